Source: an optimization exercise on an open RTL-to-GDS flow (aim: small area, a short achievable clock period and few clock cycles per item). Production flows keep margins and buffers that such runs may drop. Function was checked by simulation only, so behaviour that the tests miss may differ from the original. The runs stand in the order in which they began. Some may have run side by side, so a run need not build on the results above it, and the first need not be the original design. Some runs may be left out. An edit can pass the tests and still lose a function that they never use. Power is estimated from default activity; no workload was simulated.

<file path="flow/run.sh">
#!/bin/bash
# synth_recipe.tcl (not shown) runs the flow's synth.tcl, then flattens the netlist and writes it again
# the make line also repeats each setting of config.mk as NAME=value (left out here)
make -C /OpenROAD-flow-scripts/flow DESIGN_CONFIG=/design/flow/config.mk WORK_HOME=/design/flow/orfs CLKGATE_MAP_FILE= SYNTH_SCRIPT=/design/flow/synth_recipe.tcl finish
</file>
<file path="flow/config.mk">
export PLATFORM = sky130hd
export DESIGN_NAME = mips_core
export DESIGN_NICKNAME = mips_core
export VERILOG_FILES = /design/flow/design.v
export SDC_FILE = /design/flow/constraint.sdc
export NUM_CORES = 4
export LEC_CHECK = 0
export CAP_MARGIN = 20
export CORE_MARGIN = 2
export CORE_UTILIZATION = 40
export SLEW_MARGIN = 20
</file>
<file path="flow/constraint.sdc">
create_clock -name core_clock -period 6.0 [get_ports {clk}]
set_input_delay 1.2000 -clock core_clock [delete_from_list [all_inputs] [get_ports {clk}]]
set_output_delay 1.2000 -clock core_clock [all_outputs]
set_load 0.01 [all_outputs]
</file>
<file path="flow/design.v">
package mips_pkg;
   localparam logic [5:0] op_rtype = 6'h00;
   localparam logic [5:0] op_addiu = 6'h09;
   localparam logic [5:0] op_andi  = 6'h0c;
   localparam logic [5:0] op_ori   = 6'h0d;
   localparam logic [5:0] op_xori  = 6'h0e;
   localparam logic [5:0] op_lw    = 6'h23;
   localparam logic [5:0] op_sw    = 6'h2b;
   localparam logic [5:0] fn_sll  = 6'h00;
   localparam logic [5:0] fn_srl  = 6'h02;
   localparam logic [5:0] fn_sra  = 6'h03;
   localparam logic [5:0] fn_add  = 6'h20;
   localparam logic [5:0] fn_addu = 6'h21;
   localparam logic [5:0] fn_sub  = 6'h22;
   localparam logic [5:0] fn_subu = 6'h23;
   localparam logic [5:0] fn_and  = 6'h24;
   localparam logic [5:0] fn_or   = 6'h25;
   localparam logic [5:0] fn_xor  = 6'h26;
endpackage
`timescale 1ns/10ps
module alu (
   input  logic [31:0] a,
   input  logic [31:0] b,
   input  logic        cin,
   input  logic [4:0]  shamt,
   input  logic [6:0]  sel,     
   output logic [31:0] result
);
   logic [32:0] sum;
   logic [31:0] sra_r;
   assign sum   = {a, 1'b1} + {b, cin};
   assign sra_r = $signed(b) >>> shamt;
   assign result = ({32{sel[0]}} & sum[32:1]) |
                   ({32{sel[1]}} & (a & b)) |
                   ({32{sel[2]}} & (a | b)) |
                   ({32{sel[3]}} & (a ^ b)) |
                   ({32{sel[4]}} & (b << shamt)) |
                   ({32{sel[5]}} & (b >> shamt)) |
                   ({32{sel[6]}} & sra_r);
endmodule
`timescale 1ns/10ps
module regfile (
   input  logic        clk,
   input  logic [31:1] rs_sel,
   input  logic [31:1] rt_sel,
   input  logic [31:1] wen,
   input  logic [31:0] wdata,
   output logic [31:0] rs_data,
   output logic [31:0] rt_data
);
   logic [31:0] regs [1:31];
   always_ff @(posedge clk) begin
      for (int i = 1; i < 32; i++)
         if (wen[i])
            regs[i] <= wdata;
   end
   always_comb begin
      rs_data = '0;
      rt_data = '0;
      for (int i = 1; i < 32; i++) begin
         rs_data = rs_data | ({32{rs_sel[i]}} & regs[i]);
         rt_data = rt_data | ({32{rt_sel[i]}} & regs[i]);
      end
   end
endmodule
`timescale 1ns/10ps
module mips_core #(
   parameter logic [31:0] text_start = 32'h0040_0000
) (
   input  logic        clk,
   input  logic        rst_b,
   output logic [29:0] imem_addr,
   input  logic [31:0] imem_data,
   output logic [29:0] dmem_addr,
   output logic [31:0] dmem_wdata,
   output logic        dmem_we,
   input  logic [31:0] dmem_rdata,
   output logic        halted
);
   logic [29:0] pc;
   logic        run;       
   logic [31:1] valid;     
   logic [5:0]  op, fn;
   logic [4:0]  rs, rt, rd;
   logic        is_r;
   logic        f_add, f_sub, f_and, f_or, f_xor, f_sll, f_srl, f_sra;
   logic        i_addiu, i_andi, i_ori, i_xori, i_lw, i_sw;
   logic        legal, stop_f;
   logic [31:1] rs_dec, rt_dec;
   assign imem_addr = pc;
   assign op = imem_data[31:26];
   assign rs = imem_data[25:21];
   assign rt = imem_data[20:16];
   assign rd = imem_data[15:11];
   assign fn = imem_data[5:0];
   assign is_r    = (op == mips_pkg::op_rtype);
   assign f_add   = is_r && (fn == mips_pkg::fn_add || fn == mips_pkg::fn_addu);
   assign f_sub   = is_r && (fn == mips_pkg::fn_sub || fn == mips_pkg::fn_subu);
   assign f_and   = is_r && (fn == mips_pkg::fn_and);
   assign f_or    = is_r && (fn == mips_pkg::fn_or);
   assign f_xor   = is_r && (fn == mips_pkg::fn_xor);
   assign f_sll   = is_r && (fn == mips_pkg::fn_sll);
   assign f_srl   = is_r && (fn == mips_pkg::fn_srl);
   assign f_sra   = is_r && (fn == mips_pkg::fn_sra);
   assign i_addiu = (op == mips_pkg::op_addiu);
   assign i_andi  = (op == mips_pkg::op_andi);
   assign i_ori   = (op == mips_pkg::op_ori);
   assign i_xori  = (op == mips_pkg::op_xori);
   assign i_lw    = (op == mips_pkg::op_lw);
   assign i_sw    = (op == mips_pkg::op_sw);
   assign legal  = f_add | f_sub | f_and | f_or | f_xor | f_sll | f_srl | f_sra |
                   i_addiu | i_andi | i_ori | i_xori | i_lw | i_sw;
   assign stop_f = run & ~legal;
   always_comb begin
      for (int i = 1; i < 32; i++) begin
         rs_dec[i] = (rs == i[4:0]) & valid[i];
         rt_dec[i] = (rt == i[4:0]) & valid[i];
      end
   end
   always_ff @(posedge clk or negedge rst_b) begin
      if (!rst_b) begin
         pc  <= text_start[31:2];
         run <= 1'b1;
      end else begin
         pc <= pc + 30'd1;
         if (!legal)
            run <= 1'b0;
      end
   end
   logic [31:1] r_rs_sel, r_rt_sel;
   logic [15:0] r_imm;
   logic        r_imm_hi;    
   logic        r_use_imm;
   logic        r_sub;
   logic [4:0]  r_shamt;
   logic [6:0]  r_alu;
   logic [4:0]  r_dest;
   logic        r_we, r_ld, r_st, r_stop;
   always_ff @(posedge clk or negedge rst_b) begin
      if (!rst_b) begin
         r_we   <= 1'b0;
         r_st   <= 1'b0;
         r_stop <= 1'b0;
      end else begin
         r_we   <= run & legal & ~i_sw;
         r_st   <= run & i_sw;
         r_stop <= stop_f;
      end
   end
   always_ff @(posedge clk) begin
      r_rs_sel  <= rs_dec;
      r_rt_sel  <= rt_dec;
      r_imm     <= imem_data[15:0];
      r_imm_hi  <= imem_data[15] & (i_addiu | i_lw | i_sw);
      r_use_imm <= ~is_r;
      r_sub     <= f_sub;
      r_shamt   <= imem_data[10:6];
      r_alu     <= {f_sra, f_srl, f_sll, f_xor | i_xori, f_or | i_ori, f_and | i_andi,
                    f_add | f_sub | i_addiu | i_lw | i_sw};
      r_dest    <= is_r ? rd : rt;
      r_ld      <= i_lw;
   end
   logic [31:0] rs_data, rt_data;
   logic [31:1] m_wen;
   logic [31:0] m_wdata;
   regfile u_regfile (
      .clk     (clk),
      .rs_sel  (r_rs_sel),
      .rt_sel  (r_rt_sel),
      .wen     (m_wen),
      .wdata   (m_wdata),
      .rs_data (rs_data),
      .rt_data (rt_data)
   );
   logic [31:0] e_a, e_b, e_sd;
   logic        e_cin;
   logic [4:0]  e_shamt;
   logic [6:0]  e_alu;
   logic [4:0]  e_dest;
   logic        e_we, e_ld, e_st, e_stop;
   always_ff @(posedge clk or negedge rst_b) begin
      if (!rst_b) begin
         e_we   <= 1'b0;
         e_st   <= 1'b0;
         e_stop <= 1'b0;
      end else begin
         e_we   <= r_we;
         e_st   <= r_st;
         e_stop <= r_stop;
      end
   end
   always_ff @(posedge clk) begin
      e_a     <= rs_data;
      e_b     <= r_use_imm ? {{16{r_imm_hi}}, r_imm} : (rt_data ^ {32{r_sub}});
      e_sd    <= rt_data;
      e_cin   <= r_sub;
      e_shamt <= r_shamt;
      e_alu   <= r_alu;
      e_dest  <= r_dest;
      e_ld    <= r_ld;
   end
   logic [31:0] e_res;
   alu u_alu (
      .a      (e_a),
      .b      (e_b),
      .cin    (e_cin),
      .shamt  (e_shamt),
      .sel    (e_alu),
      .result (e_res)
   );
   logic [31:1] e_wdec;
   always_comb begin
      for (int i = 1; i < 32; i++)
         e_wdec[i] = e_we & (e_dest == i[4:0]);
   end
   always_ff @(posedge clk or negedge rst_b) begin
      if (!rst_b)
         valid <= '0;
      else
         valid <= valid | e_wdec;
   end
   logic [31:0] m_res, m_sd;
   logic [4:0]  m_dest;
   logic        m_we, m_ld, m_st;
   always_ff @(posedge clk or negedge rst_b) begin
      if (!rst_b) begin
         m_we   <= 1'b0;
         m_st   <= 1'b0;
         halted <= 1'b0;
      end else begin
         m_we <= e_we;
         m_st <= e_st;
         if (e_stop)
            halted <= 1'b1;
      end
   end
   always_ff @(posedge clk) begin
      m_res  <= e_res;
      m_sd   <= e_sd;
      m_dest <= e_dest;
      m_ld   <= e_ld;
   end
   assign dmem_addr  = m_res[31:2];
   assign dmem_wdata = m_sd;
   assign dmem_we    = m_st;
   assign m_wdata = m_ld ? dmem_rdata : m_res;
   always_comb begin
      for (int i = 1; i < 32; i++)
         m_wen[i] = m_we & (m_dest == i[4:0]);
   end
endmodule
</file>
==> run notes, run 1 <==
Outcome -> no timing/DRC/antenna violations
Clock Tree Buf Depth -> 3
CTS tree -> built
Drt via density -> 7.473
Number of clock sinks -> 1,342
Horiz. Die Dim -> 382.4 um
CP Launch Type -> register
Final design utilization -> 46.24%
Worst-Skew Late Latency -> 0.79 ns
Syn_area_per_cell -> 13.61 um2
Post-DP HPWL -> 146,800 um
Post-route insts no fill -> 6,312
Die Span Y -> 382.4 um
Post-synth top area cell -> edfxtp_1
H-tree Lvls -> 4
1st-iter DRT viols -> 10,910
Sequential share of the synthesized area -> 64.88%
First-pass DRT Iterations -> 13
DRC violations left -> 0
Vias in the first global route -> 43,760
Setup TNS -> 0 ns
Worst Tran Pin Value -> 1.285 ns
Resized cells post-CTS -> 0
Clock skew -> 0.03650 ns
Final setup fails -> 0
Warnings, synthesis -> 3
CTS clock-pin slew for the worst setup and hold paths -> 0.07 ns
PD cells -> 289.1 nW/um2
EDFF count, synth -> 992
Share of cells above drive strength 1 -> 12.10%
Static leakage -> 20.67 nW
Setup bufs post-CTS -> 0
Distinct cells, synth -> 81
Slew HR -> 14.33%
Max cap viols -> 0
Worst vdd ir -> 216.0 uV
Total Nets Final -> 4,434
CP peak stage delay -> 0.88 ns
Unrepaired setup endpoints after global routing -> no
Post-synth top flop -> edfxtp_1
CP dominant cell by count -> mux4_2
Largest net degree at the start of global routing -> 72
Grt total ovfl -> 0
Worst setup EP type -> register
Initial Util -> 40.40%
Buffers on Ports -> 159
CTS Hold Bufs -> 0
Fmax -> 275.0 MHz
WL/cell -> 42.54 um
Gpl congestion -> 0.9799
Period utilisation layout -> 60.60%
Post-Synthesis Cells -> 4,209
Period minus WS final -> 3.636 ns
Arrival @ worst endpoint -> 4.31 ns
Placed Cells -> 6,054
TritonCTS buffer count -> 135
Post-detailed-route count of antenna-violating nets -> 0
Io pins -> 160
FF+latch count, synth -> 1,342
Row count -> 138
Final wirelength -> 268,500 um
Core area -> 141,800 um2
CP Class -> register to register
Synth area leaders -> edfxtp_1, dfxtp_1, a22oi_1, dfrtp_1, mux4_2
Worst path cell trace -> buf_4 -> mux4_2 -> mux4_2 -> nor2_1 -> a211oi_1 -> or4_1 -> a211o_1
Worst min-delay path category -> register to register
CP max FO -> 40
Clock Tree Root -> clkbuf_16
Final Hold Fails -> 0
Vias -> 47,170
Tot GR Track Use -> 35.64%
Layout Area Growth over Synthesis -> 14.47%
Synth Cell Area -> 57,270 um2
Slew Limit Fails -> 0
CP Data Required Time -> 6.67 ns
Die area -> 146,200 um2
Async S/R FF share, synth -> 5.291%
First-pass GRT wire length -> 359,300 um
Area share of the largest cell type after synthesis -> 52.02%
CP max-delay cell -> dfxtp_2
Initial antenna violation count -> 12
-- per-layer routing --
layer / routed length (um) / part of all wire [%] / global-route usage [%]
met1: 90370 / 34 / 44.56
met2: 107400 / 40 / 49.23
met3: 49590 / 18 / 17.84
met4: 20910 / 7.8 / 20.92
met5: 208 / 0.077 / 0.4960
-- synth_stat cells, types with 29 or more instances --
cell / number
a21o_1: 29
a21oi_1: 80
a221oi_1: 143
a222oi_1: 64
a22o_1: 134
a22oi_1: 639
and3_1: 69
buf_1: 41
buf_4: 33
clkbuf_1: 223
dfrtp_1: 69
dfxtp_1: 279
edfxtp_1: 992
ha_1: 65
inv_1: 93
mux2_2: 46
mux2i_1: 48
mux4_2: 63
nand2_1: 130
nand3_1: 235
nand4_1: 76
nor2_1: 149
o21ai_0: 83
or4_1: 65
xnor2_1: 62
-- area by class of cell --
cell class,instances,area (um2)
fillers,12390,76210
flip-flops and latches,1342,37270
multi-input cells,2460,18650
clock buffers,192,3874
repair buffers,268,2472
well taps,1890,2365
clock inverters,58,550.5
inverters,95,356.6
diodes,7,17.52
-- kinds of logic after synthesis --
| logic type | after synthesis | share of synthesized area (%) |
|---|---|---|
| flip-flops | 1342 | 64.88 |
| AO/OA/AOI/OAI | 1326 | 17.72 |
| AND/OR/NAND/NOR | 833 | 7.540 |
| buffers and inverters | 407 | 2.960 |
| multiplexers | 158 | 4.267 |
| XOR/XNOR | 77 | 1.178 |
| adder cells (fa/ha/maj) | 66 | 1.455 |
-- cell usage in the layout, fill, tap and decap left out, drive strengths merged, types with 10 or more instances in the layout --
master	instances
clkdlybuf4s50	158
buf	110
mux2	46
nor3	24
a21oi	81
dfxtp	279
nand4	76
a22o	134
o211ai	14
o2111ai	11
inv	104
nand3	235
nand2b	10
and2	16
xnor2	62
and3	69
a221oi	143
nor2	149
a22oi	639
o221ai	12
or3	10
mux4	64
ha	65
o21bai	24
mux2i	48
edfxtp	992
a21o	29
clkbuf	192
nand2	130
dfrtp	69
clkinv	37
xor2	15
nor2b	19
a222oi	64
or4	65
o21ai	91
-- where the power goes --
group,total (mW),internal [mW],switching (mW)
Combinational,0.432,0.167,0.265
Sequential,9.96,9.90,0.0631
Clock,8.56,4.90,3.66
Total,19.0,15.0,3.98
-- per-stage QoR --
step	area (um2)	setup slack [ns]	hold slack (ns)	power (mW)
after global routing	65540	2.263	0.3286	19.35
after CTS	65510	2.433	0.3258	18.96
after floorplan	57270	3.285	0.3096	10.39
after global placement	61010	2.462	0.3118	10.58
final	65550	2.364	0.3220	18.95
after detailed placement	61090	2.451	0.3120	10.58
-- state kept, by name, indices dropped and copies added, names as in the netlist, 31 cells and up --
signal and cells:
e_a 32, e_sd 32, r_rt_sel 31, m_res 32, valid 31, m_sd 32, e_b 32, r_rs_sel 31
u_regfile.regs 992
-- worst paths after layout --
path,start,to,slack [ns],cells after the start
max reg2reg,e_shamt[1],m_res[30],2.36,7
min in group asynchronous,rst_b,valid[29],0.56,1
max,e_shamt[1],m_res[30],2.36,7
min reg2reg,r_alu[0],e_alu[0],0.32,0
max in group asynchronous,rst_b,halted,4.83,1
min,r_alu[0],e_alu[0],0.32,0
-- worst max-delay path, delay by kind of cell (launching register included) --
kind                   cells  cell delay [ns]
AOI/OAI and AO/OA          2             0.31
buffers and inverters      1             0.62
DFF                        1             0.88
muxes                      2             1.03
and+or+nand+nor            2             0.67
Testbench counts, summed over its fixed seeds: cycles 36,531, instructions 35,891.
==> run 2, diff against run 1 <==
==> flow/design.v (replaced) <==
package mips_pkg;
   localparam logic [5:0] op_rtype = 6'h00;
   localparam logic [5:0] op_addiu = 6'h09;
   localparam logic [5:0] op_andi  = 6'h0c;
   localparam logic [5:0] op_ori   = 6'h0d;
   localparam logic [5:0] op_xori  = 6'h0e;
   localparam logic [5:0] op_lw    = 6'h23;
   localparam logic [5:0] op_sw    = 6'h2b;
   localparam logic [5:0] fn_sll  = 6'h00;
   localparam logic [5:0] fn_srl  = 6'h02;
   localparam logic [5:0] fn_sra  = 6'h03;
   localparam logic [5:0] fn_add  = 6'h20;
   localparam logic [5:0] fn_addu = 6'h21;
   localparam logic [5:0] fn_sub  = 6'h22;
   localparam logic [5:0] fn_subu = 6'h23;
   localparam logic [5:0] fn_and  = 6'h24;
   localparam logic [5:0] fn_or   = 6'h25;
   localparam logic [5:0] fn_xor  = 6'h26;
endpackage
`timescale 1ns/10ps
module alu (
   input  logic [31:0] a,
   input  logic [31:0] b,
   input  logic [31:0] sh,
   input  logic [4:0]  shamt,
   input  logic [5:0]  sel,     
   output logic [31:0] sum,
   output logic [31:0] other
);
   logic [31:0] g [0:5];
   logic [31:0] p [0:5];
   logic [31:0] carry;    
   always_comb begin
      g[0] = a & b;
      p[0] = a ^ b;
      for (int l = 0; l < 5; l++) begin
         for (int i = 0; i < 32; i++) begin
            if (i >= (1 << l)) begin
               g[l+1][i] = g[l][i] | (p[l][i] & g[l][i - (1 << l)]);
               p[l+1][i] = p[l][i] & p[l][i - (1 << l)];
            end else begin
               g[l+1][i] = g[l][i];
               p[l+1][i] = p[l][i];
            end
         end
      end
      carry = {g[5][30:0], 1'b0};
   end
   assign sum = a ^ b ^ carry;
   assign other = ({32{sel[0]}} & (a & b)) |
                  ({32{sel[1]}} & (a | b)) |
                  ({32{sel[2]}} & (a ^ b)) |
                  ({32{sel[3]}} & (sh << shamt)) |
                  ({32{sel[4]}} & (sh >> shamt)) |
                  ({32{sel[5]}} & 32'($signed(sh) >>> shamt));
endmodule
`timescale 1ns/10ps
module regfile (
   input  logic        clk,
   input  logic [31:1] rs_sel,
   input  logic [31:1] rt_sel,
   input  logic [31:1] wen,
   input  logic [31:0] wdata,
   output logic [31:0] rs_data,
   output logic [31:0] rt_data
);
   logic [31:0] regs [1:31];
   always_ff @(posedge clk) begin
      for (int i = 1; i < 32; i++)
         if (wen[i])
            regs[i] <= wdata;
   end
   always_comb begin
      rs_data = '0;
      rt_data = '0;
      for (int i = 1; i < 32; i++) begin
         rs_data = rs_data | ({32{rs_sel[i]}} & regs[i]);
         rt_data = rt_data | ({32{rt_sel[i]}} & regs[i]);
      end
   end
endmodule
`timescale 1ns/10ps
module mips_core #(
   parameter logic [31:0] text_start = 32'h0040_0000
) (
   input  logic        clk,
   input  logic        rst_b,
   output logic [29:0] imem_addr,
   input  logic [31:0] imem_data,
   output logic [29:0] dmem_addr,
   output logic [31:0] dmem_wdata,
   output logic        dmem_we,
   input  logic [31:0] dmem_rdata,
   output logic        halted
);
   logic [29:0] pc;
   logic [31:1] valid;     
   logic [4:0]  rs, rt;
   logic [31:1] rs_dec, rt_dec;
   assign imem_addr = pc;
   assign rs = imem_data[25:21];
   assign rt = imem_data[20:16];
   always_comb begin
      for (int i = 1; i < 32; i++) begin
         rs_dec[i] = (rs == i[4:0]) & valid[i];
         rt_dec[i] = (rt == i[4:0]) & valid[i];
      end
   end
   always_ff @(posedge clk) begin
      if (!rst_b)
         pc <= text_start[31:2];
      else
         pc <= pc + 30'd1;
   end
   logic [31:1] r_rs_sel, r_rt_sel;
   logic [5:0]  r_op;
   logic [4:0]  r_rt;
   logic [15:0] r_low;     
   always_ff @(posedge clk) begin
      r_rs_sel <= rs_dec;
      r_rt_sel <= rt_dec;
      r_op     <= imem_data[31:26];
      r_rt     <= rt;
      r_low    <= imem_data[15:0];
   end
   logic [5:0]  fn;
   logic        is_r;
   logic        f_add, f_sub, f_and, f_or, f_xor, f_sll, f_srl, f_sra;
   logic        i_addiu, i_andi, i_ori, i_xori, i_lw, i_sw;
   logic        legal;
   logic        r_v;       
   logic        stopped;   
   logic        r_run;
   assign fn = r_low[5:0];
   assign is_r    = (r_op == mips_pkg::op_rtype);
   assign f_add   = is_r && (fn == mips_pkg::fn_add || fn == mips_pkg::fn_addu);
   assign f_sub   = is_r && (fn == mips_pkg::fn_sub || fn == mips_pkg::fn_subu);
   assign f_and   = is_r && (fn == mips_pkg::fn_and);
   assign f_or    = is_r && (fn == mips_pkg::fn_or);
   assign f_xor   = is_r && (fn == mips_pkg::fn_xor);
   assign f_sll   = is_r && (fn == mips_pkg::fn_sll);
   assign f_srl   = is_r && (fn == mips_pkg::fn_srl);
   assign f_sra   = is_r && (fn == mips_pkg::fn_sra);
   assign i_addiu = (r_op == mips_pkg::op_addiu);
   assign i_andi  = (r_op == mips_pkg::op_andi);
   assign i_ori   = (r_op == mips_pkg::op_ori);
   assign i_xori  = (r_op == mips_pkg::op_xori);
   assign i_lw    = (r_op == mips_pkg::op_lw);
   assign i_sw    = (r_op == mips_pkg::op_sw);
   assign legal = f_add | f_sub | f_and | f_or | f_xor | f_sll | f_srl | f_sra |
                  i_addiu | i_andi | i_ori | i_xori | i_lw | i_sw;
   logic [31:0] rs_data, rt_data;
   logic [31:1] m_wen;
   logic [31:0] m_wdata;
   regfile u_regfile (
      .clk     (clk),
      .rs_sel  (r_rs_sel),
      .rt_sel  (r_rt_sel),
      .wen     (m_wen),
      .wdata   (m_wdata),
      .rs_data (rs_data),
      .rt_data (rt_data)
   );
   logic [31:0] e_a, e_b, e_sd;
   logic        e_inv;
   logic [4:0]  e_shamt;
   logic [6:0]  e_alu;
   logic [4:0]  e_dest;
   logic        e_we, e_ld, e_st, e_stop;
   logic [31:0] imm_ext;
   assign r_run = r_v & ~stopped;
   assign imm_ext = {{16{r_low[15] & (i_addiu | i_lw | i_sw)}}, r_low};
   always_ff @(posedge clk or negedge rst_b) begin
      if (!rst_b) begin
         r_v     <= 1'b0;
         stopped <= 1'b0;
         e_we    <= 1'b0;
         e_st    <= 1'b0;
         e_stop  <= 1'b0;
      end else begin
         r_v <= 1'b1;
         if (r_v && !legal)
            stopped <= 1'b1;
         e_we   <= r_run & legal & ~i_sw;
         e_st   <= r_run & i_sw;
         e_stop <= r_run & ~legal;
      end
   end
   always_ff @(posedge clk) begin
      e_a     <= rs_data ^ {32{f_sub}};
      e_b     <= is_r ? rt_data : imm_ext;
      e_sd    <= rt_data;
      e_inv   <= f_sub;
      e_shamt <= r_low[10:6];
      e_alu   <= {f_sra, f_srl, f_sll, f_xor | i_xori, f_or | i_ori, f_and | i_andi,
                  f_add | f_sub | i_addiu | i_lw | i_sw};
      e_dest  <= is_r ? r_low[15:11] : r_rt;
      e_ld    <= i_lw;
   end
   logic [31:0] e_sum, e_other;
   alu u_alu (
      .a      (e_a),
      .b      (e_b),
      .sh     (e_sd),
      .shamt  (e_shamt),
      .sel    (e_alu[6:1]),
      .sum    (e_sum),
      .other  (e_other)
   );
   logic [31:1] e_wdec;
   always_comb begin
      for (int i = 1; i < 32; i++)
         e_wdec[i] = e_we & (e_dest == i[4:0]);
   end
   always_ff @(posedge clk or negedge rst_b) begin
      if (!rst_b)
         valid <= '0;
      else
         valid <= valid | e_wdec;
   end
   logic [31:0] m_sum, m_other, m_sd;
   logic        m_use_sum;
   logic        m_inv;
   logic [4:0]  m_dest;
   logic        m_we, m_ld, m_st;
   always_ff @(posedge clk or negedge rst_b) begin
      if (!rst_b) begin
         m_we   <= 1'b0;
         m_st   <= 1'b0;
         halted <= 1'b0;
      end else begin
         m_we <= e_we;
         m_st <= e_st;
         if (e_stop)
            halted <= 1'b1;
      end
   end
   always_ff @(posedge clk) begin
      m_sum     <= e_sum;
      m_other   <= e_other;
      m_use_sum <= e_alu[0];
      m_inv     <= e_inv;
      m_sd      <= e_sd;
      m_dest <= e_dest;
      m_ld   <= e_ld;
   end
   assign dmem_addr  = m_sum[31:2];
   assign dmem_wdata = m_sd;
   assign dmem_we    = m_st;
   assign m_wdata = m_ld      ? dmem_rdata :
                    m_use_sum ? m_sum ^ {32{m_inv}} : m_other;
   always_comb begin
      for (int i = 1; i < 32; i++)
         m_wen[i] = m_we & (m_dest == i[4:0]);
   end
endmodule
==> flow/flow/run.sh (new file) <==
#!/bin/bash
# layout flow: the standard ORFS flow (standard.sh) with two changes:
#  - ports are buffered with buf_2 instead of the default delay buffer
#  - timing repair may swap a cell for any equivalent one, not only one of
#    the same footprint
# synthesis is the standard one, run unchanged. each step's full output is
# in orfs/logs/; the make output goes to synth.log and layout.log here.
set -euo pipefail
bash standard.sh synth > synth.log 2>&1
bash standard.sh MATCH_CELL_FOOTPRINT=0 \
   "BUFFER_PORTS_ARGS=-buffer_cell sky130_fd_sc_hd__buf_2" finish > layout.log 2>&1
==> flow/standard.sh (new file) <==
#!/bin/bash
# synth_recipe.tcl (not shown) runs the flow's synth.tcl, then flattens the netlist and writes it again
# the make line also repeats each setting of config.mk as NAME=value (left out here)
make -C /OpenROAD-flow-scripts/flow DESIGN_CONFIG=/design/flow/config.mk WORK_HOME=/design/flow/orfs CLKGATE_MAP_FILE= SYNTH_SCRIPT=/design/flow/synth_recipe.tcl "${@:-finish}"
--- a/flow/config.mk
+++ b/flow/config.mk
@@ -7,5 +7,9 @@
 export LEC_CHECK = 0
 export CAP_MARGIN = 20
 export CORE_MARGIN = 2
-export CORE_UTILIZATION = 40
+export CORE_UTILIZATION = 62
+export CTS_BUF_LIST = sky130_fd_sc_hd__clkbuf_16
+export CTS_CLUSTER_DIAMETER = 100
+export CTS_CLUSTER_SIZE = 25
+export SETUP_SLACK_MARGIN = 3.4
 export SLEW_MARGIN = 20
removed: flow/run.sh
==> run 2 against run 1 <==
  * Still clean
  * Total power decreased by 18%
  * Critical path depth is 1 lower
  * Wire length fell by 3.5%
  * Via count increased by 3.1%
  * Clock skew is 0.013 ns higher
  * Non-clock buffer count rose by 83
  * Setup slack improved by 0.87 ns
  * Final cell count decreased by 8.0%
  * Sequential share of layout area grew 2.5 points
  * Highest routed layer unchanged
==> run notes, run 2 <==
CP max FO -> 18 (-55%)
Initial Util -> 62.46% (+22 points)
Warnings, synthesis -> 6 (+3)
EDFF count, synth -> 992 (unchanged)
Sequential share of the synthesized area -> 64.48% (-0.40 points)
Area share of the largest cell type after synthesis -> 51.17% (-0.84 points)
CP Launch Type -> register
Post-synthesis compound-gate area fraction -> 18.12% (+0.40 points)
Placed Cells -> 5,624 (-7.1%)
Max cap viols -> 0 (unchanged)
Worst vdd ir -> 312.2 uV (+45%)
CTS clock-pin slew for the worst setup and hold paths -> 0.10 ns (+0.03 ns)
CTS tree -> built
Post-synth top flop -> edfxtp_1
Vias -> 48,650 (+3.1%)
Post-synthesis mux area share -> 3.211% (-1.1 points)
Static leakage -> 22.28 nW (+7.8%)
Largest Register -> u_regfile.regs
Slew HR -> 14.47% (+0.14 points)
Worst setup margin -> 3.234 ns (+0.8703 ns)
Buffers on Ports -> 159 (unchanged)
Layout Area Growth over Synthesis -> 8.957%
Synth Cell Area -> 58,210 um2 (+1.6%)
R2r endpoint -> e_a[25]
Die area -> 96,350 um2 (-34%)
Clock Tree Buf Depth -> 3 (unchanged)
Worst-Skew Late Latency -> 0.78 ns (about the same)
Hold EP -> m_use_sum
Tot GR Track Use -> 52.85% (+17 points)
Drt via density -> 8.381 (+12%)
Final setup fails -> 0 (unchanged)
CP max-delay cell -> dfxtp_2
H-tree Lvls -> 2 (-2)
PD cells -> 246.4 nW/um2 (-15%)
TritonCTS buffer count -> 61 (-55%)
Io pins -> 160 (unchanged)
Outcome -> no timing/DRC/antenna violations
FF+latch count, synth -> 1,369 (+2.0%)
CP Data Required Time -> 6.60 ns (-0.07 ns)
Total Nets Final -> 4,620 (+4.2%)
Adder-Cell Fraction of Synth Area -> 1.432% (-0.024 points)
Setup TNS -> 0 ns (unchanged)
CP peak stage delay -> 0.60 ns (-0.28 ns)
Period minus WS final -> 2.766 ns (-0.8703 ns)
Distinct cells, synth -> 75 (-7.4%)
Horiz. Die Dim -> 310.4 um (-19%)
Clock skew -> 0.04951 ns (+0.01301 ns)
Syn_area_per_cell -> 13.21 um2 (-2.9%)
Count leader, synth -> edfxtp_1
Most frequent cells in the layout -> edfxtp_1, a22oi_1, dfxtp_1, nand2_1, a221oi_1
Crit-path leading delay family -> simple AND/OR/NAND/NOR gates
Hold depth -> 0 (unchanged)
Register-to-register setup slack -> 3.23 ns (+0.87 ns)
Simple-Gate Fraction of Synth Area -> 7.899% (+0.36 points)
Post-detailed-route count of antenna-violating nets -> 0 (unchanged)
First-pass GRT wire length -> 346,800 um (-3.5%)
CTS Hold Bufs -> 0 (unchanged)
Fmax -> 361.5 MHz (+31%)
Grt total ovfl -> 0 (unchanged)
Setup WS pre-CTS -> 2.873 ns (+0.4229 ns)
Largest register FFs -> 992 (unchanged)
Final wirelength -> 259,000 um (-3.5%)
Worst Tran Pin Value -> 1.282 ns (-0.003431 ns)
First-pass DRT Iterations -> 13 (unchanged)
Gpl congestion -> 0.9980 (+1.8%)
Period utilisation layout -> 46.10% (-15 points)
Final design utilization -> 68.06% (+22 points)
DRC violations left -> 0 (unchanged)
Post-Synthesis Cells -> 4,407 (+4.7%)
WL/cell -> 44.63 um (+4.9%)
Worst path cell trace -> buf_4 -> a22o_1 -> a221oi_1 -> nand4_1 -> nor3_4 -> xor2_1
Final Hold Fails -> 0 (unchanged)
Arrival @ worst endpoint -> 3.37 ns (-0.94 ns)
Levels on crit path -> 6 (-1)
CP Class -> register to register
Initial antenna violation count -> 7 (-5)
Vias in the first global route -> 44,280 (+1.2%)
Unrepaired setup endpoints after global routing -> yes
Post-route insts no fill -> 5,804 (-8.0%)
Post-DP HPWL -> 143,100 um (-2.5%)
Hold_sp -> e_alu[0]
Worst setup EP type -> register
Post-synth top area cell -> edfxtp_1
Number of clock sinks -> 1,369 (+2.0%)
Die Span Y -> 310.4 um (-19%)
Largest net degree at the start of global routing -> 89 (+24%)
Xor/xnor share of the synthesized area -> 1.806% (+0.63 points)
FF-to-FF Start -> r_rs_sel[22]
Core area -> 93,190 um2 (-34%)
Worst min-delay path category -> register to register
Share of cells above drive strength 1 -> 15.18% (+3.1 points)
Synth area leaders -> edfxtp_1, dfxtp_1, a22oi_1, a221oi_1, a22o_1
Top cells by count, synth -> edfxtp_1, a22oi_1, dfxtp_1, clkbuf_1, nand2_1
Most common cell after layout, fill and taps aside -> edfxtp_1
Row count -> 112 (-19%)
Main combinational cell family by area after synthesis -> compound AO/OA/AOI/OAI gates
Slew Limit Fails -> 0 (unchanged)
1st-iter DRT viols -> 12,130 (+11%)
Worst Reg-to-Reg Cells -> 6 (-1)
Worst path bufs/invs -> 1 (unchanged)
Async S/R FF share, synth -> 2.849% (-2.4 points)
Clock Tree Root -> clkbuf_16
-- run 2: cell types whose count changed in the layout (fill, tap and decap cells not counted), moves of 45 or more --
cell / previous run / this run
dfxtp_1: 211 / 261
buf_2: 0 / 159
a221oi_1: 143 / 191
buf_4: 106 / 174
nand4_1: 76 / 124
nand2_1: 130 / 194
clkdlybuf4s50_1: 158 / 0
clkbuf_16: 142 / 62
a22oi_1: 639 / 530
nand3_1: 235 / 160
inv_1: 92 / 137
a22o_1: 134 / 187
-- run 2: stage by stage --
step | power, mW | area, um2 | hold WS (ns)
2_1_floorplan | 10.65 | 58210 | 0.3096
3_3_place_gp | 10.83 | 60640 | 0.3099
3_5_place_dp | 10.84 | 60680 | 0.3142
4_1_cts | 15.53 | 62870 | 0.3330
5_1_grt | 15.91 | 63400 | 0.3368
6_report | 15.63 | 63420 | 0.3326
-- run 2: cell type report --
class | count | area (um2)
multi-input cells | 2612 | 19620
diodes | 10 | 25.02
clock buffers | 62 | 1551
flip-flops and latches | 1369 | 37650
inverters | 93 | 349.1
fillers | 6664 | 29770
clock inverters | 53 | 251.5
repair buffers | 351 | 2406
well taps | 1254 | 1569
-- run 2: worst max path at each step --
stage	from	to	slack, ns
5_1_grt	e_b[3]	m_sum[24]	3.29
2_1_floorplan	m_we	u_regfile.regs[12][0]	3.44
3_3_place_gp	e_shamt[1]	m_other[13]	2.86
4_1_cts	e_shamt[1]	m_other[13]	3.28
6_report	r_rs_sel[22]	e_a[25]	3.23
3_5_place_dp	e_shamt[1]	m_other[13]	2.87
-- run 2: power breakdown --
group	internal (mW)	switching [mW]	leakage (nW)
Sequential	10.1	0.0529	12.4
Combinational	0.142	0.329	8.78
Clock	1.91	3.05	1.05
Total	12.2	3.44	22.3
-- run 2: kinds of logic (layout without fill, tap and decap cells) --
| logic type | after synthesis | count (layout) |
|---|---|---|
| AO/OA/AOI/OAI | 1393 | 1393 |
| XOR/XNOR | 120 | 120 |
| adder cells (fa/ha/maj) | 66 | 66 |
| buffers and inverters | 427 | 559 |
| flip-flops | 1369 | 1369 |
| multiplexers | 130 | 130 |
| other | 1 | 11 |
| AND/OR/NAND/NOR | 901 | 902 |
-- run 2: metal layers --
layer | track usage (%) | vias to the layer above | wire length [um]
met3 | 26.56 | 1954 | 50800
met2 | 71.48 | 5966 | 100200
met4 | 40.84 | 6 | 28680
li1 | - | 17850 | -
met1 | 64.06 | 22870 | 79330
met5 | 0 | - | 49
-- run 2: timing repair --
item / CTS / global route
resized for setup: 24 / 57
setup buffers: 24 / 30
pin swaps: 15 / 11
endpoints found under the setup margin: 379 / 194
gates cloned: 0 / 1
Testbench counts for the RTL of run 2, summed over its fixed seeds: cycles 36,531, instructions 35,891.
==> run 3, diff against run 2 <==
--- a/flow/design.v
+++ b/flow/design.v
@@ -18,65 +18,64 @@
    localparam logic [5:0] fn_xor  = 6'h26;
 endpackage
 `timescale 1ns/10ps
-module alu (
+module g_inv (input logic a, output logic y);
+   assign y = ~a;
+endmodule
+module g_and2 (input logic a, input logic b, output logic y);
+   assign y = a & b;
+endmodule
+module g_xor2 (input logic a, input logic b, output logic y);
+   assign y = a ^ b;
+endmodule
+module g_xnor2 (input logic a, input logic b, output logic y);
+   assign y = ~(a ^ b);
+endmodule
+module g_nand2 (input logic a, input logic b, output logic y);
+   assign y = ~(a & b);
+endmodule
+module g_nor2 (input logic a, input logic b, output logic y);
+   assign y = ~(a | b);
+endmodule
+module g_a21oi (input logic a1, input logic a2, input logic b1, output logic y);
+   assign y = ~((a1 & a2) | b1);
+endmodule
+module g_o21ai (input logic a1, input logic a2, input logic b1, output logic y);
+   assign y = ~((a1 | a2) & b1);
+endmodule
+module ks_add (
    input  logic [31:0] a,
    input  logic [31:0] b,
-   input  logic [31:0] sh,
-   input  logic [4:0]  shamt,
-   input  logic [5:0]  sel,     
    output logic [31:0] sum,
-   output logic [31:0] other
+   output logic [31:0] a_and_b,
+   output logic [31:0] a_xor_b
 );
    logic [31:0] g [0:5];
    logic [31:0] p [0:5];
-   logic [31:0] carry;    
-   always_comb begin
-      g[0] = a & b;
-      p[0] = a ^ b;
-      for (int l = 0; l < 5; l++) begin
-         for (int i = 0; i < 32; i++) begin
-            if (i >= (1 << l)) begin
-               g[l+1][i] = g[l][i] | (p[l][i] & g[l][i - (1 << l)]);
-               p[l+1][i] = p[l][i] & p[l][i - (1 << l)];
-            end else begin
-               g[l+1][i] = g[l][i];
-               p[l+1][i] = p[l][i];
-            end
+   for (genvar i = 0; i < 32; i++) begin : pg
+      g_and2 u_g (.a(a[i]), .b(b[i]), .y(g[0][i]));
+      g_xor2 u_p (.a(a[i]), .b(b[i]), .y(p[0][i]));
+   end
+   for (genvar l = 0; l < 5; l++) begin : lvl
+      for (genvar i = 0; i < 32; i++) begin : bit_
+         if (i < (1 << l)) begin : pass
+            g_inv u_g (.a(g[l][i]), .y(g[l+1][i]));
+            assign p[l+1][i] = 1'b0;
+         end else if (l % 2 == 0) begin : even
+            g_a21oi u_g (.a1(p[l][i]), .a2(g[l][i - (1 << l)]), .b1(g[l][i]),
+                         .y(g[l+1][i]));
+            g_nand2 u_p (.a(p[l][i]), .b(p[l][i - (1 << l)]), .y(p[l+1][i]));
+         end else begin : odd
+            g_o21ai u_g (.a1(p[l][i]), .a2(g[l][i - (1 << l)]), .b1(g[l][i]),
+                         .y(g[l+1][i]));
+            g_nor2 u_p (.a(p[l][i]), .b(p[l][i - (1 << l)]), .y(p[l+1][i]));
          end
       end
-      carry = {g[5][30:0], 1'b0};
-   end
-   assign sum = a ^ b ^ carry;
-   assign other = ({32{sel[0]}} & (a & b)) |
-                  ({32{sel[1]}} & (a | b)) |
-                  ({32{sel[2]}} & (a ^ b)) |
-                  ({32{sel[3]}} & (sh << shamt)) |
-                  ({32{sel[4]}} & (sh >> shamt)) |
-                  ({32{sel[5]}} & 32'($signed(sh) >>> shamt));
-endmodule
-`timescale 1ns/10ps
-module regfile (
-   input  logic        clk,
-   input  logic [31:1] rs_sel,
-   input  logic [31:1] rt_sel,
-   input  logic [31:1] wen,
-   input  logic [31:0] wdata,
-   output logic [31:0] rs_data,
-   output logic [31:0] rt_data
-);
-   logic [31:0] regs [1:31];
-   always_ff @(posedge clk) begin
-      for (int i = 1; i < 32; i++)
-         if (wen[i])
-            regs[i] <= wdata;
-   end
-   always_comb begin
-      rs_data = '0;
-      rt_data = '0;
-      for (int i = 1; i < 32; i++) begin
-         rs_data = rs_data | ({32{rs_sel[i]}} & regs[i]);
-         rt_data = rt_data | ({32{rt_sel[i]}} & regs[i]);
-      end
+   end
+   assign a_and_b = g[0];
+   assign a_xor_b = p[0];
+   assign sum[0] = p[0][0];
+   for (genvar i = 1; i < 32; i++) begin : s
+      g_xnor2 u_s (.a(p[0][i]), .b(g[5][i-1]), .y(sum[i]));
    end
 endmodule
 `timescale 1ns/10ps
@@ -150,17 +149,21 @@
    assign legal = f_add | f_sub | f_and | f_or | f_xor | f_sll | f_srl | f_sra |
                   i_addiu | i_andi | i_ori | i_xori | i_lw | i_sw;
    logic [31:0] rs_data, rt_data;
-   logic [31:1] m_wen;
+   logic [31:1] m_wen, m_hold;
    logic [31:0] m_wdata;
-   regfile u_regfile (
-      .clk     (clk),
-      .rs_sel  (r_rs_sel),
-      .rt_sel  (r_rt_sel),
-      .wen     (m_wen),
-      .wdata   (m_wdata),
-      .rs_data (rs_data),
-      .rt_data (rt_data)
-   );
+   logic [31:0] regs [1:31];
+   always_ff @(posedge clk) begin
+      for (int i = 1; i < 32; i++)
+         regs[i] <= ({32{m_wen[i]}} & m_wdata) | ({32{m_hold[i]}} & regs[i]);
+   end
+   always_comb begin
+      rs_data = '0;
+      rt_data = '0;
+      for (int i = 1; i < 32; i++) begin
+         rs_data = rs_data | ({32{r_rs_sel[i]}} & regs[i]);
+         rt_data = rt_data | ({32{r_rt_sel[i]}} & regs[i]);
+      end
+   end
    logic [31:0] e_a, e_b, e_sd;
    logic        e_inv;
    logic [4:0]  e_shamt;
@@ -198,15 +201,20 @@
       e_ld    <= i_lw;
    end
    logic [31:0] e_sum, e_other;
-   alu u_alu (
-      .a      (e_a),
-      .b      (e_b),
-      .sh     (e_sd),
-      .shamt  (e_shamt),
-      .sel    (e_alu[6:1]),
-      .sum    (e_sum),
-      .other  (e_other)
+   logic [31:0] e_and, e_xor;
+   ks_add u_add (
+      .a       (e_a),
+      .b       (e_b),
+      .sum     (e_sum),
+      .a_and_b (e_and),
+      .a_xor_b (e_xor)
    );
+   assign e_other = ({32{e_alu[1]}} & e_and) |
+                    ({32{e_alu[2]}} & (e_and | e_xor)) |
+                    ({32{e_alu[3]}} & e_xor) |
+                    ({32{e_alu[4]}} & (e_sd << e_shamt)) |
+                    ({32{e_alu[5]}} & (e_sd >> e_shamt)) |
+                    ({32{e_alu[6]}} & 32'($signed(e_sd) >>> e_shamt));
    logic [31:1] e_wdec;
    always_comb begin
       for (int i = 1; i < 32; i++)
@@ -218,39 +226,29 @@
       else
          valid <= valid | e_wdec;
    end
-   logic [31:0] m_sum, m_other, m_sd;
-   logic        m_use_sum;
+   logic [31:0] m_res, m_sd;
    logic        m_inv;
-   logic [4:0]  m_dest;
-   logic        m_we, m_ld, m_st;
+   logic        m_ld, m_st;
    always_ff @(posedge clk or negedge rst_b) begin
       if (!rst_b) begin
-         m_we   <= 1'b0;
          m_st   <= 1'b0;
          halted <= 1'b0;
       end else begin
-         m_we <= e_we;
          m_st <= e_st;
          if (e_stop)
             halted <= 1'b1;
       end
    end
    always_ff @(posedge clk) begin
-      m_sum     <= e_sum;
-      m_other   <= e_other;
-      m_use_sum <= e_alu[0];
+      m_res     <= e_alu[0] ? e_sum : e_other;
       m_inv     <= e_inv;
       m_sd      <= e_sd;
-      m_dest <= e_dest;
-      m_ld   <= e_ld;
-   end
-   assign dmem_addr  = m_sum[31:2];
+      m_wen     <= e_wdec;
+      m_hold    <= ~e_wdec;
+      m_ld      <= e_ld;
+   end
+   assign dmem_addr  = m_res[31:2];
    assign dmem_wdata = m_sd;
    assign dmem_we    = m_st;
-   assign m_wdata = m_ld      ? dmem_rdata :
-                    m_use_sum ? m_sum ^ {32{m_inv}} : m_other;
-   always_comb begin
-      for (int i = 1; i < 32; i++)
-         m_wen[i] = m_we & (m_dest == i[4:0]);
-   end
-endmodule
+   assign m_wdata = m_ld ? dmem_rdata : m_res ^ {32{m_inv}};
+endmodule
==> flow/run.sh (new file) <==
#!/bin/bash
# synth_recipe.tcl (not shown) runs the flow's synth.tcl, then flattens the netlist and writes it again
# the make line also repeats each setting of config.mk as NAME=value (left out here)
make -C /OpenROAD-flow-scripts/flow DESIGN_CONFIG=/design/flow/config.mk WORK_HOME=/design/flow/orfs CLKGATE_MAP_FILE= SYNTH_SCRIPT=/design/flow/synth_recipe.tcl finish
--- a/flow/config.mk
+++ b/flow/config.mk
@@ -7,9 +7,11 @@
 export LEC_CHECK = 0
 export CAP_MARGIN = 20
 export CORE_MARGIN = 2
-export CORE_UTILIZATION = 62
+export CORE_UTILIZATION = 45
 export CTS_BUF_LIST = sky130_fd_sc_hd__clkbuf_16
 export CTS_CLUSTER_DIAMETER = 100
 export CTS_CLUSTER_SIZE = 25
-export SETUP_SLACK_MARGIN = 3.4
+export SETUP_SLACK_MARGIN = 3.6
 export SLEW_MARGIN = 20
+export SYNTH_HIERARCHICAL = 1
+export SYNTH_MINIMUM_KEEP_SIZE = 0
removed: flow/flow/run.sh
removed: flow/standard.sh
==> run 3 against run 2 <==
  * Critical path type unchanged
  * Fmax increased by 6.0%
  * Cell area increased by 2.7%
  * Core utilization decreased by 18 points
  * Critical endpoint is now e_a[14]
==> run notes, run 3 <==
Hold Slack -> 0.3289 ns (-0.003730 ns)
Worst vdd ir -> 242.3 uV (-22%)
Largest register FFs -> 992 (unchanged)
Post-synth top area cell -> dfxtp_1
FF+latch count, synth -> 1,392 (+1.7%)
Vias in the first global route -> 54,050 (+22%)
H-tree Lvls -> 3 (+1)
DRC violations left -> 0 (unchanged)
Io pins -> 160 (unchanged)
Number of clock sinks -> 1,392 (+1.7%)
Async S/R FF share, synth -> 2.730% (-0.12 points)
Count leader, synth -> dfxtp_1
Arrival @ worst endpoint -> 3.20 ns (-0.17 ns)
Most common cell after layout, fill and taps aside -> a22o_1
Final Hold Fails -> 0 (unchanged)
First-pass GRT wire length -> 446,700 um (+29%)
Area share of the largest cell type after synthesis -> 46.39% (-4.8 points)
Clock Tree Root -> clkbuf_16
Fill cells -> 11,790 (+77%)
Hold_sp -> e_inv
Gpl congestion -> 1.021 (+2.3%)
CP Launch Type -> register
Period minus WS final -> 2.610 ns (-0.1557 ns)
Outcome -> no timing/DRC/antenna violations
Register area -> 28,520 um2 (-24%)
Initial antenna violation count -> 17 (+10)
TritonCTS buffer count -> 67 (+9.8%)
Unrepaired setup endpoints after global routing -> yes
CTS tree -> built
Register-to-register setup slack -> 3.39 ns (+0.16 ns)
Setup TNS -> 0 ns (unchanged)
Post-synth top flop -> dfxtp_1
Area of the multi-input gates -> 28,400 um2 (+45%)
CTS Hold Bufs -> 0 (unchanged)
Worst setup margin -> 3.390 ns (+0.1557 ns)
CP max FO -> 21 (+3)
Worst min-delay path category -> register to register
Worst Reg-to-Reg Cells -> 5 (-1)
Largest net degree at the start of global routing -> 69 (-22%)
Overall power -> 15.25 mW (-2.4%)
Clock skew -> 0.03628 ns (-0.01323 ns)
Worst setup EP type -> register
PD cells -> 234.2 nW/um2 (-4.9%)
EDFF count, synth -> 0 (-100%)
Post-Synthesis Cells -> 5,622 (+28%)
Grt total ovfl -> 0 (unchanged)
Share of cells above drive strength 1 -> 16.83% (+1.7 points)
Buffers on Ports -> 159 (unchanged)
Fmax -> 383.1 MHz (+6.0%)
Most frequent cells in the layout -> a22o_1, dfxtp_1, a22oi_1, nand2_1, buf_4
Post-detailed-route count of antenna-violating nets -> 0 (unchanged)
Initial Util -> 45.24% (-17 points)
Drt via density -> 8.184 (-2.4%)
CP Data Required Time -> 6.59 ns (about the same)
Slew HR -> 14.44% (-0.028 points)
Worst-Skew Late Latency -> 0.73 ns (-0.05 ns)
Warnings, synthesis -> 12 (+6)
Worst Tran Pin Value -> 1.283 ns (+0.001793 ns)
Sequential share of the synthesized area -> 48.02% (-16 points)
Post-route insts no fill -> 7,301 (+26%)
WL/cell -> 45.65 um (+2.3%)
CTS clock-pin slew for the worst setup and hold paths -> 0.10 ns (about the same)
CP Class -> register to register
Tot GR Track Use -> 48.27% (-4.6 points)
Hold EP -> m_inv
Static leakage -> 24.51 nW (+10%)
Synth Cell Area -> 58,430 um2 (+0.38%)
Die area -> 132,700 um2 (+38%)
Final setup fails -> 0 (unchanged)
Vias -> 59,750 (+23%)
Distinct cells, synth -> 67 (-11%)
Clock Tree Buf Depth -> 3 (unchanged)
1st-iter DRT viols -> 14,550 (+20%)
First-pass DRT Iterations -> 14 (+1)
Hold depth -> 0 (unchanged)
Final wirelength -> 333,300 um (+29%)
Row count -> 132 (+18%)
FF-to-FF Start -> r_rs_sel[3]
Slew Limit Fails -> 0 (unchanged)
R2r endpoint -> e_a[14]
Post-DP HPWL -> 175,400 um (+23%)
Horiz. Die Dim -> 364.3 um (+17%)
Top cells by count, synth -> dfxtp_1, a22o_1, a22oi_1, clkbuf_1, nand2_1
Syn_area_per_cell -> 10.39 um2 (-21%)
Core area -> 129,200 um2 (+39%)
Layout Area Growth over Synthesis -> 11.45%
Setup WS pre-CTS -> 2.832 ns (-0.04195 ns)
Die Span Y -> 364.3 um (+17%)
Max cap viols -> 0 (unchanged)
Placed Cells -> 7,086 (+26%)
Synth area leaders -> dfxtp_1, a22o_1, a22oi_1, clkbuf_1, a221oi_1
Total Nets Final -> 5,572 (+21%)
Period utilisation layout -> 43.50% (-2.6 points)
Largest Register -> regs
-- run 3: cell count changes after synthesis, sizes merged, moves of 38 or more --
cell	change
dfxtp	+1016
edfxtp	-992
a22o	+988
clkbuf	+270
ha	-64
nand2	+43
xnor2	+40
mux4	+38
-- run 3: power by group --
| part | total (mW) | switching, mW | internal, mW |
|---|---|---|---|
| Clock | 5.44 | 3.29 | 2.16 |
| Sequential | 9.29 | 0.0487 | 9.24 |
| Combinational | 0.519 | 0.324 | 0.195 |
-- run 3: cell type report --
cell class | count | share of cell area [%]
Sequential cell | 1392 | 43.80
Multi-Input combinational cell | 3558 | 43.61
Timing Repair Buffer | 409 | 5.712
Tap cell | 1742 | 3.347
Clock buffer | 70 | 2.690
Inverter | 76 | 0.4438
Clock inverter | 25 | 0.2805
Antenna cell | 28 | 0.1076
Timing Repair inverter | 1 | 0.007685
-- run 3: stage by stage --
step | cell area (um2) | utilization [%]
CTS | 64310 | 49.79
finish | 65120 | 50.42
floorplan | 58430 | -
global route | 65060 | 50.37
detailed placement | 61310 | 47.47
global placement | 61310 | 47.47
-- run 3: per-layer routing --
layer  track usage [%]  routed length, um
met2             63.35             125200
met5             1.816                161
met4             32.86              30960
met1             58.27             115300
met3             28.34              61700
-- run 3: cells by family (layout without fill, tap and decap cells) --
kind of cell / after synthesis / after routing / synth area share [%]
muxes: 129 / 129 / 3.966
adders and majority gates: 1 / 1 / 0.02141
and+or+nand+nor: 941 / 943 / 8.257
DFF: 1392 / 1392 / 48.02
AOI/OAI and AO/OA: 2332 / 2332 / 32.76
xor gates and xnor gates: 152 / 152 / 2.278
other: 1 / 29 / 0.006418
buffers and inverters: 674 / 581 / 4.689
-- run 3: worst max-delay path by stage --
stage,from,to,slack [ns],cells past startpoint
floorplan,e_shamt[0],m_res[24],3.84,7
global placement,e_shamt[0],m_res[1],2.88,7
CTS,halted,halted,3.52,1
global route,halted,halted,3.49,1
finish,r_rs_sel[3],e_a[14],3.39,5
detailed placement,e_shamt[0],m_res[2],2.83,6
-- run 3: per-module statistics from Yosys, one instance, submodules excluded --
module,flip-flops and latches,cell area (um2)
g_xor2,0,8.758
mips_core,1392,56310
g_o21ai,0,5.005
g_xnor2,0,8.758
g_nand2,0,3.754
g_nor2,0,3.754
g_inv,0,3.754
g_a21oi,0,8.758
g_and2,0,6.256
ks_add,0,7.507
-- run 3: what timing repair did --
action / CTS / global route
gates cloned: 3 / 4
setup buffers: 63 / 22
resized for setup: 639 / 119
hold endpoints to repair: 0 / 0
pin swaps: 3 / 17
endpoints found under the setup margin: 217 / 134
-- run 3: worst max-delay path: stages (launching register included) --
cell,delay [ns]
dfxtp_2,1.18
buf_4,0.53
a22oi_1,0.14
nand3_1,0.14
nor3_2,0.08
xnor2_1,0.37
Testbench counts for the RTL of run 3, summed over its fixed seeds: cycles 36,531, instructions 35,891.
==> run 4, diff against run 3 <==
--- a/flow/design.v
+++ b/flow/design.v
@@ -39,6 +39,9 @@
 module g_a21oi (input logic a1, input logic a2, input logic b1, output logic y);
    assign y = ~((a1 & a2) | b1);
 endmodule
+module g_a21o (input logic a1, input logic a2, input logic b1, output logic y);
+   assign y = (a1 & a2) | b1;
+endmodule
 module g_o21ai (input logic a1, input logic a2, input logic b1, output logic y);
    assign y = ~((a1 | a2) & b1);
 endmodule
@@ -76,6 +79,41 @@
    assign sum[0] = p[0][0];
    for (genvar i = 1; i < 32; i++) begin : s
       g_xnor2 u_s (.a(p[0][i]), .b(g[5][i-1]), .y(sum[i]));
+   end
+endmodule
+`timescale 1ns/10ps
+module g_a222oi (input logic a1, input logic a2, input logic b1, input logic b2,
+                 input logic c1, input logic c2, output logic y);
+   assign y = ~((a1 & a2) | (b1 & b2) | (c1 & c2));
+endmodule
+module g_nand3 (input logic a, input logic b, input logic c, output logic y);
+   assign y = ~(a & b & c);
+endmodule
+module g_nand4 (input logic a, input logic b, input logic c, input logic d,
+                output logic y);
+   assign y = ~(a & b & c & d);
+endmodule
+module g_nor3 (input logic a, input logic b, input logic c, output logic y);
+   assign y = ~(a | b | c);
+endmodule
+module rf_read (
+   input  logic [31:1] sel,
+   input  logic [991:0] regs,     
+   output logic [31:0] data_n
+);
+   for (genvar b = 0; b < 32; b++) begin : bit_
+      logic [10:0] l1;    
+      logic [2:0]  l2;    
+      for (genvar k = 0; k < 10; k++) begin : grp
+         g_a222oi u (.a1(sel[3*k+1]), .a2(regs[32*(3*k)+b]),
+                     .b1(sel[3*k+2]), .b2(regs[32*(3*k+1)+b]),
+                     .c1(sel[3*k+3]), .c2(regs[32*(3*k+2)+b]), .y(l1[k]));
+      end
+      g_nand2 u31 (.a(sel[31]), .b(regs[32*30+b]), .y(l1[10]));
+      g_nand4 u20 (.a(l1[0]), .b(l1[1]), .c(l1[2]), .d(l1[3]), .y(l2[0]));
+      g_nand4 u21 (.a(l1[4]), .b(l1[5]), .c(l1[6]), .d(l1[7]), .y(l2[1]));
+      g_nand3 u22 (.a(l1[8]), .b(l1[9]), .c(l1[10]), .y(l2[2]));
+      g_nor3 u3 (.a(l2[0]), .b(l2[1]), .c(l2[2]), .y(data_n[b]));
    end
 endmodule
 `timescale 1ns/10ps
@@ -148,7 +186,7 @@
    assign i_sw    = (r_op == mips_pkg::op_sw);
    assign legal = f_add | f_sub | f_and | f_or | f_xor | f_sll | f_srl | f_sra |
                   i_addiu | i_andi | i_ori | i_xori | i_lw | i_sw;
-   logic [31:0] rs_data, rt_data;
+   logic [31:0] rs_data_n, rt_data_n;
    logic [31:1] m_wen, m_hold;
    logic [31:0] m_wdata;
    logic [31:0] regs [1:31];
@@ -156,14 +194,13 @@
       for (int i = 1; i < 32; i++)
          regs[i] <= ({32{m_wen[i]}} & m_wdata) | ({32{m_hold[i]}} & regs[i]);
    end
+   logic [991:0] regs_flat;
    always_comb begin
-      rs_data = '0;
-      rt_data = '0;
-      for (int i = 1; i < 32; i++) begin
-         rs_data = rs_data | ({32{r_rs_sel[i]}} & regs[i]);
-         rt_data = rt_data | ({32{r_rt_sel[i]}} & regs[i]);
-      end
-   end
+      for (int i = 1; i < 32; i++)
+         regs_flat[32*(i-1) +: 32] = regs[i];
+   end
+   rf_read u_rs (.sel(r_rs_sel), .regs(regs_flat), .data_n(rs_data_n));
+   rf_read u_rt (.sel(r_rt_sel), .regs(regs_flat), .data_n(rt_data_n));
    logic [31:0] e_a, e_b, e_sd;
    logic        e_inv;
    logic [4:0]  e_shamt;
@@ -190,9 +227,9 @@
       end
    end
    always_ff @(posedge clk) begin
-      e_a     <= rs_data ^ {32{f_sub}};
-      e_b     <= is_r ? rt_data : imm_ext;
-      e_sd    <= rt_data;
+      e_a     <= rs_data_n ^ {32{~f_sub}};
+      e_b     <= is_r ? ~rt_data_n : imm_ext;
+      e_sd    <= ~rt_data_n;
       e_inv   <= f_sub;
       e_shamt <= r_low[10:6];
       e_alu   <= {f_sra, f_srl, f_sll, f_xor | i_xori, f_or | i_ori, f_and | i_andi,
@@ -215,6 +252,10 @@
                     ({32{e_alu[4]}} & (e_sd << e_shamt)) |
                     ({32{e_alu[5]}} & (e_sd >> e_shamt)) |
                     ({32{e_alu[6]}} & 32'($signed(e_sd) >>> e_shamt));
+   logic [31:0] e_res;
+   for (genvar i = 0; i < 32; i++) begin : res
+      g_a21o u (.a1(e_sum[i]), .a2(e_alu[0]), .b1(e_other[i]), .y(e_res[i]));
+   end
    logic [31:1] e_wdec;
    always_comb begin
       for (int i = 1; i < 32; i++)
@@ -240,7 +281,7 @@
       end
    end
    always_ff @(posedge clk) begin
-      m_res     <= e_alu[0] ? e_sum : e_other;
+      m_res     <= e_res;
       m_inv     <= e_inv;
       m_sd      <= e_sd;
       m_wen     <= e_wdec;
==> flow/flow/run.sh (new file) <==
#!/bin/bash
# layout flow: the standard ORFS flow (standard.sh) with two changes:
#  - ports are buffered with buf_2 instead of the default delay buffer
#  - timing repair may swap a cell for any equivalent one, not only one of
#    the same footprint
# synthesis is the standard one, run unchanged. each step's full output is
# in orfs/logs/; the make output goes to synth.log and layout.log here.
set -euo pipefail
bash standard.sh synth > synth.log 2>&1
bash standard.sh MATCH_CELL_FOOTPRINT=0 \
   "BUFFER_PORTS_ARGS=-buffer_cell sky130_fd_sc_hd__buf_2" finish > layout.log 2>&1
==> flow/standard.sh (new file) <==
#!/bin/bash
# synth_recipe.tcl (not shown) runs the flow's synth.tcl, then flattens the netlist and writes it again
# the make line also repeats each setting of config.mk as NAME=value (left out here)
make -C /OpenROAD-flow-scripts/flow DESIGN_CONFIG=/design/flow/config.mk WORK_HOME=/design/flow/orfs CLKGATE_MAP_FILE= SYNTH_SCRIPT=/design/flow/synth_recipe.tcl "${@:-finish}"
removed: flow/run.sh
==> run 4 against run 3 <==
  * Combinational power down 13%
  * Die area decreased by 1.6%
  * Sequential share of layout area rose by 0.39 points
  * Final cell count fell by 4.2%
  * Sequential power about the same
  * Area after synthesis down 1.6%
  * Fmax grew 3.8%
  * Via count down 11%
  * Synthesized cell count fell by 6.5%
  * Clock power barely moved
  * Flip-flop and latch count unchanged
==> run notes, run 4 <==
Outcome -> no timing/DRC/antenna violations
Worst setup EP type -> register
First-pass GRT wire length -> 378,500 um (-15%)
Warnings, synthesis -> 12 (unchanged)
Setup TNS -> 0 ns (unchanged)
Initial Util -> 45.18% (-0.059 points)
FF+latch count, synth -> 1,392 (unchanged)
Sequential share of the synthesized area -> 48.82% (+0.80 points)
Die area -> 130,600 um2 (-1.6%)
Area share of the largest cell type after synthesis -> 47.17% (+0.78 points)
Period utilisation layout -> 41.92% (-1.6 points)
Post-DP HPWL -> 163,900 um (-6.5%)
Unrepaired setup endpoints after global routing -> yes
Syn_area_per_cell -> 10.94 um2 (+5.2%)
Static leakage -> 24.38 nW (-0.52%)
CP peak stage delay -> 0.64 ns (-0.54 ns)
Initial antenna violation count -> 7 (-10)
Vias in the first global route -> 49,500 (-8.4%)
Post-synth top area cell -> dfxtp_1
Largest net degree at the start of global routing -> 54 (-22%)
DRC violations left -> 0 (unchanged)
Synth Cell Area -> 57,470 um2 (-1.6%)
CTS tree -> built
Gpl congestion -> 1.077 (+5.5%)
Layout Area Growth over Synthesis -> 11.71%
First-pass DRT Iterations -> 13 (-1)
CP max FO -> 32 (+52%)
PD cells -> 236.3 nW/um2 (+0.88%)
Top cells by count, synth -> dfxtp_1, a22o_1, a222oi_1, clkbuf_1, nand2_1
Worst Tran Pin Value -> 1.262 ns (-0.02155 ns)
Total Nets Final -> 5,370 (-3.6%)
CP max-delay cell -> nand4_1
Post-synth top flop -> dfxtp_1
Clock skew -> 0.04707 ns (+0.01079 ns)
Die Span Y -> 361.4 um (-0.82%)
Arrival @ worst endpoint -> 3.08 ns (-0.12 ns)
Io pins -> 160 (unchanged)
Fmax -> 397.6 MHz (+3.8%)
Largest Register -> regs
Post-detailed-route count of antenna-violating nets -> 0 (unchanged)
WL/cell -> 39.38 um (-14%)
Tot GR Track Use -> 39.98% (-8.3 points)
Slew HR -> 15.88% (+1.4 points)
Placed Cells -> 6,796 (-4.1%)
Share of cells above drive strength 1 -> 17.99% (+1.2 points)
Vias -> 53,300 (-11%)
Count leader, synth -> dfxtp_1
H-tree Lvls -> 3 (unchanged)
CTS clock-pin slew for the worst setup and hold paths -> 0.10 ns (about the same)
Clock Tree Buf Depth -> 3 (unchanged)
Distinct cells, synth -> 86 (+28%)
Post-route insts no fill -> 6,992 (-4.2%)
Worst-Skew Late Latency -> 0.72 ns (about the same)
CTS Hold Bufs -> 0 (unchanged)
Horiz. Die Dim -> 361.4 um (-0.82%)
Largest register FFs -> 992 (unchanged)
CP Class -> register to register
Async S/R FF share, synth -> 2.730% (unchanged)
Slew Limit Fails -> 0 (unchanged)
Most common cell after layout, fill and taps aside -> dfxtp_1
Number of clock sinks -> 1,392 (unchanged)
Final Hold Fails -> 0 (unchanged)
CP Launch Type -> register
Buffers on Ports -> 159 (unchanged)
Grt total ovfl -> 0 (unchanged)
Worst path cell trace -> buf_8 -> a222oi_1 -> nand4_1 -> nor3_4 -> buf_4 -> o21ai_0
Max cap viols -> 0 (unchanged)
1st-iter DRT viols -> 12,950 (-11%)
Core area -> 127,200 um2 (-1.5%)
Worst vdd ir -> 179.0 uV (-26%)
Most frequent cells in the layout -> dfxtp_1, a22o_1, a222oi_1, nand2_1, buf_4
CP Data Required Time -> 6.56 ns (-0.03 ns)
Final wirelength -> 275,300 um (-17%)
TritonCTS buffer count -> 68 (+1.5%)
Post-Synthesis Cells -> 5,254 (-6.5%)
Clock Tree Root -> clkbuf_16
Worst min-delay path category -> register to register
Period minus WS final -> 2.515 ns (-0.09525 ns)
Final antenna diode count -> 0 (-100%)
EDFF count, synth -> 0 (unchanged)
Synth area leaders -> dfxtp_1, a22o_1, a222oi_1, mux4_2, clkbuf_1
Final setup fails -> 0 (unchanged)
Row count -> 131 (-0.76%)
Drt via density -> 7.624 (-6.8%)
Hold Slack -> 0.3309 ns (+0.002034 ns)
-- run 4: repair_timing --
| item | 4_1_cts | 5_1_grt |
|---|---|---|
| endpoints found under the hold margin | 0 | 0 |
| setup buffers | 62 | 27 |
| resized for setup | 236 | 116 |
| pin swaps | 24 | 28 |
| setup endpoints to repair | 249 | 193 |
| cloned | 3 | 6 |
-- run 4: layout make-up --
class / count / area [um2]
clock buffers: 70 / 1752
clock inverters: 27 / 231.5
fillers: 11500 / 62990
inverters: 108 / 412.9
multi-input cells: 3324 / 27750
flip-flops and latches: 1392 / 28370
well taps: 1662 / 2079
repair buffers: 409 / 3605
-- run 4: logic make-up after synthesis --
family / after synthesis / synth area share (%)
AOI/OAI and AO/OA: 2053 / 31.32
buffers and inverters: 539 / 4.171
adders and majority gates: 1 / 0.02177
DFF: 1392 / 48.82
and+or+nand+nor: 976 / 9.151
xor gates and xnor gates: 147 / 2.240
muxes: 145 / 4.269
other: 1 / 0.006525
-- run 4: power by group --
part | switching, mW | internal, mW | leakage [nW]
logic | 0.299 | 0.155 | 11.9
clock network | 3.21 | 2.21 | 1.01
registers | 0.0511 | 9.25 | 11.5
-- run 4: routing by layer --
metal | track usage [%] | up-vias | share of wire, %
met3 | 9.963 | 932 | 13
li1 | - | 21570 | -
met5 | 0.3700 | - | 0.057
met2 | 57.42 | 4609 | 41
met4 | 28.64 | 6 | 8.8
met1 | 52.24 | 26190 | 37
-- run 4: critical path: cells and delay by family, from the launching register on --
| family | cells | cell delay [ns] |
|---|---|---|
| AND/OR/NAND/NOR | 2 | 0.95 |
| AO/OA/AOI/OAI | 2 | 0.62 |
| buffers and inverters | 2 | 0.44 |
| flip-flops | 1 | 0.33 |
-- run 4: Yosys stat by module, one instance, submodules excluded, excerpt --
module | times used | cells inside
mips_core | 1 | 3917
g_xnor2 | 31 | 1
g_a222oi | 640 | 1
g_xor2 | 32 | 1
g_nand3 | 64 | 1
g_nand4 | 128 | 1
g_nand2 | 116 | 1
g_and2 | 32 | 1
g_o21ai | 52 | 1
g_a21o | 32 | 1
g_a21oi | 72 | 1
g_nor3 | 64 | 1
-- run 4: worst paths after layout --
| check | slack, ns | depth (start not counted) | to | start |
|---|---|---|---|---|
| worst max-delay path | 3.49 | 6 | e_b[5] | r_rt_sel[9] |
| worst min-delay path | 0.33 | 0 | m_ld | e_ld |
| worst min register to register | 0.33 | 0 | m_ld | e_ld |
| max in group asynchronous | 4.58 | 2 | valid[7] | rst_b |
| worst max register to register | 3.49 | 6 | e_b[5] | r_rt_sel[9] |
| min in group asynchronous | 0.49 | 1 | stopped | rst_b |
-- run 4: metrics by stage --
step	setup slack (ns)	util, %	instance area (um2)	power [mW]
2_1_floorplan	3.949	-	57470	9.736
3_3_place_gp	2.923	47.01	59790	9.898
3_5_place_dp	2.886	47.04	59840	9.898
4_1_cts	3.523	49.79	63330	15.18
5_1_grt	3.506	50.47	64200	15.53
6_report	3.485	50.47	64200	15.17
Testbench counts for the RTL of run 4, summed over its fixed seeds: cycles 36,531, instructions 35,891.
==> run 5, diff against run 4 <==
--- a/flow/design.v
+++ b/flow/design.v
@@ -48,16 +48,20 @@
 module ks_add (
    input  logic [31:0] a,
    input  logic [31:0] b,
+   input  logic        cin,
    output logic [31:0] sum,
    output logic [31:0] a_and_b,
    output logic [31:0] a_xor_b
 );
    logic [31:0] g [0:5];
    logic [31:0] p [0:5];
+   logic [31:0] ab;
    for (genvar i = 0; i < 32; i++) begin : pg
-      g_and2 u_g (.a(a[i]), .b(b[i]), .y(g[0][i]));
+      g_and2 u_g (.a(a[i]), .b(b[i]), .y(ab[i]));
       g_xor2 u_p (.a(a[i]), .b(b[i]), .y(p[0][i]));
    end
+   assign g[0][31:1] = ab[31:1];
+   g_a21o u_c (.a1(p[0][0]), .a2(cin), .b1(ab[0]), .y(g[0][0]));
    for (genvar l = 0; l < 5; l++) begin : lvl
       for (genvar i = 0; i < 32; i++) begin : bit_
          if (i < (1 << l)) begin : pass
@@ -74,9 +78,9 @@
          end
       end
    end
-   assign a_and_b = g[0];
+   assign a_and_b = ab;
    assign a_xor_b = p[0];
-   assign sum[0] = p[0][0];
+   g_xor2 u_s0 (.a(p[0][0]), .b(cin), .y(sum[0]));
    for (genvar i = 1; i < 32; i++) begin : s
       g_xnor2 u_s (.a(p[0][i]), .b(g[5][i-1]), .y(sum[i]));
    end
@@ -188,6 +192,8 @@
                   i_addiu | i_andi | i_ori | i_xori | i_lw | i_sw;
    logic [31:0] rs_data_n, rt_data_n;
    logic [31:1] m_wen, m_hold;
+   logic [4:0]  m_dest;
+   logic        m_we;
    logic [31:0] m_wdata;
    logic [31:0] regs [1:31];
    always_ff @(posedge clk) begin
@@ -227,8 +233,8 @@
       end
    end
    always_ff @(posedge clk) begin
-      e_a     <= rs_data_n ^ {32{~f_sub}};
-      e_b     <= is_r ? ~rt_data_n : imm_ext;
+      e_a     <= ~rs_data_n;
+      e_b     <= is_r ? rt_data_n ^ {32{~f_sub}} : imm_ext;
       e_sd    <= ~rt_data_n;
       e_inv   <= f_sub;
       e_shamt <= r_low[10:6];
@@ -242,6 +248,7 @@
    ks_add u_add (
       .a       (e_a),
       .b       (e_b),
+      .cin     (e_inv),
       .sum     (e_sum),
       .a_and_b (e_and),
       .a_xor_b (e_xor)
@@ -268,28 +275,32 @@
          valid <= valid | e_wdec;
    end
    logic [31:0] m_res, m_sd;
-   logic        m_inv;
    logic        m_ld, m_st;
    always_ff @(posedge clk or negedge rst_b) begin
       if (!rst_b) begin
          m_st   <= 1'b0;
+         m_we   <= 1'b0;
          halted <= 1'b0;
       end else begin
          m_st <= e_st;
+         m_we <= e_we;
          if (e_stop)
             halted <= 1'b1;
       end
    end
    always_ff @(posedge clk) begin
       m_res     <= e_res;
-      m_inv     <= e_inv;
       m_sd      <= e_sd;
       m_wen     <= e_wdec;
-      m_hold    <= ~e_wdec;
+      m_dest    <= e_dest;
       m_ld      <= e_ld;
    end
    assign dmem_addr  = m_res[31:2];
    assign dmem_wdata = m_sd;
    assign dmem_we    = m_st;
-   assign m_wdata = m_ld ? dmem_rdata : m_res ^ {32{m_inv}};
+   assign m_wdata = m_ld ? dmem_rdata : m_res;
+   always_comb begin
+      for (int i = 1; i < 32; i++)
+         m_hold[i] = ~(m_we & (m_dest == i[4:0]));
+   end
 endmodule
==> run 5 against run 4 <==
  * Global-route usage down 1.5 points
  * Final cell count shrank 1.2%
  * Hold slack improved by 0.014 ns
  * Clock power shrank 3%
  * Largest power group unchanged
==> run notes, run 5 <==
Outcome -> no timing/DRC/antenna violations
CP Data Required Time -> 6.60 ns (+0.04 ns)
CTS clock-pin slew for the worst setup and hold paths -> 0.10 ns (about the same)
Vias -> 53,620 (+0.59%)
Top cells by count, synth -> dfxtp_1, a22o_1, a222oi_1, clkbuf_1, nand2_1
FF+latch count, synth -> 1,366 (-1.9%)
Arrival @ worst endpoint -> 3.08 ns (about the same)
Worst-Skew Late Latency -> 0.71 ns (about the same)
1st-iter DRT viols -> 13,090 (+1.1%)
Met3 WL -> 41,780 um (+13%)
Worst setup margin -> 3.522 ns (+0.03736 ns)
Post-Synthesis Cells -> 5,227 (-0.51%)
Worst setup EP type -> register
Post-synth top flop -> dfxtp_1
Unrepaired setup endpoints after global routing -> yes
Fmax -> 403.6 MHz (+1.5%)
Horiz. Die Dim -> 360.2 um (-0.32%)
TritonCTS buffer count -> 67 (-1.5%)
Most frequent cells in the layout -> dfxtp_1, a22o_1, a222oi_1, nand2_1, buf_4
Synth Cell Area -> 57,090 um2 (-0.65%)
Worst min-delay path category -> register to register
EDFF count, synth -> 0 (unchanged)
Final design utilization -> 50.72% (+0.25 points)
Drt via density -> 7.761 (+1.8%)
Final wirelength -> 269,200 um (-2.2%)
Warnings, synthesis -> 13 (+1)
Post-DP HPWL -> 154,200 um (-5.9%)
Die Span Y -> 360.2 um (-0.32%)
CP Class -> register to register
Period utilisation layout -> 41.29% (-0.62 points)
Post-detailed-route count of antenna-violating nets -> 0 (unchanged)
First-pass GRT wire length -> 366,500 um (-3.2%)
FF-to-FF Start -> r_rt_sel[2]
Largest register FFs -> 992 (unchanged)
CP max-delay cell -> nand4_1
Gpl congestion -> 0.9842 (-8.6%)
Distinct cells, synth -> 76 (-12%)
Clock skew -> 0.04837 ns (+0.001300 ns)
Core area -> 125,700 um2 (-1.1%)
First-pass DRT Iterations -> 14 (+1)
CTS tree -> built
Count leader, synth -> dfxtp_1
Top layer in use -> met5
Setup TNS -> 0 ns (unchanged)
Most common cell after layout, fill and taps aside -> dfxtp_1
Worst path cell trace -> buf_6 -> a222oi_1 -> nand4_1 -> nor3_4 -> buf_4 -> buf_4 -> inv_1
Area share of the largest cell type after synthesis -> 46.53% (-0.64 points)
Syn_area_per_cell -> 10.92 um2 (-0.14%)
R2r endpoint -> e_sd[2]
Clock Tree Buf Depth -> 3 (unchanged)
Total Nets Final -> 5,299 (-1.3%)
CP peak stage delay -> 0.59 ns (-0.05 ns)
Buffers on Ports -> 159 (unchanged)
Hold EP -> m_ld
Async S/R FF share, synth -> 2.855% (+0.13 points)
Register-to-register setup slack -> 3.52 ns (+0.04 ns)
Initial antenna violation count -> 6 (-1)
Number of clock sinks -> 1,366 (-1.9%)
Worst Reg-to-Reg Cells -> 7 (+1)
Largest Register -> regs
WL/cell -> 38.97 um (-1.0%)
Largest net degree at the start of global routing -> 71 (+31%)
Layout Area Growth over Synthesis -> 11.70% (about the same)
Io pins -> 160 (unchanged)
Post-synth top area cell -> dfxtp_1
CP Launch Type -> register
Sequential share of the synthesized area -> 48.24% (-0.58 points)
Clock Tree Root -> clkbuf_16
Hold_sp -> e_ld
CP dominant cell by count -> buf_4
Wl on met1 -> 97,770 um (-3.8%)
Worst Tran Pin Value -> 1.292 ns (+0.03034 ns)
Vias in the first global route -> 49,580 (+0.18%)
Die area -> 129,700 um2 (-0.64%)
Synth area leaders -> dfxtp_1, a22o_1, a222oi_1, mux4_2, clkbuf_1
Overall power -> 14.84 mW (-2.2%)
Row count -> 130 (-0.76%)
Static leakage -> 24.23 nW (-0.63%)
CTS Hold Bufs -> 0 (unchanged)
Period minus WS final -> 2.478 ns (-0.03736 ns)
Final Hold Fails -> 0 (unchanged)
Slew Limit Fails -> 0 (unchanged)
Final setup fails -> 0 (unchanged)
Worst vdd ir -> 207.7 uV (+16%)
PD cells -> 232.7 nW/um2 (-1.5%)
Setup WS pre-CTS -> 2.635 ns (-0.2510 ns)
Hold depth -> 0 (unchanged)
Met2 wire length -> 109,300 um (-2.8%)
Tot GR Track Use -> 38.48% (-1.5 points)
Max cap viols -> 0 (unchanged)
H-tree Lvls -> 3 (unchanged)
Initial Util -> 45.41% (+0.23 points)
Grt total ovfl -> 0 (unchanged)
Fill cells -> 11,260 (-2.1%)
Share of cells above drive strength 1 -> 18.59% (+0.60 points)
Slew HR -> 13.86% (-2.0 points)
Hold Slack -> 0.3444 ns (+0.01352 ns)
CP max FO -> 32 (unchanged)
DRC violations left -> 0 (unchanged)
## run 5: changes by cell type in the layout (fill, tap and decap cells not counted), moves of 17 or more
cell	delta
mux2_2	+24
nand2b_1	-25
buf_2	+22
or2_2	+26
nor3_2	-21
buf_6	-25
nand2_1	-31
nor3_4	+19
buf_4	-29
xor2_1	-37
o21ai_2	-17
## run 5: report_power, final
part	internal (mW)	switching, mW	total (mW)
combinational	0.147	0.296	0.443
clock	2.18	3.10	5.28
sequential	9.08	0.0409	9.12
total	11.4	3.44	14.8
## run 5: kinds of logic (layout without fill, tap and decap cells)
family          after synthesis  count (layout)  share of synthesized area (%)
other cells                   1               5                       0.006568
buf+inv                     567             594                          4.343
flops                      1366            1366                          48.24
xor+xnor                    120             120                          1.841
compound gates             2028            2028                          31.32
fa+ha+maj                     1               1                        0.02191
mux                         176             176                          5.012
simple gates                968             969                          9.219
## run 5: metrics by stage
| step | instance area (um2) | cells |
|---|---|---|
| after floorplan | 57090 | 5227 |
| after global placement | 58930 | 6706 |
| after detailed placement | 58930 | 6706 |
| after CTS | 62280 | 6850 |
| after global routing | 63770 | 6905 |
| final | 63780 | 6909 |
## run 5: cell type report
class / instances / area [um2] / area share [%]
Sequential cell: 1366 / 27810 / 43.61
Multi-Input combinational cell: 3295 / 27900 / 43.75
Clock buffer: 70 / 1752 / 2.747
Clock inverter: 22 / 163.9 / 0.2570
Antenna cell: 4 / 10.01 / 0.01569
Tap cell: 1650 / 2064 / 3.237
Timing Repair inverter: 1 / 5.005 / 0.007847
Inverter: 104 / 397.9 / 0.6239
Timing Repair Buffer: 397 / 3666 / 5.748
## run 5: metal layers
metal / up-vias / global-route usage, %
li1: 21370 / -
met1: 26030 / 49.46
met2: 5043 / 54.92
met3: 1174 / 13.49
met4: 8 / 23.97
met5: - / 0.3700
## run 5: repair_timing
| action | in CTS | in global routing |
|---|---|---|
| gates cloned | 5 | 15 |
| pin swaps | 45 | 42 |
| gates resized for setup | 237 | 164 |
| setup buffers | 47 | 39 |
| setup endpoints to repair | 144 | 175 |
## run 5: how the worst max path moves through the flow
stage,from,to,slack (ns),cells after the start
final,r_rt_sel[2],e_sd[2],3.52,7
after global routing,e_shamt[1],m_res[26],3.52,8
after CTS,m_res[17],dmem_addr[15],3.51,1
after detailed placement,e_shamt[1],m_res[16],2.64,7
after global placement,e_shamt[1],m_res[11],2.65,7
after floorplan,e_shamt[1],m_res[4],3.79,8
## run 5: critical path: cells and delay by family (launching register included)
family	cells	cell delay, ns
simple gates	2	1.06
compound gates	1	0.40
flops	1	0.33
buf+inv	4	0.50
## run 5: per-module statistics from Yosys, one instance, submodules excluded, excerpt
module	flip-flops and latches	copies in the design	cell area, um2	cells
g_a21o	0	33	7.507	1
g_a21oi	0	72	8.758	1
g_a222oi	0	640	10.01	1
g_and2	0	32	6.256	1
g_inv	0	31	3.754	1
g_nand2	0	116	3.754	1
g_nand3	0	64	5.005	1
g_nand4	0	128	6.256	1
g_nor2	0	42	3.754	1
g_nor3	0	64	10.01	1
g_o21ai	0	52	5.005	1
g_xnor2	0	31	8.758	1
g_xor2	0	33	8.758	1
ks_add	0	1	232.7	31
mips_core	1366	1	46090	3858
Testbench counts for the RTL of run 5, summed over its fixed seeds: cycles 36,531, instructions 35,891.
==> run 6, diff against run 5 <==
--- a/flow/design.v
+++ b/flow/design.v
@@ -192,7 +192,7 @@
                   i_addiu | i_andi | i_ori | i_xori | i_lw | i_sw;
    logic [31:0] rs_data_n, rt_data_n;
    logic [31:1] m_wen, m_hold;
-   logic [4:0]  m_dest;
+   logic [4:0]  m_dest, m_dest_n;
    logic        m_we;
    logic [31:0] m_wdata;
    logic [31:0] regs [1:31];
@@ -237,7 +237,7 @@
       e_b     <= is_r ? rt_data_n ^ {32{~f_sub}} : imm_ext;
       e_sd    <= ~rt_data_n;
       e_inv   <= f_sub;
-      e_shamt <= r_low[10:6];
+      e_shamt <= f_sll ? ~r_low[10:6] : r_low[10:6];
       e_alu   <= {f_sra, f_srl, f_sll, f_xor | i_xori, f_or | i_ori, f_and | i_andi,
                   f_add | f_sub | i_addiu | i_lw | i_sw};
       e_dest  <= is_r ? r_low[15:11] : r_rt;
@@ -253,12 +253,15 @@
       .a_and_b (e_and),
       .a_xor_b (e_xor)
    );
+   logic [62:0] e_funnel, e_shifted;
+   logic        e_fill;
+   assign e_fill    = e_alu[6] & e_sd[31];
+   assign e_funnel  = e_alu[4] ? {e_sd, 31'b0} : {{31{e_fill}}, e_sd};
+   assign e_shifted = e_funnel >> e_shamt;
    assign e_other = ({32{e_alu[1]}} & e_and) |
                     ({32{e_alu[2]}} & (e_and | e_xor)) |
                     ({32{e_alu[3]}} & e_xor) |
-                    ({32{e_alu[4]}} & (e_sd << e_shamt)) |
-                    ({32{e_alu[5]}} & (e_sd >> e_shamt)) |
-                    ({32{e_alu[6]}} & 32'($signed(e_sd) >>> e_shamt));
+                    ({32{e_alu[4] | e_alu[5] | e_alu[6]}} & e_shifted[31:0]);
    logic [31:0] e_res;
    for (genvar i = 0; i < 32; i++) begin : res
       g_a21o u (.a1(e_sum[i]), .a2(e_alu[0]), .b1(e_other[i]), .y(e_res[i]));
@@ -291,8 +294,8 @@
    always_ff @(posedge clk) begin
       m_res     <= e_res;
       m_sd      <= e_sd;
-      m_wen     <= e_wdec;
       m_dest    <= e_dest;
+      m_dest_n  <= ~e_dest;
       m_ld      <= e_ld;
    end
    assign dmem_addr  = m_res[31:2];
@@ -300,7 +303,9 @@
    assign dmem_we    = m_st;
    assign m_wdata = m_ld ? dmem_rdata : m_res;
    always_comb begin
-      for (int i = 1; i < 32; i++)
-         m_hold[i] = ~(m_we & (m_dest == i[4:0]));
+      for (int i = 1; i < 32; i++) begin
+         m_wen[i]  = m_we & (m_dest == i[4:0]);
+         m_hold[i] = ~(m_we & (m_dest_n == ~i[4:0]));
+      end
    end
 endmodule
--- a/flow/config.mk
+++ b/flow/config.mk
@@ -11,7 +11,7 @@
 export CTS_BUF_LIST = sky130_fd_sc_hd__clkbuf_16
 export CTS_CLUSTER_DIAMETER = 100
 export CTS_CLUSTER_SIZE = 25
-export SETUP_SLACK_MARGIN = 3.6
+export SETUP_SLACK_MARGIN = 3.45
 export SLEW_MARGIN = 20
 export SYNTH_HIERARCHICAL = 1
 export SYNTH_MINIMUM_KEEP_SIZE = 0
==> run 6 against run 5 <==
  * Still clean
  * Clock skew is 0.0023 ns lower
  * Sequential power is 1% lower
  * Wire length is 4.5% lower
  * Total power is 3.7% lower
  * Core utilization is 0.73 points lower
  * Combinational power is 7.4% lower
  * Sequential share of layout area is 0.94 points higher
  * Critical path depth is 1 lower
  * Highest routed layer unchanged
==> run notes, run 6 <==
Die area -> 126,100 um2 (-2.8%)
Top cells by count, synth -> dfxtp_1, nand2_1, o21ai_0, a222oi_1, clkbuf_1
Layout Area Growth over Synthesis -> 9.985%
Worst min-delay path category -> register to register
Final Hold Fails -> 0 (unchanged)
Worst-Skew Late Latency -> 0.77 ns (+0.06 ns)
Vias -> 53,970 (+0.65%)
Worst path bufs/invs -> 1 (-3)
Period utilisation layout -> 43.89% (+2.6 points)
Setup WS pre-CTS -> 2.536 ns (-0.09928 ns)
Die Span Y -> 355.1 um (-1.4%)
Worst setup EP type -> register
Arrival @ worst endpoint -> 3.25 ns (+0.17 ns)
Post-synth top flop -> dfxtp_1
Fmax -> 379.7 MHz (-5.9%)
Largest register FFs -> 992 (unchanged)
Vias in the first global route -> 50,190 (+1.2%)
Syn_area_per_cell -> 9.091 um2 (-17%)
Most frequent cells in the layout -> nand2_1, dfxtp_1, o21ai_0, a222oi_1, buf_4
EDFF count, synth -> 0 (unchanged)
Grt total ovfl -> 0 (unchanged)
Initial antenna violation count -> 2 (-4)
Core area -> 122,000 um2 (-2.9%)
CP Class -> register to register
CTS clock-pin slew for the worst setup and hold paths -> 0.10 ns (about the same)
Initial Util -> 45.46% (+0.047 points)
Post-Synthesis Cells -> 6,102 (+17%)
Area of the multi-input gates -> 26,870 um2 (-3.7%)
Clock Tree Buf Depth -> 3 (unchanged)
Final setup fails -> 0 (unchanged)
CP max-delay cell -> nand4_1
Placed Cells -> 7,613 (+14%)
Slew HR -> 14.94% (+1.1 points)
Post-DP HPWL -> 155,900 um (+1.1%)
CP max FO -> 16 (-50%)
Buffers on Ports -> 159 (unchanged)
Horiz. Die Dim -> 355.1 um (-1.4%)
CP Data Required Time -> 6.62 ns (+0.02 ns)
H-tree Lvls -> 2 (-1)
Largest Register -> regs
Most common cell after layout, fill and taps aside -> nand2_1
Static leakage -> 29.21 nW (+21%)
Total Nets Final -> 6,173 (+16%)
Row count -> 128 (-1.5%)
Count leader, synth -> dfxtp_1
Drt via density -> 6.966 (-10%)
CTS Hold Bufs -> 0 (unchanged)
Post-route insts no fill -> 7,747 (+12%)
First-pass GRT wire length -> 358,700 um (-2.1%)
FF+latch count, synth -> 1,340 (-1.9%)
TritonCTS buffer count -> 61 (-9.0%)
CP Launch Type -> register
Final wirelength -> 257,100 um (-4.5%)
Period minus WS final -> 2.634 ns (+0.1561 ns)
DRC violations left -> 0 (unchanged)
Area share of the largest cell type after synthesis -> 46.95% (+0.42 points)
1st-iter DRT viols -> 11,640 (-11%)
Unrepaired setup endpoints after global routing -> yes
Worst vdd ir -> 264.4 uV (+27%)
Crit-path leading delay family -> simple AND/OR/NAND/NOR gates
CTS tree -> built
PD cells -> 234.4 nW/um2 (+0.71%)
Synth Cell Area -> 55,470 um2 (-2.8%)
Outcome -> no timing/DRC/antenna violations
Tot GR Track Use -> 38.72% (+0.24 points)
Final design utilization -> 49.99% (-0.73 points)
Io pins -> 160 (unchanged)
Max cap viols -> 0 (unchanged)
Largest net degree at the start of global routing -> 71 (unchanged)
Number of clock sinks -> 1,340 (-1.9%)
CP peak stage delay -> 0.76 ns (+0.17 ns)
Worst Tran Pin Value -> 1.276 ns (-0.01620 ns)
Slew Limit Fails -> 0 (unchanged)
Post-detailed-route count of antenna-violating nets -> 0 (unchanged)
Distinct cells, synth -> 74 (-2.6%)
Gpl congestion -> 1.003 (+1.9%)
Post-synth top area cell -> dfxtp_1
Clock Tree Root -> clkbuf_16
Worst setup margin -> 3.366 ns (-0.1561 ns)
Fill cells -> 11,660 (+3.6%)
Register area -> 27,180 um2 (-2.3%)
Worst path cell trace -> buf_12 -> a222oi_1 -> nand4_1 -> nor3_4 -> xnor2_1 -> o21ai_0
Sequential share of the synthesized area -> 48.71% (+0.47 points)
Async S/R FF share, synth -> 2.910% (+0.055 points)
Warnings, synthesis -> 13 (unchanged)
Share of cells above drive strength 1 -> 13.03% (-5.6 points)
WL/cell -> 33.19 um (-15%)
Synth area leaders -> dfxtp_1, a222oi_1, o21ai_0, nand2_1, clkbuf_1
Overall power -> 14.30 mW (-3.7%)
Setup TNS -> 0 ns (unchanged)
First-pass DRT Iterations -> 14 (unchanged)
Clock skew -> 0.04604 ns (-0.002329 ns)
run 6: changes by cell type after synthesis, moves of 13 or more:
cell / before / now
nor2_1: 123 / 107
o21bai_1: 1 / 17
a22o_1: 996 / 9
a21o_1: 36 / 49
or2_2: 39 / 5
mux4_2: 76 / 42
mux2_2: 53 / 24
clkbuf_1: 345 / 329
buf_1: 19 / 3
o21ai_0: 64 / 1046
dfxtp_1: 1327 / 1301
nand2_1: 249 / 1278
mux2i_1: 41 / 65
run 6: final cells by class:
type	instances	area share (%)
Antenna cell	3	0.01230
Clock buffer	61	2.502
Clock inverter	15	0.2256
Inverter	111	0.6952
Multi-Input combinational cell	4231	44.05
Sequential cell	1340	44.55
Tap cell	1625	3.332
Timing Repair Buffer	359	4.616
Timing Repair inverter	2	0.01641
run 6: path summary, 6_finish.rpt:
| check | from | end | slack [ns] | depth (start not counted) |
|---|---|---|---|---|
| max | r_rt_sel[4] | e_b[10] | 3.37 | 6 |
| min | e_ld | m_ld | 0.33 | 0 |
| max reg2reg | r_rt_sel[4] | e_b[10] | 3.37 | 6 |
| min reg2reg | e_ld | m_ld | 0.33 | 0 |
| max in group asynchronous | rst_b | valid[13] | 4.87 | 2 |
| min in group asynchronous | rst_b | e_we | 0.61 | 2 |
run 6: cells by family after synthesis:
logic type | share of synthesized area [%]
compound gates | 25.72
simple gates | 15.73
flops | 48.71
buf+inv | 4.200
mux | 3.602
xor+xnor | 2.005
fa+ha+maj | 0.02255
other cells | 0.006760
run 6: power by group:
part           switching (mW)  leakage [nW]  internal (mW)
sequential             0.0774          11.1           8.95
combinational           0.276          17.2          0.134
clock                    3.00         0.839           1.86
total                    3.36          29.2           10.9
run 6: through the flow:
stage / cell area [um2] / hold slack, ns
floorplan: 55470 / 0.3096
global placement: 57910 / 0.3103
detailed placement: 58090 / 0.3139
CTS: 60410 / 0.3321
global route: 61000 / 0.3369
finish: 61010 / 0.3333
run 6: Yosys stat by module (local to each module, per instance), a selection:
module | cells inside | area [um2] | copies in the design | flops+latches
mips_core | 4733 | 44460 | 1 | 1340
g_inv | 1 | 3.754 | 31 | 0
g_a21oi | 1 | 8.758 | 72 | 0
g_nor2 | 1 | 3.754 | 42 | 0
g_a222oi | 1 | 10.01 | 640 | 0
g_xnor2 | 1 | 8.758 | 31 | 0
g_nor3 | 1 | 10.01 | 64 | 0
run 6: routing by layer:
layer	vias to the layer above	track usage, %	part of all wire, %
met2	4210	57.07	42
met3	910	10.98	14
met5	-	0.03774	0.049
li1	22900	-	-
met4	4	24.46	7.4
met1	25950	49.86	37
run 6: what timing repair did:
| item | in CTS | in global routing |
|---|---|---|
| endpoints found under the hold margin | 0 | 0 |
| gates resized for setup | 116 | 65 |
| pin swaps | 17 | 8 |
| endpoints found under the setup margin | 216 | 82 |
| setup buffers | 23 | 20 |
| cloned | 5 | 5 |
Testbench counts for the RTL of run 6, summed over its fixed seeds: cycles 36,531, instructions 35,891.
==> run 7, diff against run 6 <==
--- a/flow/design.v
+++ b/flow/design.v
@@ -233,8 +233,8 @@
       end
    end
    always_ff @(posedge clk) begin
-      e_a     <= ~rs_data_n;
-      e_b     <= is_r ? rt_data_n ^ {32{~f_sub}} : imm_ext;
+      e_a     <= rs_data_n ^ {32{~f_sub}};
+      e_b     <= is_r ? ~rt_data_n : imm_ext;
       e_sd    <= ~rt_data_n;
       e_inv   <= f_sub;
       e_shamt <= f_sll ? ~r_low[10:6] : r_low[10:6];
@@ -248,7 +248,7 @@
    ks_add u_add (
       .a       (e_a),
       .b       (e_b),
-      .cin     (e_inv),
+      .cin     (1'b0),
       .sum     (e_sum),
       .a_and_b (e_and),
       .a_xor_b (e_xor)
@@ -278,6 +278,7 @@
          valid <= valid | e_wdec;
    end
    logic [31:0] m_res, m_sd;
+   logic        m_inv;
    logic        m_ld, m_st;
    always_ff @(posedge clk or negedge rst_b) begin
       if (!rst_b) begin
@@ -293,6 +294,7 @@
    end
    always_ff @(posedge clk) begin
       m_res     <= e_res;
+      m_inv     <= e_inv;
       m_sd      <= e_sd;
       m_dest    <= e_dest;
       m_dest_n  <= ~e_dest;
@@ -301,7 +303,7 @@
    assign dmem_addr  = m_res[31:2];
    assign dmem_wdata = m_sd;
    assign dmem_we    = m_st;
-   assign m_wdata = m_ld ? dmem_rdata : m_res;
+   assign m_wdata = m_ld ? dmem_rdata : m_res ^ {32{m_inv}};
    always_comb begin
       for (int i = 1; i < 32; i++) begin
          m_wen[i]  = m_we & (m_dest == i[4:0]);
==> run 7 against run 6 <==
  * Largest cell class unchanged
  * Global-route usage up 0.37 points
  * Critical endpoint is now regs[16][15]
  * Combinational power down 2%
  * Still clean on timing, DRC and antenna
  * Fmax decreased by 4.6%
==> run notes, run 7 <==
Final wirelength -> 259,500 um (+0.94%)
Tot GR Track Use -> 39.10% (+0.37 points)
Unrepaired setup endpoints after global routing -> yes
Setup WS pre-CTS -> 2.814 ns (+0.2777 ns)
Top cells by count, synth -> dfxtp_1, nand2_1, o21ai_0, a222oi_1, clkbuf_1
DRC violations left -> 0 (unchanged)
Async S/R FF share, synth -> 2.908% (about the same)
Slew HR -> 12.01% (-2.9 points)
Crit-path leading delay family -> compound AO/OA/AOI/OAI gates
FF+latch count, synth -> 1,341 (+0.075%)
Total Nets Final -> 6,162 (-0.18%)
Clock Tree Buf Depth -> 3 (unchanged)
Post-DP HPWL -> 156,700 um (+0.53%)
Worst min-delay path category -> register to register
Outcome -> no timing/DRC/antenna violations
Hold depth -> 0 (unchanged)
EDFF count, synth -> 0 (unchanged)
FF-to-FF Start -> m_ld
Wl on met1 -> 92,510 um (-2.9%)
Drt via density -> 6.926 (-0.57%)
Core area -> 121,900 um2 (-0.13%)
1st-iter DRT viols -> 11,420 (-1.9%)
Placed cell area -> 57,520 um2 (-0.99%)
Arrival @ worst endpoint -> 3.38 ns (+0.13 ns)
Fmax -> 362.2 MHz (-4.6%)
Hold_sp -> e_ld
Initial antenna violation count -> 6 (+4)
Warnings, synthesis -> 13 (unchanged)
CTS clock-pin slew for the worst setup and hold paths -> 0.10 ns (about the same)
Worst path bufs/invs -> 1 (unchanged)
CP Class -> register to register
Grt total ovfl -> 0 (unchanged)
WL/cell -> 33.53 um (+1.0%)
Hold EP -> m_ld
Die area -> 125,600 um2 (-0.42%)
Design Area, Final -> 59,970 um2 (-1.7%)
Most common cell after layout, fill and taps aside -> nand2_1
Sequential share of the synthesized area -> 48.95% (+0.24 points)
Die Span Y -> 354.4 um (-0.21%)
Hold Slack -> 0.3339 ns (+0.0005480 ns)
Worst-Skew Late Latency -> 0.77 ns (about the same)
Met3 WL -> 34,670 um (-3.1%)
Largest net degree at the start of global routing -> 64 (-9.9%)
Buffers on Ports -> 159 (unchanged)
Worst setup EP type -> register
Worst setup margin -> 3.239 ns (-0.1269 ns)
Register-to-register setup slack -> 3.24 ns (-0.13 ns)
Initial Util -> 45.32% (-0.13 points)
Count leader, synth -> dfxtp_1
First-pass GRT wire length -> 357,700 um (-0.28%)
Worst vdd ir -> 267.7 uV (+1.2%)
Area share of the largest cell type after synthesis -> 47.18% (+0.23 points)
Largest register FFs -> 992 (unchanged)
Layout Area Growth over Synthesis -> 8.553%
Final Hold Fails -> 0 (unchanged)
Synth Cell Area -> 55,240 um2 (-0.42%)
Share of cells above drive strength 1 -> 12.57% (-0.46 points)
Post-synth top flop -> dfxtp_1
Top layer in use -> met5
R2r endpoint -> regs[16][15]
CP Launch Type -> register
Setup TNS -> 0 ns (unchanged)
Synth area leaders -> dfxtp_1, a222oi_1, o21ai_0, nand2_1, clkbuf_1
CP max-delay cell -> a21oi_4
CTS Hold Bufs -> 0 (unchanged)
Most frequent cells in the layout -> nand2_1, dfxtp_1, o21ai_0, a222oi_1, buf_4
Post-detailed-route count of antenna-violating nets -> 0 (unchanged)
Slew Limit Fails -> 0 (unchanged)
Io pins -> 160 (unchanged)
H-tree Lvls -> 2 (unchanged)
Max cap viols -> 0 (unchanged)
CP peak stage delay -> 0.81 ns (+0.05 ns)
Vias in the first global route -> 49,340 (-1.7%)
Clock Tree Root -> clkbuf_16
Gpl congestion -> 1.039 (+3.5%)
Met2 wire length -> 108,600 um (+1.5%)
TritonCTS buffer count -> 61 (unchanged)
Post-synth top area cell -> dfxtp_1
Post-Synthesis Cells -> 6,118 (+0.26%)
Worst Tran Pin Value -> 1.320 ns (+0.04390 ns)
Horiz. Die Dim -> 354.4 um (-0.21%)
Clock skew -> 0.03879 ns (-0.007250 ns)
Worst path cell trace -> buf_6 -> nor2_1 -> a21oi_4 -> o21ai_0
CP max FO -> 39 (+23)
Period minus WS final -> 2.761 ns (+0.1269 ns)
Vias -> 53,610 (-0.66%)
Final setup fails -> 0 (unchanged)
Distinct cells, synth -> 70 (-5.4%)
Worst Reg-to-Reg Cells -> 4 (-2)
Static leakage -> 28.52 nW (-2.4%)
Syn_area_per_cell -> 9.029 um2 (-0.68%)
PD cells -> 239.9 nW/um2 (+2.4%)
Row count -> 128 (unchanged)
Overall power -> 14.39 mW (+0.62%)
Number of clock sinks -> 1,341 (+0.075%)
Largest Register -> regs
Period utilisation layout -> 46.01% (+2.1 points)
CP Data Required Time -> 6.62 ns (about the same)
CTS tree -> built
First-pass DRT Iterations -> 13 (-1)
## run 7: worst max-delay path by stage
stage                          start      endpoint  slack, ns  depth (start not counted)
after detailed placement  e_shamt[1]     m_res[30]       2.81                          8
after floorplan           e_shamt[0]      m_res[5]       4.00                          9
final                           m_ld  regs[16][15]       3.24                          4
after global routing            m_ld  regs[21][15]       3.30                          4
after global placement    e_shamt[1]     m_res[30]       2.82                          8
after CTS                       m_ld   regs[13][6]       3.29                          4
## run 7: through the flow
stage          instances  util, %
2_1_floorplan       6119        -
3_3_place_gp        7639    47.20
3_5_place_dp        7639    47.20
4_1_cts             7726    48.89
5_1_grt             7736    49.19
6_report            7740    49.20
## run 7: final cells by class
cell class | instances | area [um2]
fillers | 11710 | 61910
flip-flops and latches | 1341 | 27190
clock buffers | 62 | 1551
inverters | 81 | 311.5
diodes | 4 | 10.01
clock inverters | 17 | 163.9
well taps | 1625 | 2033
repair inverters | 1 | 7.507
multi-input cells | 4276 | 26440
repair buffers | 333 | 2252
## run 7: Yosys stat by module (local to each module, per instance), a selection
| module | area [um2] | flip-flops and latches | times used | cells |
|---|---|---|---|---|
| g_and2 | 6.256 | 0 | 32 | 1 |
| g_nand4 | 6.256 | 0 | 128 | 1 |
| ks_add | 232.7 | 0 | 1 | 31 |
| g_inv | 3.754 | 0 | 31 | 1 |
| g_a21oi | 8.758 | 0 | 72 | 1 |
| g_nand3 | 5.005 | 0 | 64 | 1 |
| mips_core | 44230 | 1341 | 1 | 4749 |
| g_xnor2 | 8.758 | 0 | 31 | 1 |
| g_nor2 | 3.754 | 0 | 42 | 1 |
| g_o21ai | 5.005 | 0 | 52 | 1 |
| g_a222oi | 10.01 | 0 | 640 | 1 |
| g_a21o | 7.507 | 0 | 33 | 1 |
| g_nor3 | 10.01 | 0 | 64 | 1 |
## run 7: cells by family (layout without fill, tap and decap cells)
group / count (synthesis) / in the layout / synth area share [%]
fa+ha+maj: 1 / 1 / 0.02265
flops: 1341 / 1341 / 48.95
buf+inv: 505 / 494 / 4.054
xor+xnor: 161 / 161 / 2.553
mux: 102 / 102 / 2.605
compound gates: 2067 / 2070 / 26.00
simple gates: 1939 / 1939 / 15.81
other cells: 2 / 7 / 0.01360
## run 7: layer usage
metal | GRT usage [%] | up-vias
met4 | 29.42 | 6
met3 | 10.64 | 1085
met5 | 0.2264 | -
li1 | - | 22850
met2 | 58.28 | 4307
met1 | 48.21 | 25360
## run 7: power breakdown
| part | internal [mW] | switching (mW) |
|---|---|---|
| clock network | 1.93 | 3.03 |
| registers | 8.95 | 0.0759 |
| logic | 0.123 | 0.279 |
## run 7: timing repair
action / 4_1_cts / 5_1_grt
pin swaps: 2 / 6
endpoints found under the setup margin: 228 / 133
resized for setup: 105 / 48
gates cloned: 2 / 4
setup buffers: 6 / 6
Testbench counts for the RTL of run 7, summed over its fixed seeds: cycles 36,531, instructions 35,891.
==> run 8, diff against run 7 <==
--- a/flow/design.v
+++ b/flow/design.v
@@ -278,7 +278,8 @@
          valid <= valid | e_wdec;
    end
    logic [31:0] m_res, m_sd;
-   logic        m_inv;
+   logic        m_inv, m_inv_n;    
+   logic        m_ld_n;
    logic        m_ld, m_st;
    always_ff @(posedge clk or negedge rst_b) begin
       if (!rst_b) begin
@@ -295,6 +296,8 @@
    always_ff @(posedge clk) begin
       m_res     <= e_res;
       m_inv     <= e_inv;
+      m_inv_n   <= ~e_inv;
+      m_ld_n    <= ~e_ld;
       m_sd      <= e_sd;
       m_dest    <= e_dest;
       m_dest_n  <= ~e_dest;
@@ -303,7 +306,8 @@
    assign dmem_addr  = m_res[31:2];
    assign dmem_wdata = m_sd;
    assign dmem_we    = m_st;
-   assign m_wdata = m_ld ? dmem_rdata : m_res ^ {32{m_inv}};
+   assign m_wdata[31:16] = m_ld    ? dmem_rdata[31:16] : m_res[31:16] ^ {16{m_inv}};
+   assign m_wdata[15:0]  = !m_ld_n ? dmem_rdata[15:0]  : m_res[15:0] ^ {16{!m_inv_n}};
    always_comb begin
       for (int i = 1; i < 32; i++) begin
          m_wen[i]  = m_we & (m_dest == i[4:0]);
==> run 8 against run 7 <==
  * Still clean
  * Core utilization grew 0.25 points
  * Clock skew up 0.0013 ns
  * Global-route usage fell by 0.57 points
  * Flip-flop and latch count increased by 2
  * Critical path depth up 2
  * Sequential share of layout area decreased by 0.24 points
  * Clock-buffer cell count unchanged
  * Wire length fell by 2.1%
  * Area after synthesis is 0.52% higher
  * Combinational power rose by 3%
  * Total power fell by 0.23%
  * Critical endpoint is now e_b[6]
==> run notes, run 8 <==
Outcome -> no timing/DRC/antenna violations
Core area -> 122,000 um2 (+0.13%)
Most frequent cells in the layout -> nand2_1, dfxtp_1, o21ai_0, a222oi_1, buf_2
Worst Tran Pin Value -> 1.279 ns (-0.04048 ns)
Sequential share of the synthesized area -> 48.77% (-0.18 points)
H-tree Lvls -> 2 (unchanged)
CP Class -> register to register
EDFF count, synth -> 0 (unchanged)
Worst setup EP type -> register
Final setup fails -> 0 (unchanged)
Die Span Y -> 355.3 um (+0.26%)
Async S/R FF share, synth -> 2.904% (-0.0043 points)
DRC violations left -> 0 (unchanged)
Total Nets Final -> 6,155 (-0.11%)
CP Data Required Time -> 6.58 ns (-0.04 ns)
Initial antenna violation count -> 9 (+3)
Worst path cell trace -> buf_6 -> a222oi_1 -> nand4_1 -> nor3_4 -> buf_4 -> o21ai_1
Worst setup margin -> 3.301 ns (+0.06135 ns)
Number of clock sinks -> 1,343 (+0.15%)
Slew Limit Fails -> 0 (unchanged)
Xor/xnor share of the synthesized area -> 2.445% (-0.11 points)
Tot GR Track Use -> 38.53% (-0.57 points)
Largest register FFs -> 992 (unchanged)
Layout Area Growth over Synthesis -> 8.694%
Share of cells above drive strength 1 -> 12.64% (+0.068 points)
Clock Tree Buf Depth -> 3 (unchanged)
Main combinational cell family by area after synthesis -> compound AO/OA/AOI/OAI gates
Post-synth top area cell -> dfxtp_1
Io pins -> 160 (unchanged)
Adder-Cell Fraction of Synth Area -> 0.02253% (-0.00012 points)
Gpl congestion -> 1.049 (+1.0%)
Hold_sp -> e_inv
Clock skew -> 0.04010 ns (+0.001308 ns)
Die area -> 126,200 um2 (+0.51%)
Largest Register -> regs
Unrepaired setup endpoints after global routing -> yes
Area share of the largest cell type after synthesis -> 47.01% (-0.17 points)
Post-DP HPWL -> 155,400 um (-0.82%)
Post-detailed-route count of antenna-violating nets -> 0 (unchanged)
Setup TNS -> 0 ns (unchanged)
Syn_area_per_cell -> 9.068 um2 (+0.43%)
1st-iter DRT viols -> 11,340 (-0.67%)
Buffers on Ports -> 159 (unchanged)
FF-to-FF Start -> r_rt_sel[7]
Worst-Skew Late Latency -> 0.75 ns (-0.02 ns)
Final wirelength -> 254,100 um (-2.1%)
Register area -> 27,220 um2 (+0.12%)
CP peak stage delay -> 0.83 ns (+0.02 ns)
Max cap viols -> 0 (unchanged)
Distinct cells, synth -> 78 (+11%)
Grt total ovfl -> 0 (unchanged)
Post-synthesis compound-gate area fraction -> 25.90% (-0.098 points)
Slew HR -> 14.71% (+2.7 points)
TritonCTS buffer count -> 61 (unchanged)
FF+latch count, synth -> 1,343 (+0.15%)
PD cells -> 237.8 nW/um2 (-0.87%)
Synth Cell Area -> 55,530 um2 (+0.52%)
CP Launch Point -> r_rt_sel[7]
Horiz. Die Dim -> 355.3 um (+0.26%)
Row count -> 128 (unchanged)
Most common cell after layout, fill and taps aside -> nand2_1
Post-Synthesis Cells -> 6,123 (+0.082%)
Count leader, synth -> dfxtp_1
Period minus WS final -> 2.699 ns (-0.06135 ns)
Vias in the first global route -> 49,900 (+1.1%)
Worst min-delay path category -> register to register
First-pass DRT Iterations -> 14 (+1)
Initial Util -> 45.50% (+0.17 points)
CTS tree -> built
WL/cell -> 32.86 um (-2.0%)
Fmax -> 370.5 MHz (+2.3%)
Fill cells -> 11,730 (+0.14%)
Simple-Gate Fraction of Synth Area -> 15.69% (-0.12 points)
Drt via density -> 6.989 (+0.91%)
CTS clock-pin slew for the worst setup and hold paths -> 0.11 ns (about the same)
Arrival @ worst endpoint -> 3.28 ns (-0.10 ns)
Largest net degree at the start of global routing -> 55 (-14%)
Warnings, synthesis -> 13 (unchanged)
Period utilisation layout -> 44.99% (-1.0 points)
Synth area leaders -> dfxtp_1, a222oi_1, o21ai_0, nand2_1, clkbuf_1
Top cells by count, synth -> dfxtp_1, nand2_1, o21ai_0, a222oi_1, clkbuf_1
Final Hold Fails -> 0 (unchanged)
CP max FO -> 32 (-18%)
CP max-delay cell -> nand4_1
Worst vdd ir -> 277.3 uV (+3.6%)
Area of the multi-input gates -> 26,760 um2 (+1.2%)
Static leakage -> 28.56 nW (+0.13%)
Clock Tree Root -> clkbuf_16
Post-synthesis mux area share -> 3.125% (+0.52 points)
CP Launch Type -> register
Post-synth top flop -> dfxtp_1
Vias -> 54,040 (+0.81%)
Setup WS pre-CTS -> 2.809 ns (-0.005050 ns)
First-pass GRT wire length -> 356,600 um (-0.30%)
-- run 8: final cells by class --
type,instances,area share [%]
multi-input cells,4268,44.33
flip-flops and latches,1343,45.11
diodes,5,0.02073
repair buffers,330,3.844
well taps,1625,3.369
clock buffers,62,2.571
inverters,84,0.5349
clock inverters,15,0.2198
-- run 8: repair_timing --
item,4_1_cts,5_1_grt
setup buffers,5,12
pin swaps,2,8
resized for setup,97,57
setup endpoints to repair,160,57
hold buffers,0,0
-- run 8: worst max-delay path, delay by kind of cell (launching register included) --
family	cells	cell delay [ns]
buf+inv	2	0.42
compound gates	2	0.60
flops	1	0.33
simple gates	2	1.20
-- run 8: per-stage QoR --
stage / power [mW] / util, % / instances / cell area (um2) / hold WS, ns
5_1_grt: 14.72 / 49.44 / 7727 / 60340 / 0.3638
4_1_cts: 14.36 / 49.11 / 7714 / 59930 / 0.3576
3_3_place_gp: 9.634 / 47.42 / 7631 / 57880 / 0.3358
6_report: 14.35 / 49.45 / 7732 / 60350 / 0.3568
2_1_floorplan: 9.449 / - / 6124 / 55530 / 0.3290
3_5_place_dp: 9.636 / 47.45 / 7632 / 57900 / 0.3367
-- run 8: power breakdown --
| group | leakage (nW) | internal, mW | total, mW | switching [mW] |
|---|---|---|---|---|
| sequential | 11.1 | 8.97 | 9.05 | 0.0840 |
| clock | 0.846 | 1.89 | 4.89 | 3.00 |
| combinational | 16.6 | 0.135 | 0.416 | 0.281 |
| total | 28.6 | 11.0 | 14.4 | 3.36 |
-- run 8: path summary, 6_finish.rpt --
check / to / slack (ns) / cells past startpoint
setup / recovery: e_b[6] / 3.30 / 6
hold / removal: m_inv / 0.36 / 0
setup reg to reg: e_b[6] / 3.30 / 6
hold reg to reg: m_inv / 0.36 / 0
max in group asynchronous: valid[9] / 5.04 / 2
min in group asynchronous: valid[21] / 0.55 / 2
-- run 8: layer usage --
layer  wire length [um]  vias to the layer above  GRT usage, %
li1                   -                    22920             -
met1              92880                    26000         49.26
met2             105000                     4252         56.19
met3              37200                      864         11.68
met4              19000                        6         25.18
met5                 34                        -        0.1509
-- run 8: logic make-up after synthesis --
group / count (synthesis)
other: 2
AOI/OAI and AO/OA: 2058
xor gates and xnor gates: 155
adders and majority gates: 1
buffers and inverters: 513
and+or+nand+nor: 1938
DFF: 1343
muxes: 113
-- run 8: Yosys stat by module, one instance, submodules excluded, excerpt --
module	times used	flip-flops and latches	cells	area, um2
g_inv	31	0	1	3.754
g_a21oi	72	0	1	8.758
g_nand4	128	0	1	6.256
g_a21o	33	0	1	7.507
g_xor2	33	0	1	8.758
g_nor2	42	0	1	3.754
g_nand2	116	0	1	3.754
g_xnor2	31	0	1	8.758
g_o21ai	52	0	1	5.005
g_nand3	64	0	1	5.005
Testbench counts for the RTL of run 8, summed over its fixed seeds: cycles 36,531, instructions 35,891.
==> run 9, diff against run 8 <==
--- a/flow/config.mk
+++ b/flow/config.mk
@@ -7,7 +7,7 @@
 export LEC_CHECK = 0
 export CAP_MARGIN = 20
 export CORE_MARGIN = 2
-export CORE_UTILIZATION = 45
+export CORE_UTILIZATION = 55
 export CTS_BUF_LIST = sky130_fd_sc_hd__clkbuf_16
 export CTS_CLUSTER_DIAMETER = 100
 export CTS_CLUSTER_SIZE = 25
==> run 9 against run 8 <==
  * Total power up 0.31%
  * Cell area down 0.92%
  * Sequential share of layout area increased by 0.35 points
  * Clock power is essentially flat
  * First-iteration DRC count rose by 0.52%
  * Flip-flop and latch count stayed put
  * Clock-buffer cell count unchanged
  * Critical path depth down 2
  * Register-to-register slack gained 0.08 ns
  * Critical endpoint is now e_b[24]
==> run notes, run 9 <==
CP max FO -> 32 (unchanged)
Final setup fails -> 0 (unchanged)
WL/cell -> 33.28 um (+1.3%)
Count leader, synth -> dfxtp_1
Outcome -> no timing/DRC/antenna violations
Die Span Y -> 321.7 um (-9.4%)
Horiz. Die Dim -> 321.7 um (-9.4%)
Period minus WS final -> 2.623 ns (-0.07575 ns)
Final Hold Fails -> 0 (unchanged)
Drt via density -> 7.287 (+4.3%)
Grt total ovfl -> 0 (unchanged)
Post-route insts no fill -> 7,406 (-4.2%)
PD cells -> 240.8 nW/um2 (+1.2%)
1st-iter DRT viols -> 11,400 (+0.52%)
Buffers on Ports -> 159 (unchanged)
First-pass GRT wire length -> 345,200 um (-3.2%)
Layout Area Growth over Synthesis -> 7.695%
Largest register FFs -> 992 (unchanged)
Worst min-delay path category -> register to register
CP Launch Type -> register
Clock Tree Buf Depth -> 3 (unchanged)
Slew Limit Fails -> 0 (unchanged)
Vias -> 53,970 (-0.13%)
Worst setup EP type -> register
Syn_area_per_cell -> 9.068 um2 (unchanged)
Die area -> 103,500 um2 (-18%)
DRC violations left -> 0 (unchanged)
Fill cells -> 9,108 (-22%)
Worst-Skew Late Latency -> 0.77 ns (+0.02 ns)
Unrepaired setup endpoints after global routing -> yes
Setup WS pre-CTS -> 2.789 ns (-0.02006 ns)
CTS clock-pin slew for the worst setup and hold paths -> 0.10 ns (about the same)
Max cap viols -> 0 (unchanged)
Static leakage -> 28.53 nW (about the same)
Initial antenna violation count -> 7 (-2)
Period utilisation layout -> 43.72% (-1.3 points)
First-pass DRT Iterations -> 14 (unchanged)
FF+latch count, synth -> 1,343 (unchanged)
Final wirelength -> 246,500 um (-3.0%)
Most frequent cells in the layout -> nand2_1, dfxtp_1, o21ai_0, a222oi_1, buf_2
Vias in the first global route -> 49,410 (-0.98%)
Most common cell after layout, fill and taps aside -> nand2_1
Core area -> 100,100 um2 (-18%)
Initial Util -> 55.44% (+9.9 points)
Sequential share of the synthesized area -> 48.77% (unchanged)
Post-Synthesis Cells -> 6,123 (unchanged)
Clock skew -> 0.06423 ns (+0.02413 ns)
Synth Cell Area -> 55,530 um2 (unchanged)
Worst Tran Pin Value -> 1.219 ns (-0.06065 ns)
TritonCTS buffer count -> 61 (unchanged)
CTS Hold Bufs -> 0 (unchanged)
Io pins -> 160 (unchanged)
Gpl congestion -> 1.024 (-2.4%)
Row count -> 116 (-9.4%)
Post-synth top area cell -> dfxtp_1
EDFF count, synth -> 0 (unchanged)
Async S/R FF share, synth -> 2.904% (unchanged)
Tot GR Track Use -> 45.59% (+7.1 points)
Worst setup margin -> 3.377 ns (+0.07575 ns)
Overall power -> 14.40 mW (+0.31%)
CP Class -> register to register
Placed Cells -> 7,296 (-4.4%)
H-tree Lvls -> 2 (unchanged)
Fmax -> 381.2 MHz (+2.9%)
Number of clock sinks -> 1,343 (unchanged)
Slew HR -> 18.75% (+4.0 points)
Arrival @ worst endpoint -> 3.25 ns (-0.03 ns)
Post-synth top flop -> dfxtp_1
Distinct cells, synth -> 78 (unchanged)
Warnings, synthesis -> 13 (unchanged)
Post-detailed-route count of antenna-violating nets -> 0 (unchanged)
Final design utilization -> 59.71% (+10 points)
Setup TNS -> 0 ns (unchanged)
Post-DP HPWL -> 153,100 um (-1.5%)
Top cells by count, synth -> dfxtp_1, nand2_1, o21ai_0, a222oi_1, clkbuf_1
Area share of the largest cell type after synthesis -> 47.01% (unchanged)
CP Data Required Time -> 6.62 ns (+0.04 ns)
CTS tree -> built
Synth area leaders -> dfxtp_1, a222oi_1, o21ai_0, nand2_1, clkbuf_1
Largest Register -> regs
Total Nets Final -> 6,154 (-0.016%)
Worst vdd ir -> 298.9 uV (+7.8%)
Clock Tree Root -> clkbuf_16
Share of cells above drive strength 1 -> 12.42% (-0.21 points)
Largest net degree at the start of global routing -> 55 (unchanged)
## run 9: cell types whose count changed in the layout (fill, tap and decap cells not counted), moves of 4 or more
| cell | previous run | this run |
|---|---|---|
| dfxtp_2 | 34 | 58 |
| dfxtp_4 | 27 | 8 |
| xor2_1 | 62 | 74 |
| xor2_2 | 23 | 12 |
| nand2_1 | 1267 | 1277 |
| nand2_2 | 14 | 4 |
| buf_2 | 151 | 160 |
| buf_6 | 19 | 10 |
| dfxtp_1 | 1243 | 1238 |
| mux2i_1 | 19 | 15 |
## run 9: per-module statistics from Yosys, one instance, submodules excluded, a selection
| module | cell area [um2] | flip-flops and latches |
|---|---|---|
| g_a21oi | 8.758 | 0 |
| g_a222oi | 10.01 | 0 |
| g_and2 | 6.256 | 0 |
| g_inv | 3.754 | 0 |
| g_nand2 | 3.754 | 0 |
| g_nand4 | 6.256 | 0 |
| g_nor3 | 10.01 | 0 |
| g_o21ai | 5.005 | 0 |
| g_xnor2 | 8.758 | 0 |
| g_xor2 | 8.758 | 0 |
| ks_add | 232.7 | 0 |
| mips_core | 44520 | 1343 |
## run 9: path summary, 6_finish.rpt
check                             start   endpoint  slack (ns)  cells after the start
max                        r_rt_sel[13]    e_b[24]        3.38                      4
min                               e_inv      m_inv        0.36                      0
max reg2reg                r_rt_sel[13]    e_b[24]        3.38                      4
min reg2reg                       e_inv      m_inv        0.36                      0
max in group asynchronous         rst_b  valid[30]        5.04                      2
min in group asynchronous         rst_b  valid[16]        0.55                      2
## run 9: critical path, stage by stage, from the launching register on
cell      delay [ns]
dfxtp_2         0.66
a222oi_1        0.53
nand4_1         0.48
nor3_2          0.66
o21ai_0         0.17
## run 9: per-layer routing
layer	wire length (um)	GRT usage, %	vias to the layer above
met5	36	0	-
met4	19180	31.56	6
met2	102000	65.85	4405
met1	89090	57.87	25710
li1	-	-	22920
met3	36170	14.40	927
## run 9: cells by family after synthesis
logic type	after synthesis	share of synthesized area, %
compound gates	2058	25.90
simple gates	1938	15.69
flops	1343	48.77
buf+inv	513	4.038
xor+xnor	155	2.445
mux	113	3.125
other cells	2	0.01353
fa+ha+maj	1	0.02253
## run 9: through the flow
stage | hold slack, ns | cell area (um2)
finish | 0.3554 | 59800
global placement | 0.3369 | 57410
floorplan | 0.3290 | 55530
global route | 0.3662 | 59790
detailed placement | 0.3374 | 57430
CTS | 0.3554 | 59440
## run 9: cell type report
type                            instances  area, um2  area share (%)
Antenna cell                            7      17.52         0.02929
Clock buffer                           62       1551           2.595
Clock inverter                         15      178.9          0.2992
Inverter                               84      319.1          0.5336
Multi-Input combinational cell       4268      26680           44.62
Sequential cell                      1343      27180           45.46
Tap cell                             1298       1624           2.716
Timing Repair Buffer                  329       2245           3.754
## run 9: repair_timing
item                       in CTS  in global routing
setup buffers                  16                  8
pin swaps                       1                 12
resized for setup              52                 48
setup endpoints to repair      62                 92
## run 9: where the power goes
group / total [mW] / internal (mW) / switching, mW
Clock: 4.92 / 1.97 / 2.95
Sequential: 9.06 / 8.97 / 0.0853
Combinational: 0.418 / 0.136 / 0.282
==> run 10, diff against run 9 <==
--- a/flow/config.mk
+++ b/flow/config.mk
@@ -7,11 +7,11 @@
 export LEC_CHECK = 0
 export CAP_MARGIN = 20
 export CORE_MARGIN = 2
-export CORE_UTILIZATION = 55
+export CORE_UTILIZATION = 45
 export CTS_BUF_LIST = sky130_fd_sc_hd__clkbuf_16
 export CTS_CLUSTER_DIAMETER = 100
 export CTS_CLUSTER_SIZE = 25
-export SETUP_SLACK_MARGIN = 3.45
+export SETUP_SLACK_MARGIN = 3.55
 export SLEW_MARGIN = 20
 export SYNTH_HIERARCHICAL = 1
 export SYNTH_MINIMUM_KEEP_SIZE = 0
==> run 10 against run 9 <==
  * Highest routed layer unchanged
  * First-iteration DRC count decreased by 6.2%
  * Total power is 0.17% lower
  * Core utilization shrank 9.3 points
  * Largest cell class unchanged
  * Clock power about the same
  * Still clean on timing, DRC and antenna
  * Global-route usage shrank 6.9 points
  * Hold slack improved by 0.0014 ns
  * Critical path depth increased by 2
  * Synthesized cell count stayed put
  * Fmax decreased by 4.2%
==> run notes, run 10 <==
Outcome -> no timing/DRC/antenna violations
Distinct cells, synth -> 78 (unchanged)
First-pass GRT wire length -> 358,400 um (+3.8%)
Fmax -> 365.1 MHz (-4.2%)
Static leakage -> 28.99 nW (+1.6%)
Post-route insts no fill -> 7,789 (+5.2%)
Tot GR Track Use -> 38.71% (-6.9 points)
Gpl congestion -> 1.049 (+2.4%)
Grt total ovfl -> 0 (unchanged)
Die Span Y -> 355.3 um (+10%)
First-pass DRT Iterations -> 14 (unchanged)
Vias -> 54,160 (+0.35%)
Period minus WS final -> 2.739 ns (+0.1158 ns)
Clock Tree Buf Depth -> 3 (unchanged)
CTS clock-pin slew for the worst setup and hold paths -> 0.11 ns (about the same)
Vias in the first global route -> 50,220 (+1.6%)
Worst min-delay path category -> register to register
Arrival @ worst endpoint -> 3.31 ns (+0.06 ns)
Register area -> 27,290 um2 (+0.41%)
Worst setup margin -> 3.261 ns (-0.1158 ns)
1st-iter DRT viols -> 10,690 (-6.2%)
Clock skew -> 0.04011 ns (-0.02412 ns)
Flop pwr share -> 62.9% (about the same)
Largest register FFs -> 992 (unchanged)
Share of cells above drive strength 1 -> 14.15% (+1.7 points)
Sequential share of the synthesized area -> 48.77% (unchanged)
Logic gate share of total power -> 3.1% (+0.2 points)
CP peak stage delay -> 0.85 ns (+0.19 ns)
Placed Cells -> 7,632 (+4.6%)
Count leader, synth -> dfxtp_1
WL/cell -> 32.87 um (-1.3%)
Row count -> 128 (+10%)
Levels on crit path -> 6 (+2)
EDFF count, synth -> 0 (unchanged)
Post-DP HPWL -> 155,400 um (+1.5%)
Setup WS pre-CTS -> 2.809 ns (+0.02006 ns)
Fill cells -> 11,590 (+27%)
Hold_sp -> e_inv
Period utilisation layout -> 45.65% (+1.9 points)
Post-detailed-route count of antenna-violating nets -> 0 (unchanged)
CTS Hold Bufs -> 0 (unchanged)
Synth Cell Area -> 55,530 um2 (unchanged)
CP Launch Point -> r_rt_sel[4]
Most common cell after layout, fill and taps aside -> nand2_1
CP Class -> register to register
CP Launch Type -> register
Clock Tree Root -> clkbuf_16
Post-Synthesis Cells -> 6,123 (unchanged)
Post-synth top flop -> dfxtp_1
Slew Limit Fails -> 0 (unchanged)
Placed cell area -> 57,900 um2 (+0.82%)
Overall power -> 14.37 mW (-0.17%)
Worst vdd ir -> 273.4 uV (-8.5%)
Horiz. Die Dim -> 355.3 um (+10%)
Worst-Skew Late Latency -> 0.76 ns (about the same)
Register-to-register setup slack -> 3.26 ns (-0.12 ns)
Synth area leaders -> dfxtp_1, a222oi_1, o21ai_0, nand2_1, clkbuf_1
Final Hold Fails -> 0 (unchanged)
Clk pwr share -> 34.0% (-0.2 points)
Drt via density -> 6.953 (-4.6%)
Most frequent cells in the layout -> nand2_1, dfxtp_1, o21ai_0, a222oi_1, buf_4
Largest net degree at the start of global routing -> 55 (unchanged)
CP max FO -> 32 (unchanged)
Number of clock sinks -> 1,343 (unchanged)
H-tree Lvls -> 2 (unchanged)
Unrepaired setup endpoints after global routing -> yes
Worst Tran Pin Value -> 1.303 ns (+0.08413 ns)
Internal power -> 11.00 mW (-0.70%)
Switching power -> 3.373 mW (+1.6%)
Buffers on Ports -> 159 (unchanged)
Max cap viols -> 0 (unchanged)
Top cells by count, synth -> dfxtp_1, nand2_1, o21ai_0, a222oi_1, clkbuf_1
Final design utilization -> 50.39% (-9.3 points)
Largest Register -> regs
R2r endpoint -> e_b[6]
Io pins -> 160 (unchanged)
Worst Reg-to-Reg Cells -> 6 (+2)
Slew HR -> 13.14% (-5.6 points)
Final wirelength -> 256,000 um (+3.9%)
Async S/R FF share, synth -> 2.904% (unchanged)
FF-to-FF Start -> r_rt_sel[4]
CP max-delay cell -> nand4_1
Worst path cell trace -> buf_12 -> a222oi_1 -> nand4_1 -> nor3_4 -> buf_6 -> o21ai_0
Initial antenna violation count -> 8 (+1)
TritonCTS buffer count -> 61 (unchanged)
CP Data Required Time -> 6.57 ns (-0.05 ns)
Initial Util -> 45.50% (-9.9 points)
Syn_area_per_cell -> 9.068 um2 (unchanged)
Area share of the largest cell type after synthesis -> 47.01% (unchanged)
FF+latch count, synth -> 1,343 (unchanged)
Worst setup EP type -> register
Layout Area Growth over Synthesis -> 10.75%
Die area -> 126,200 um2 (+22%)
Setup TNS -> 0 ns (unchanged)
Warnings, synthesis -> 13 (unchanged)
Hold depth -> 0 (unchanged)
Area of the multi-input gates -> 26,870 um2 (+0.73%)
Final setup fails -> 0 (unchanged)
Total Nets Final -> 6,216 (+1.0%)
Crit-path leading delay family -> simple AND/OR/NAND/NOR gates
Core area -> 122,000 um2 (+22%)
Post-synth top area cell -> dfxtp_1
DRC violations left -> 0 (unchanged)
PD cells -> 233.7 nW/um2 (-2.9%)
Hold Slack -> 0.3568 ns (+0.001383 ns)
Worst path bufs/invs -> 2 (+2)
Design Area, Final -> 61,490 um2 (+2.8%)
CTS tree -> built
Hold EP -> m_inv
Switching share of power -> 23.47% (+0.41 points)
-- run 10: changes by cell type in the layout (fill, tap and decap cells not counted), moves of 5 or more --
| cell | delta |
|---|---|
| nand2_1 | -14 |
| buf_4 | +42 |
| diode_2 | -6 |
| buf_2 | -57 |
| xor2_2 | +10 |
| clkbuf_16 | +5 |
| dfxtp_4 | +36 |
| xor2_1 | -12 |
| dfxtp_2 | -20 |
| nand2_2 | +12 |
| buf_12 | +11 |
| buf_6 | +61 |
| dfxtp_1 | -16 |
-- run 10: power by group through the flow --
stage          combinational (mW)  clock (mW)  sequential, mW
2_1_floorplan               0.229           0            9.22
3_3_place_gp                0.366           0            9.27
3_5_place_dp                0.367           0            9.27
4_1_cts                     0.409        4.92            9.04
5_1_grt                     0.466        5.22            9.05
6_report                    0.444        4.89            9.04
-- run 10: how the worst max path moves through the flow --
| stage | slack [ns] | end |
|---|---|---|
| after floorplan | 3.92 | m_res[22] |
| after global placement | 2.82 | m_res[29] |
| after detailed placement | 2.81 | m_res[29] |
| after CTS | 3.44 | dmem_addr[4] |
| after global routing | 3.35 | e_b[6] |
| final | 3.26 | e_b[6] |
-- run 10: what timing repair did --
item | in CTS | in global routing
endpoints found under the setup margin | 253 | 106
resized for setup | 196 | 102
pin swaps | 3 | 24
setup buffers | 51 | 22
gates cloned | 0 | 5
-- run 10: cell families after synthesis --
kind of cell               after synthesis  synth area share (%)
DFF                                   1343                 48.77
adders and majority gates                1               0.02253
muxes                                  113                 3.125
and+or+nand+nor                       1938                 15.69
xor gates and xnor gates               155                 2.445
AOI/OAI and AO/OA                     2058                 25.90
other                                    2               0.01353
buffers and inverters                  513                 4.038
-- run 10: cell type report --
class                      count  share of cell area [%]
sequential                  1343                   44.38
multi-input combinational   4268                   43.70
timing repair buffer         391                   5.335
tap                         1625                   3.306
clock buffer                  62                   2.523
inverter                      84                  0.5310
clock inverter                15                  0.2157
antenna                        1                0.004069
-- run 10: worst register-to-register path, cell delays in order (launching register included) --
cell      delay (ns)
dfxtp_1         0.34
buf_12          0.18
a222oi_1        0.46
nand4_1         0.85
nor3_4          0.42
buf_6           0.16
o21ai_0         0.17
-- run 10: layer usage --
| layer | vias up | part of all wire [%] | global-route usage, % | wire (um) |
|---|---|---|---|---|
| li1 | 23030 | - | - | - |
| met1 | 26080 | 37 | 49.54 | 94270 |
| met2 | 4199 | 42 | 56.77 | 106400 |
| met3 | 842 | 14 | 11.58 | 36220 |
| met4 | 6 | 7.4 | 24.78 | 19050 |
| met5 | - | 0.013 | 0.1509 | 34 |
-- run 10: per-module statistics from Yosys (local to each module, per instance), a selection --
module     cells  area (um2)
g_xor2         1       8.758
g_nor2         1       3.754
g_xnor2        1       8.758
g_a222oi       1       10.01
ks_add        31       232.7
g_a21oi        1       8.758
mips_core   4754       44520

[port drivers added, routing unchanged]
No port has a modelled driver above. Below, the same layouts with a new extraction and two added sets of constraints. Step 1: set_driving_cell puts a clkbuf_16 on clk and a buf_2 on each other input, an assumption about the parent block. Step 2, shift: input delay + t, output delay - t, t = (earliest + latest rising clock arrival at the registers) / 2. This alone moves slack from input paths to output paths. Slacks: no drivers / after step 1 / after step 2; pairs: no drivers / after step 1.
run	t, ns	setup WS [ns]	pins driven straight from the clock port
run 1	0.851	2.364 / 2.364 / 2.364	1
run 2	0.833	3.234 / 3.234 / 3.234	1
run 3	0.799	3.390 / 3.390 / 3.195	1
run 4	0.776	3.485 / 3.445 / 3.328	1
run 5	0.764	3.522 / 3.482 / 3.366	1
run 6	0.828	3.366 / 3.366 / 3.185	1
run 7	0.833	3.239 / 3.239 / 3.239	1
run 8	0.810	3.301 / 3.301 / 3.002	1
run 9	0.812	3.377 / 3.377 / 2.942	1
run 10	0.813	3.261 / 3.261 / 3.202	1
After both steps setup and hold are still met in every run listed. The setup slack of run 9, which loses most, moves by 0.000 ns with the drivers and by -0.435 ns with both steps.
